From an optimization exercise on the open Yosys and OpenROAD flow, aimed at small area and a short achievable clock period; shortcuts taken in it are not production practice.
The RTL was checked by simulation tests, not by an equivalence proof against the original design.
Order is by start time. A run may have started before the one above it ended, and the first run may already hold edits.
Not every run is shown, and edits may drop behaviour that the tests do not exercise.

==> flow/run.sh <==
#!/bin/bash
# synth_recipe.tcl (not shown) runs the flow's synth.tcl, then flattens the netlist and writes it again
# the make line also repeats each setting of config.mk as NAME=value (left out here)
make -C /OpenROAD-flow-scripts/flow DESIGN_CONFIG=/design/flow/config.mk WORK_HOME=/design/flow/orfs CLKGATE_MAP_FILE= SYNTH_SCRIPT=/design/flow/synth_recipe.tcl finish
==> flow/config.mk <==
export PLATFORM = sky130hd
export DESIGN_NAME = fft_output_reorder
export DESIGN_NICKNAME = fft_output_reorder
export VERILOG_FILES = /design/flow/design.v
export SDC_FILE = /design/flow/constraint.sdc
export NUM_CORES = 4
export LEC_CHECK = 0
export CAP_MARGIN = 20
export CORE_MARGIN = 2
export CORE_UTILIZATION = 40
export SLEW_MARGIN = 20
==> flow/constraint.sdc <==
create_clock -name core_clock -period 3.5 [get_ports {clk}]
set_input_delay 0.7000 -clock core_clock [delete_from_list [all_inputs] [get_ports {clk}]]
set_output_delay 0.7000 -clock core_clock [all_outputs]
set_load 0.01 [all_outputs]
==> flow/design.v <==
package fft_pkg;
  localparam int BIT_WIDTH = 24;
  localparam int N_PTS = 16;
  localparam int SIZE_W = 4;
  localparam int BANKS = 2;
  typedef struct packed {
    logic signed [BIT_WIDTH-1:0] re;
    logic signed [BIT_WIDTH-1:0] im;
  } sample_t;
  typedef enum logic [1:0] {IDLE, FETCH, SEND} rd_state_e;
endpackage
module pingpong_ram #(
  parameter int W = 2 * fft_pkg::BIT_WIDTH,
  parameter int AW = $clog2(fft_pkg::BANKS) + fft_pkg::SIZE_W
) (
  input  logic          clk,
  input  logic          rst_n,
  input  logic          we,
  input  logic [AW-1:0] waddr,
  input  logic [W-1:0]  wdata,
  input  logic          re,
  input  logic [AW-1:0] raddr,
  output logic [W-1:0]  rdata
);
  logic [W-1:0] mem [2**AW];
  logic [W-1:0] rdata_q, rdata_d;
  always_ff @(posedge clk)
    if (we) mem[waddr] <= wdata;
  always_comb rdata_d = re ? mem[raddr] : rdata_q;
  always_ff @(posedge clk or negedge rst_n)
    if (!rst_n) rdata_q <= '0;
    else rdata_q <= rdata_d;
  assign rdata = rdata_q;
endmodule
module fft_output_reorder #(
  parameter int bit_width = fft_pkg::BIT_WIDTH,
  parameter int N = fft_pkg::N_PTS,
  parameter int SIZE = fft_pkg::SIZE_W
) (
  input  logic                        clk,
  input  logic                        rst_n,
  input  logic                        valid_i,
  input  logic signed [bit_width-1:0] Re_i,
  input  logic signed [bit_width-1:0] Im_i,
  input  logic [SIZE-1:0]             wr_ptr_i,
  output logic signed [bit_width-1:0] Re_o,
  output logic signed [bit_width-1:0] Im_o,
  output logic [SIZE-1:0]             idx_o,
  output logic                        valid_o,
  input  logic                        ready_i,
  output logic                        last_o,
  output logic                        frame_done_o,
  output logic                        overflow_o
);
  localparam int BANKS = fft_pkg::BANKS;
  logic [BANKS-1:0] full_q, full_d, rel, set;
  logic wr_bank_q, wr_bank_d, overflow_q, overflow_d;
  logic [SIZE:0] wr_cnt_q, wr_cnt_d;
  fft_pkg::rd_state_e state_q, state_d;
  logic rd_bank_q, rd_bank_d, valid_q, valid_d, done_q, done_d;
  logic [SIZE-1:0] rd_idx_q, rd_idx_d, rd_addr_idx;
  logic wr_ok, acc, last_acc, rd_en;
  logic [2*bit_width-1:0] rdata;
  always_comb begin
    acc = valid_q && ready_i;
    last_acc = acc && rd_idx_q == SIZE'(N - 1);
    rel = last_acc ? BANKS'(1) << rd_bank_q : '0;
    wr_ok = valid_i && !(full_q[wr_bank_q] && !rel[wr_bank_q]);
    set = (wr_ok && wr_cnt_q == (SIZE+1)'(N - 1)) ? BANKS'(1) << wr_bank_q : '0;
    full_d = (full_q & ~rel) | set;
    wr_cnt_d = wr_ok ? (|set ? '0 : wr_cnt_q + 1'b1) : wr_cnt_q;
    wr_bank_d = wr_bank_q ^ (|set);
    overflow_d = overflow_q | (valid_i && !wr_ok);
    done_d = last_acc;
    state_d = state_q;
    rd_bank_d = rd_bank_q;
    rd_idx_d = rd_idx_q;
    valid_d = valid_q;
    rd_en = 1'b0;
    rd_addr_idx = rd_idx_q;
    case (state_q)
      fft_pkg::IDLE: if (|full_d) begin
        state_d = fft_pkg::FETCH;
        rd_bank_d = &full_d ? wr_bank_d : !full_d[0];
        rd_idx_d = '0;
      end
      fft_pkg::FETCH: begin
        rd_en = 1'b1;
        valid_d = 1'b1;
        state_d = fft_pkg::SEND;
      end
      fft_pkg::SEND: if (last_acc) begin
        valid_d = 1'b0;
        state_d = full_d[!rd_bank_q] ? fft_pkg::FETCH : fft_pkg::IDLE;
        rd_bank_d = full_d[!rd_bank_q] ? !rd_bank_q : rd_bank_q;
        rd_idx_d = '0;
      end else if (acc) begin
        rd_idx_d = rd_idx_q + 1'b1;
        rd_en = 1'b1;
        rd_addr_idx = rd_idx_d;
      end
      default: state_d = fft_pkg::IDLE;
    endcase
  end
  always_ff @(posedge clk or negedge rst_n)
    if (!rst_n) begin
      full_q <= '0;
      wr_bank_q <= 1'b0;
      wr_cnt_q <= '0;
      overflow_q <= 1'b0;
      state_q <= fft_pkg::IDLE;
      rd_bank_q <= 1'b0;
      rd_idx_q <= '0;
      valid_q <= 1'b0;
      done_q <= 1'b0;
    end else begin
      full_q <= full_d;
      wr_bank_q <= wr_bank_d;
      wr_cnt_q <= wr_cnt_d;
      overflow_q <= overflow_d;
      state_q <= state_d;
      rd_bank_q <= rd_bank_d;
      rd_idx_q <= rd_idx_d;
      valid_q <= valid_d;
      done_q <= done_d;
    end
  pingpong_ram #(.W(2 * bit_width), .AW(SIZE + 1)) u_ram (
    .clk   (clk),
    .rst_n (rst_n),
    .we    (wr_ok),
    .waddr ({wr_bank_q, wr_ptr_i}),
    .wdata ({Re_i, Im_i}),
    .re    (rd_en),
    .raddr ({rd_bank_q, rd_addr_idx}),
    .rdata (rdata)
  );
  assign Re_o = rdata[2*bit_width-1:bit_width];
  assign Im_o = rdata[bit_width-1:0];
  assign idx_o = rd_idx_q;
  assign valid_o = valid_q;
  assign last_o = valid_q && rd_idx_q == SIZE'(N - 1);
  assign frame_done_o = done_q;
  assign overflow_o = overflow_q;
endmodule
==> results of run 1 <==
sequential cells by signal (all words and copies together), names as in the netlist:
| signal | cells |
|---|---|
| u_ram.mem | 1536 |
| u_ram.rdata_q | 48 |
| wr_cnt_q | 5 |
| rd_idx_q | 4 |
| full_q | 2 |
| state_q | 2 |
| done_q | 1 |
| overflow_q | 1 |
| rd_bank_q | 1 |
| valid_q | 1 |
| wr_bank_q | 1 |
final timing paths:
| path | slack (ns) | end | cells past startpoint |
|---|---|---|---|
| min in group asynchronous | 0.45 | u_ram.rdata_q[12]$_DFFE_PN0P_ | 2 |
| worst max-delay path | 0.24 | u_ram.rdata_q[4]$_DFFE_PN0P_ | 11 |
| worst min register to register | 0.48 | wr_cnt_q[3]$_DFFE_PN0P_ | 1 |
| worst min-delay path | 0.41 | u_ram.mem[9][40]$_DFFE_PP_ | 1 |
| worst max register to register | 0.24 | u_ram.rdata_q[4]$_DFFE_PN0P_ | 11 |
| max in group asynchronous | 2.21 | u_ram.rdata_q[1]$_DFFE_PN0P_ | 3 |
worst max-delay path, stage by stage (launching register included):
cell	delay, ns
dfrtp_1	0.35
ha_1	0.26
and3_1	0.44
nor2_2	0.12
xnor2_2	0.44
buf_12	0.24
buf_12	0.18
buf_4	0.17
and3_1	0.15
a311oi_1	0.05
a311oi_1	0.54
o41ai_2	0.16
cell families (layout without fill, tap and decap cells):
group,count (synthesis),in the layout,synth area share [%]
flip-flops,1602,1602,75.5
AND/OR/NAND/NOR,2240,2240,15.1
AO/OA/AOI/OAI,476,476,5.67
buffers and inverters,322,834,2.46
adder cells (fa/ha/maj),9,9,0.178
multiplexers,66,66,1.10
XOR/XNOR,1,1,0.0138
metrics by stage:
step / setup TNS (ns) / setup slack, ns / area (um^2) / std cells / utilization, %
2_1_floorplan: -523.36 / -0.348 / 63300 / 4716 / -
3_3_place_gp: -13.16 / -0.273 / 71100 / 6978 / 45.4
3_5_place_dp: -20.43 / -0.256 / 71100 / 6978 / 45.4
4_1_cts: 0 / 0.180 / 76500 / 7286 / 48.8
5_1_grt: 0 / 0.106 / 76400 / 7286 / 48.8
6_report: 0 / 0.239 / 76400 / 7286 / 48.8
cells in the final DEF, fill, tap and decap left out, types with 6 or more instances in the layout:
cell type,count
edfxtp_1,1536
nand2_1,1486
nand3_1,572
buf_4,224
a21oi_1,194
buf_12,181
clkbuf_16,169
clkdlybuf4s50_1,100
a311oi_1,92
dfrtp_1,66
mux2i_1,60
and3_1,53
a31oi_1,50
a32oi_1,48
or4_1,47
clkbuf_1,47
o41ai_2,41
nor2_4,32
clkinv_2,27
clkbuf_8,17
clkinv_1,15
o21ai_0,13
inv_1,11
buf_2,10
nor2_1,9
ha_1,9
bufinv_16,8
and2_1,6
or3_1,6
nand4_1,6
a2111oi_0,6
o41ai_1,6
inv_6,6
clkinvlp_4,6
inv_16,6
cells in the mapped netlist, drive strengths merged, types with 9 or more instances:
library cell,number
edfxtp,1536
nand2,1488
nand3,573
a21oi,194
buf,192
clkbuf,119
a311oi,92
dfrtp,66
mux2i,61
and3,55
a31oi,51
a32oi,48
o41ai,47
or4,47
nor2,42
o21ai,14
inv,11
ha,9
or3,9
per-layer routing:
metal  share of wire (%)  GRT usage, %
met5               0.019             0
met2                  49          37.2
met1                  42          30.6
met4                 2.5          6.57
met3                 6.8          3.14
final cells by class:
type | instances | area (um^2)
Tap cell | 2058 | 2570
Inverter | 11 | 41.3
Timing Repair Buffer | 516 | 6370
Multi-Input combinational cell | 2792 | 14300
Clock inverter | 74 | 738
Sequential cell | 1602 | 47800
Clock buffer | 233 | 4640
Fill cell | 13278 | 80100
==> summary.txt, run 1 <==
Run status
  • Status: complete, no violations

Critical path
  • Reg2reg start: rd_idx_q[1]$_DFFE_PN0P_
  • Arrival @ worst endpoint: 3.92 ns
  • Crit path from: rd_idx_q[1]$_DFFE_PN0P_
  • Nature of the critical path endpoint: flip-flop
  • Path type of the worst setup path: reg -> reg
  • Worst Path Required: 4.16 ns
  • Crit-path max FO: 16
  • Startpoint Class: flip-flop

Floorplan
  • Initial Util: 40.4%
  • Die Width: 402 um
  • Core Area: 157,000 um^2
  • Ports: 112
  • Cell Rows: 145
  • Die span in y: 402 um
  • Die area: 161,000 um^2

Finish
  • Share of cells above drive strength 1: 14.5%
  • Area grow syn2layout: 20.8%
  • Final #Nets: 5,154
  • Ant diodes: 0

Detailed routing
  • Routed wire length: 183 mm
  • Initial detailed-routing violation count: 4,461
  • Routed len/inst: 25.2 um
  • Routed Antenna Nets: 0
  • First-pass DRT Iterations: 6
  • DRC errors left: 0
  • Via count: 41.0k
  • Avg Vias per Cell: 5.63

CTS
  • Clock sinks: 1,602
  • CTS buffer count: 166
  • Bufs on Longest Clock Path: 3
  • CTS H-tree lvls: 4
  • Clk slew on worst S/H paths: 0.06 ns
  • CTS tree: built
  • Post-CTS Resized: 0
  • Clock latency on the worst-skew pair: 0.81 ns
  • Post-CTS Setup Bufs: 0
  • Hold-fix buffers, CTS: 1
  • CTS root buf: clkbuf_16

Synthesis
  • Area contributors post-synth: edfxtp_1 (73%), nand2_1 (8.8%), nand3_1 (4.5%)
  • Post-synthesis sequential area ratio: 75.5%
  • Syn Std Cell Area: 63,300 um^2
  • Synth Net Count: 4,781
  • #FFs+latches synth: 1,602
  • Number of flops mapped to enable cells by yosys: 1,536
  • Synth area leader: edfxtp_1
  • Synth async-reset ratio: 4.12%
  • Yosys top cell area share: 72.9%
  • Syn_area_per_cell: 13.4 um^2
  • Top_reg_cell synth: edfxtp_1
  • Cell variety after synth: 56
  • Syn Inst Count: 4,716
  • Warning count from the yosys run: 2

STA
  • Hold Fails Final Rpt: 0
  • Endpoints failing setup: 0
  • Worst rel slew slack: 26.4%
  • RSZ-0062 raised after global routing: no
  • Worst Clk Skew: 0.0286 ns
  • Min Tclk post-route: 3.26 ns
  • Max Clk Rate: 0.307 GHz
  • Worst-margin pin slew: 1.10 ns
  • Slew Limit Fails: 0
  • Tcrit/Tclk final: 93.2%
  • Hold WS: 0.407 ns

Hold path
  • Worst hold start: Re_i[16]
  • Min-Delay Path Class: in -> reg

Placed design
  • Hpwl dp: 108 mm
  • GPL Wtd Cong: 0.817
  • PortBufs: 111

Global routing
  • Pin count of the biggest net entering global routing: 67
  • GRT Residual Overflow: 0
  • Global-route wire length before repair: 268 mm
  • Initial antenna violation count: 5
  • Number of global-route vias before repair: 39.3k
  • GRT Util Overall: 22.4%

Job
  • Max_cap viols: 0
Power of run 1 is not shown: the default activity estimate is doubtful for this run.
==> inputs of run 2 (changes only) <==
==> flow/design.v (replaced) <==
package fft_pkg;
  localparam int BIT_WIDTH = 24;
  localparam int N_PTS = 16;
  localparam int SIZE_W = 4;
  localparam int BANKS = 2;
  typedef struct packed {
    logic signed [BIT_WIDTH-1:0] re;
    logic signed [BIT_WIDTH-1:0] im;
  } sample_t;
  typedef enum logic [1:0] {IDLE, FETCH, SEND} rd_state_e;
endpackage
module pingpong_ram #(
  parameter int W = 2 * fft_pkg::BIT_WIDTH,
  parameter int AW = $clog2(fft_pkg::BANKS) + fft_pkg::SIZE_W
) (
  input  logic          clk,
  input  logic          we,
  input  logic [AW-1:0] waddr,
  input  logic [W-1:0]  wdata,
  input  logic          re,
  input  logic [AW-1:0] raddr,
  output logic [W-1:0]  rdata
);
  localparam int R = 2 ** AW;
  logic [W-1:0] mem [R];
  logic [R-1:0] wsel, rsel;
  logic [W-1:0] rmux, rdata_q;
  always_comb begin
    for (int r = 0; r < R; r++) begin
      wsel[r] = we && waddr == AW'(r);
      rsel[r] = raddr == AW'(r);
    end
    rmux = '0;
    for (int r = 0; r < R; r++) rmux = rmux | (rsel[r] ? mem[r] : '0);
  end
  always_ff @(posedge clk)
    for (int r = 0; r < R; r++) if (wsel[r]) mem[r] <= wdata;
  always_ff @(posedge clk)
    if (re) rdata_q <= rmux;
  assign rdata = rdata_q;
endmodule
module fft_output_reorder #(
  parameter int bit_width = fft_pkg::BIT_WIDTH,
  parameter int N = fft_pkg::N_PTS,
  parameter int SIZE = fft_pkg::SIZE_W
) (
  input  logic                        clk,
  input  logic                        rst_n,
  input  logic                        valid_i,
  input  logic signed [bit_width-1:0] Re_i,
  input  logic signed [bit_width-1:0] Im_i,
  input  logic [SIZE-1:0]             wr_ptr_i,
  output logic signed [bit_width-1:0] Re_o,
  output logic signed [bit_width-1:0] Im_o,
  output logic [SIZE-1:0]             idx_o,
  output logic                        valid_o,
  input  logic                        ready_i,
  output logic                        last_o,
  output logic                        frame_done_o,
  output logic                        overflow_o
);
  logic [1:0] full_q, full_d, set;
  logic wr_bank_q, wr_bank_d, overflow_q, overflow_d;
  logic [SIZE-1:0] wr_cnt_q, wr_cnt_d;
  logic fetch_q, fetch_d, valid_q, valid_d, last_q, last_d, done_q, done_d;
  logic rd_bank_q, rd_bank_d;
  logic [SIZE-1:0] rd_idx_q, rd_idx_d, ra_q, ra_d;
  logic wr_ok, acc, last_acc, rel_wr, other_full;
  logic [2*bit_width-1:0] rdata;
  always_comb begin
    acc = valid_q && ready_i;
    last_acc = last_q && ready_i;
    rel_wr = last_acc && rd_bank_q == wr_bank_q;
    wr_ok = valid_i && (!full_q[wr_bank_q] || rel_wr);
    set = (wr_ok && wr_cnt_q == SIZE'(N - 1)) ? 2'(1) << wr_bank_q : '0;
    full_d = full_q | set;
    if (last_acc) full_d[rd_bank_q] = set[rd_bank_q];
    wr_cnt_d = wr_ok ? wr_cnt_q + 1'b1 : wr_cnt_q;
    wr_bank_d = wr_bank_q ^ (|set);
    overflow_d = overflow_q | (valid_i && !wr_ok);
    done_d = last_acc;
    other_full = full_d[!rd_bank_q];
    fetch_d = 1'b0;
    valid_d = valid_q;
    rd_bank_d = rd_bank_q;
    rd_idx_d = rd_idx_q;
    if (fetch_q) begin
      valid_d = 1'b1;
    end else if (valid_q) begin
      if (last_acc) begin
        valid_d = 1'b0;
        fetch_d = other_full;
        rd_bank_d = rd_bank_q ^ other_full;
        rd_idx_d = '0;
      end else if (acc) rd_idx_d = rd_idx_q + 1'b1;
    end else if (|full_d) begin
      fetch_d = 1'b1;
      rd_bank_d = &full_d ? wr_bank_d : !full_d[0];
      rd_idx_d = '0;
    end
    last_d = valid_d && rd_idx_d == SIZE'(N - 1);
    ra_d = fetch_d ? '0 : rd_idx_d + 1'b1;
  end
  always_ff @(posedge clk or negedge rst_n)
    if (!rst_n) begin
      full_q <= '0;
      wr_bank_q <= 1'b0;
      wr_cnt_q <= '0;
      overflow_q <= 1'b0;
      fetch_q <= 1'b0;
      valid_q <= 1'b0;
      last_q <= 1'b0;
      rd_bank_q <= 1'b0;
      rd_idx_q <= '0;
      ra_q <= '0;
      done_q <= 1'b0;
    end else begin
      full_q <= full_d;
      wr_bank_q <= wr_bank_d;
      wr_cnt_q <= wr_cnt_d;
      overflow_q <= overflow_d;
      fetch_q <= fetch_d;
      valid_q <= valid_d;
      last_q <= last_d;
      rd_bank_q <= rd_bank_d;
      rd_idx_q <= rd_idx_d;
      ra_q <= ra_d;
      done_q <= done_d;
    end
  pingpong_ram #(.W(2 * bit_width), .AW(SIZE + 1)) u_ram (
    .clk   (clk),
    .we    (wr_ok),
    .waddr ({wr_bank_q, wr_ptr_i}),
    .wdata ({Re_i, Im_i}),
    .re    (fetch_q || ready_i),
    .raddr ({rd_bank_q, ra_q}),
    .rdata (rdata)
  );
  assign Re_o = rdata[2*bit_width-1:bit_width];
  assign Im_o = rdata[bit_width-1:0];
  assign idx_o = rd_idx_q;
  assign valid_o = valid_q;
  assign last_o = last_q;
  assign frame_done_o = done_q;
  assign overflow_o = overflow_q;
endmodule
==> run 2 against run 1 <==
Against the previous run:
- maximum frequency fell by 5.2%
- critical path depth fell by 3
- core utilization fell by 1.0 points
- synthesized cell count fell by 32%
- non-clock buffer count fell by 122
- wire length rose by 7.1%
==> summary.txt, run 2 <==
Finish
  • Area grow syn2layout: 19.0% (was 20.8%)
  • Largest register FFs: 1,536 (unchanged)
  • Post-Layout Cell Count: 5,582 (was 7,286)
  • Share of cells above drive strength 1: 16.0% (was 14.5%)
  • Most frequent cells in the layout: edfxtp_1 (1,584), a22oi_1 (575), and3_1 (241) (was edfxtp_1 (1,536), nand2_1 (1,486), nand3_1 (572))
  • Reg with most FFs: u_ram.mem (unchanged)
  • Post-route cell area: 69,400 um^2 (was 76,400 um^2)
  • Regs by FF count: u_ram.mem: 1536 flops, u_ram.rdata_q: 48 flops (was u_ram.mem: 1536 flops, u_ram.rdata_q: 48 flops, wr_cnt_q: 5 flops)
  • Final #Nets: 3,599 (was 5,154)
  • Most common cell after layout, fill and taps aside: edfxtp_1 (unchanged)

Placed design
  • PortBufs: 111 (unchanged)
  • GPL Wtd Cong: 0.827 (was 0.817)
  • Placed Cells: 5,290 (was 6,978)
  • DP Area: 64,400 um^2 (was 71,100 um^2)
  • Hpwl dp: 110 mm (was 108 mm)

Detailed routing
  • Initial detailed-routing violation count: 5,195 (was 4,461)
  • Via count: 35.5k (was 41.0k)
  • Routed wire length: 196 mm (was 183 mm)
  • Routed Antenna Nets: 0 (unchanged)
  • Routed len/inst: 35.2 um (was 25.2 um)
  • DRC errors left: 0 (unchanged)
  • Avg Vias per Cell: 6.35 (was 5.63)
  • First-pass DRT Iterations: 6 (unchanged)

Synthesis
  • Syn_area_per_cell: 18.3 um^2 (was 13.4 um^2)
  • Top_reg_cell synth: edfxtp_1 (unchanged)
  • Synth area leader: edfxtp_1 (unchanged)
  • Number of flops mapped to enable cells by yosys: 1,584 (was 1,536)
  • Warning count from the yosys run: 3 (was 2)
  • Post-synthesis sequential area ratio: 82.5% (was 75.5%)
  • Syn Std Cell Area: 58,300 um^2 (was 63,300 um^2)
  • Yosys top cell area share: 81.6% (was 72.9%)
  • Area contributors post-synth: edfxtp_1 (82%), a22oi_1 (7.4%), and3_1 (2.6%) (was edfxtp_1 (73%), nand2_1 (8.8%), nand3_1 (4.5%))
  • Cell variety after synth: 55 (was 56)
  • Top cell types by occurrence after synthesis: edfxtp_1 (1,584), a22oi_1 (575), and3_1 (241) (was edfxtp_1 (1,536), nand2_1 (1,487), nand3_1 (573))
  • Most frequent cell after synthesis: edfxtp_1 (unchanged)
  • Synth Net Count: 3,245 (was 4,781)
  • Syn Inst Count: 3,184 (was 4,716)
  • #FFs+latches synth: 1,605 (was 1,602)
  • Synth async-reset ratio: 1.31% (was 4.12%)

Global routing
  • Global-route wire length before repair: 267 mm (was 268 mm)
  • Pin count of the biggest net entering global routing: 49 (was 67)
  • Initial antenna violation count: 4 (was 5)
  • GRT Residual Overflow: 0 (unchanged)
  • GRT Util Overall: 26.0% (was 22.4%)
  • Number of global-route vias before repair: 33.4k (was 39.3k)

Critical path
  • Path type of the worst setup path: reg -> reg (unchanged)
  • R2r setup slk: 0.06 ns (was 0.24 ns)
  • Arrival @ worst endpoint: 3.96 ns (was 3.92 ns)
  • Startpoint Class: flip-flop (unchanged)
  • Nature of the critical path endpoint: flip-flop (unchanged)
  • Crit-path max FO: 14 (was 16)
  • Worst Path Required: 4.02 ns (was 4.16 ns)

Floorplan
  • Initial Util: 40.2% (was 40.4%)
  • Core Area: 145,000 um^2 (was 157,000 um^2)
  • Die area: 149,000 um^2 (was 161,000 um^2)
  • Die Width: 386 um (was 402 um)
  • Die span in y: 386 um (was 402 um)
  • Ports: 112 (unchanged)
  • Cell Rows: 140 (was 145)

Run status
  • Status: complete, no violations (unchanged)

CTS
  • Clock latency on the worst-skew pair: 0.81 ns (about the same)
  • Clock sinks: 1,605 (was 1,602)
  • CTS tree: built (unchanged)
  • Bufs on Longest Clock Path: 3 (unchanged)
  • CTS root buf: clkbuf_16 (unchanged)
  • CTS H-tree lvls: 4 (unchanged)
  • Post-CTS Setup Bufs: 0 (unchanged)
  • Post-CTS Resized: 0 (unchanged)
  • Clk slew on worst S/H paths: 0.06 ns (about the same)
  • CTS buffer count: 160 (was 166)

STA
  • Worst Clk Skew: 0.0245 ns (was 0.0286 ns)
  • Max Clk Rate: 0.291 GHz (was 0.307 GHz)
  • Endpoints failing setup: 0 (unchanged)
  • Tcrit/Tclk final: 98.3% (was 93.2%)
  • Slew Limit Fails: 0 (unchanged)
  • Min Tclk post-route: 3.44 ns (was 3.26 ns)
  • RSZ-0062 raised after global routing: no (unchanged)
  • Worst-margin pin slew: 1.18 ns (was 1.10 ns)
  • Worst rel slew slack: 21.2% (was 26.4%)
  • Hold Fails Final Rpt: 0 (unchanged)

Hold path
  • Min-Delay Path Class: in -> async (was in -> reg)

Job
  • Max_cap viols: 0 (unchanged)
==> run 2: changes by cell type in the layout (fill, tap and decap cells not counted), moves of 58 or more <==
cell	change
a22oi_1	+575
a21oi_1	-186
nand2_1	-1463
a2111oi_0	+71
mux2i_1	-58
a311oi_1	-92
nand4_1	+106
buf_12	-111
and3_1	+188
nand3_1	-464
==> run 2: area by class of cell <==
cell class | instances | area (um^2)
clock buffer | 198 | 4150
fill | 11941 | 75800
inverter | 11 | 41.3
antenna | 1 | 2.50
multi-input combinational | 1366 | 9820
clock inverter | 90 | 812
timing repair buffer | 394 | 4090
tap | 1917 | 2400
sequential | 1605 | 48100
==> run 2: per-stage QoR <==
stage	util (%)	hold slack (ns)	worst slack [ns]	TNS [ns]
after floorplan	-	0.404	-0.518	-581.93
after global placement	44.4	0.446	-0.296	-0.878
after detailed placement	44.4	0.466	-0.223	-0.749
after CTS	47.8	0.421	0.173	0
after global routing	47.8	0.409	0.0861	0
final	47.8	0.392	0.0601	0
==> run 2: cells by family after synthesis <==
logic type               Yosys count  share of synthesized area, %
flip-flops                      1605                          82.5
AO/OA/AOI/OAI                    700                          9.20
AND/OR/NAND/NOR                  652                          6.60
buffers and inverters            213                          1.48
XOR/XNOR                           5                        0.0751
adder cells (fa/ha/maj)            5                         0.107
multiplexers                       4                        0.0729
==> run 2: routing by layer <==
layer  GRT usage, %  up-vias  wire length, um
met2           40.6     2529            91000
met4           9.13        6             6820
li1               -    14071                -
met3           5.67      410            23100
met5              0        -               44
met1           36.1    18455            75500
==> run 2: final timing paths <==
check,to,cells past startpoint,from
min in group core_clock,u_ram.mem[6][28]$_DFFE_PP_,1,Re_i[4]
min,overflow_q$_DFF_PN0_,2,rst_n
max in group asynchronous,last_q$_DFF_PN0_,2,rst_n
max reg2reg,u_ram.rdata_q[5]$_DFFE_PP_,8,ra_q[2]$_DFF_PN0_
max,u_ram.rdata_q[5]$_DFFE_PP_,8,ra_q[2]$_DFF_PN0_
min reg2reg,wr_cnt_q[3]$_DFFE_PN0P_,1,wr_cnt_q[3]$_DFFE_PN0P_
==> run 2: critical path, cell delays in order (launching register included) <==
cell	delay, ns
dfrtp_1	0.57
buf_4	0.24
and3b_1	0.18
buf_4	0.24
and3_1	0.22
a2111oi_0	0.79
buf_4	0.24
nand3_1	0.11
or4_1	0.56
==> run 2: timing repair <==
item / 4_1_cts / 5_1_grt
endpoints found under the setup margin: 0 / 0
hold endpoints to repair: 0 / 21
hold buffers: 0 / 1
Power of run 2 is not shown: the default activity estimate is doubtful for this run.
==> inputs of run 3 (changes only) <==
--- a/flow/config.mk
+++ b/flow/config.mk
@@ -5,7 +5,12 @@
 export SDC_FILE = /design/flow/constraint.sdc
 export NUM_CORES = 4
 export LEC_CHECK = 0
+export ABC_CLOCK_PERIOD_IN_PS = 2000
 export CAP_MARGIN = 20
 export CORE_MARGIN = 2
-export CORE_UTILIZATION = 40
+export CORE_UTILIZATION = 65
+export CTS_CLUSTER_DIAMETER = 80
+export CTS_CLUSTER_SIZE = 30
+export PLACE_DENSITY = 0.75
+export SETUP_SLACK_MARGIN = 1.5
 export SLEW_MARGIN = 20
==> run 3 against run 2 <==
Against the previous run:
- the flow now stops in 5_1_grt
- synthesized area is the same
- synthesized cell count is the same
==> summary.txt, run 3 <==
Run status
  • Status: aborted with a tool error (was complete, no violations)
  • Halt point of the flow: 5_1_grt
  • Log Error: [ERROR GRT-0232] Routing congestion too high. Check the congestion heatmap in the GUI.

CTS
  • Bufs on Longest Clock Path: 3 (unchanged)
  • CTS root buf: clkbuf_16 (unchanged)
  • CTS H-tree lvls: 2 (was 4)
  • Clock sinks: 1,605 (unchanged)
  • CTS buffer count: 61 (was 160)
  • Hold-fix buffers, CTS: 0 (unchanged)

Synthesis
  • Synth async-reset ratio: 1.31% (unchanged)
  • Post-synthesis sequential area ratio: 82.5% (unchanged)
  • Yosys top cell area share: 81.6% (unchanged)
  • Number of flops mapped to enable cells by yosys: 1,584 (unchanged)
  • Area contributors post-synth: edfxtp_1 (82%), a22oi_1 (7.4%), and3_1 (2.6%) (unchanged)
  • Syn_area_per_cell: 18.3 um^2 (unchanged)
  • Cell variety after synth: 55 (unchanged)
  • Top cell types by occurrence after synthesis: edfxtp_1 (1,584), a22oi_1 (575), and3_1 (241) (unchanged)
  • #FFs+latches synth: 1,605 (unchanged)
  • Synth area leader: edfxtp_1 (unchanged)
  • Syn Std Cell Area: 58,300 um^2 (unchanged)
  • Warning count from the yosys run: 3 (unchanged)
  • Most frequent cell after synthesis: edfxtp_1 (unchanged)
  • Syn Inst Count: 3,184 (unchanged)
  • Synth Net Count: 3,245 (unchanged)
  • Top_reg_cell synth: edfxtp_1 (unchanged)

Placed design
  • PortBufs: 111 (unchanged)
  • DP Area: 63,000 um^2 (was 64,400 um^2)
  • GPL Wtd Cong: 0.880 (was 0.827)
  • Hpwl dp: 101 mm (was 110 mm)

Global routing
  • Pin count of the biggest net entering global routing: 33
  • GRT Residual Overflow: 221
  • GRT Util Overall: 79.3%

Floorplan
  • Die span in y: 304 um (was 386 um)
  • Initial Util: 65.8% (was 40.2%)
  • Ports: 112 (unchanged)
  • Die Width: 304 um (was 386 um)
  • Cell Rows: 109 (was 140)
[run 3: what timing repair did]
item                                    4_1_cts
gates cloned                                195
pin swaps                                   238
resized for setup                          1158
endpoints found under the setup margin     1659
hold endpoints to repair                      0
setup buffers                               378
[run 3: worst min path at each step]
stage	startpoint	to	slack [ns]	cells past startpoint
floorplan	rst_n	done_q$_DFF_PN0_	0.40	0
global placement	overflow_q$_DFF_PN0_	overflow_q$_DFF_PN0_	0.44	1
detailed placement	overflow_q$_DFF_PN0_	overflow_q$_DFF_PN0_	0.46	1
CTS	wr_cnt_q[3]$_DFFE_PN0P_	wr_cnt_q[3]$_DFFE_PN0P_	0.50	1
[run 3: metal layers]
metal  track usage (%)  GRT overflow
met2              90.0            97
met4              75.7           110
met3              70.6            10
met5              53.0             0
met1              79.7             4
[run 3: kinds of logic after synthesis]
group	count (synthesis)	synth area share, %
xor gates and xnor gates	5	0.0751
AOI/OAI and AO/OA	700	9.20
muxes	4	0.0729
DFF	1605	82.5
buffers and inverters	213	1.48
adders and majority gates	5	0.107
and+or+nand+nor	652	6.60
[run 3: metrics by stage]
| stage | instances | util (%) | setup slack [ns] | hold slack [ns] | TNS [ns] |
|---|---|---|---|---|---|
| floorplan | 3184 | - | 0.498 | 0.404 | 0 |
| global placement | 4459 | 71.0 | 0.0377 | 0.440 | 0 |
| detailed placement | 4460 | 71.1 | -0.0494 | 0.460 | -0.0790 |
| CTS | 5111 | 87.2 | 0.753 | 0.499 | 0 |
==> inputs of run 4 (changes only) <==
==> flow/config.mk (replaced) <==
export PLATFORM = sky130hd
export DESIGN_NAME = fft_output_reorder
export DESIGN_NICKNAME = fft_output_reorder
export VERILOG_FILES = /design/flow/design.v
export SDC_FILE = /design/flow/constraint.sdc
export NUM_CORES = 4
export LEC_CHECK = 0
export CAP_MARGIN = 20
export CORE_MARGIN = 2
export CORE_UTILIZATION = 65
export PLACE_DENSITY = 0.75
export SETUP_SLACK_MARGIN = 1.5
export SLEW_MARGIN = 20
==> run 4 against run 3 <==
Against the previous run:
- synthesized cell count is the same
- the run again fails in 5_1_grt
- synthesized area unchanged
==> summary.txt, run 4 <==
CTS
  • Bufs on Longest Clock Path: 3 (unchanged)
  • CTS root buf: clkbuf_16 (unchanged)
  • Clock sinks: 1,605 (unchanged)
  • Hold-fix buffers, CTS: 0 (unchanged)
  • CTS H-tree lvls: 4 (was 2)
  • CTS buffer count: 151 (was 61)

Synthesis
  • Syn_area_per_cell: 18.3 um^2 (unchanged)
  • Post-synthesis sequential area ratio: 82.5% (unchanged)
  • Syn Std Cell Area: 58,300 um^2 (unchanged)
  • Synth area leader: edfxtp_1 (unchanged)
  • Synth async-reset ratio: 1.31% (unchanged)
  • Cell variety after synth: 55 (unchanged)
  • Warning count from the yosys run: 3 (unchanged)
  • Yosys top cell area share: 81.6% (unchanged)
  • Number of flops mapped to enable cells by yosys: 1,584 (unchanged)
  • Area contributors post-synth: edfxtp_1 (82%), a22oi_1 (7.4%), and3_1 (2.6%) (unchanged)
  • #FFs+latches synth: 1,605 (unchanged)
  • Top cell types by occurrence after synthesis: edfxtp_1 (1,584), a22oi_1 (575), and3_1 (241) (unchanged)
  • Top_reg_cell synth: edfxtp_1 (unchanged)
  • Most frequent cell after synthesis: edfxtp_1 (unchanged)
  • Syn Inst Count: 3,184 (unchanged)
  • Synth Net Count: 3,245 (unchanged)

Placed design
  • DP Area: 63,000 um^2 (unchanged)
  • GPL Wtd Cong: 0.880 (unchanged)
  • Placed Cells: 4,460 (unchanged)
  • Place WS: -0.0494 ns (unchanged)
  • Hpwl dp: 101 mm (unchanged)
  • PortBufs: 111 (unchanged)

Global routing
  • Pin count of the biggest net entering global routing: 33
  • GRT Residual Overflow: 292
  • GRT Util Overall: 82.8%

Floorplan
  • Ports: 112 (unchanged)
  • Die span in y: 304 um (unchanged)
  • Initial Util: 65.8% (unchanged)
  • Cell Rows: 109 (unchanged)
  • Die Width: 304 um (unchanged)

Run status
  • Status: aborted with a tool error (unchanged)
  • Log Error: [ERROR GRT-0232] Routing congestion too high. Check the congestion heatmap in the GUI. (unchanged)
  • Halt point of the flow: 5_1_grt (unchanged)
run 4: cell counts after synthesis:
No cell type changed its count.
run 4: timing repair:
item / CTS
endpoints found under the setup margin: 1659
gates resized for setup: 1075
hold endpoints to repair: 0
setup buffers: 347
gates cloned: 180
pin swaps: 215
run 4: worst max path at each step:
stage | from | end | cells past startpoint
after detailed placement | ready_i | last_q$_DFF_PN0_ | 12
after floorplan | ready_i | ra_q[2]$_DFF_PN0_ | 13
after global placement | ready_i | ra_q[2]$_DFF_PN0_ | 13
after CTS | rd_bank_q$_DFFE_PN0P_ | u_ram.rdata_q[36]$_DFFE_PP_ | 10
run 4: logic make-up after synthesis:
group | Yosys count | share of synthesized area (%)
AOI/OAI and AO/OA | 700 | 9.20
DFF | 1605 | 82.5
buffers and inverters | 213 | 1.48
adders and majority gates | 5 | 0.107
xor gates and xnor gates | 5 | 0.0751
muxes | 4 | 0.0729
and+or+nand+nor | 652 | 6.60
run 4: metrics by stage:
stage | hold WS (ns) | utilization, %
floorplan | 0.404 | -
global placement | 0.440 | 71.0
detailed placement | 0.460 | 71.1
CTS | 0.469 | 89.8
run 4: layer usage:
layer | GRT overflow | track usage (%)
met5 | 4 | 63.5
met4 | 126 | 78.3
met3 | 23 | 76.8
met2 | 123 | 91.9
met1 | 16 | 82.4
==> inputs of run 5 (changes only) <==
==> flow/design.v (replaced) <==
package fft_pkg;
  localparam int BIT_WIDTH = 24;
  localparam int N_PTS = 16;
  localparam int SIZE_W = 4;
  localparam int BANKS = 2;
  typedef struct packed {
    logic signed [BIT_WIDTH-1:0] re;
    logic signed [BIT_WIDTH-1:0] im;
  } sample_t;
  typedef enum logic [1:0] {IDLE, FETCH, SEND} rd_state_e;
endpackage
module pingpong_ram #(
  parameter int W = 2 * fft_pkg::BIT_WIDTH,
  parameter int AW = $clog2(fft_pkg::BANKS) + fft_pkg::SIZE_W
) (
  input  logic            clk,
  input  logic            we,
  input  logic [AW-1:0]   waddr,
  input  logic [W-1:0]    wdata,
  input  logic            re,
  input  logic [2**AW-1:0] rsel,
  output logic [W-1:0]    rdata
);
  localparam int R = 2 ** AW;
  logic [W-1:0] mem [R];
  logic [R-1:0] wsel;
  logic [W-1:0] rmux, rdata_q;
  always_comb begin
    for (int r = 0; r < R; r++) wsel[r] = we && waddr == AW'(r);
    rmux = '0;
    for (int r = 0; r < R; r++) rmux = rmux | (rsel[r] ? mem[r] : '0);
  end
  always_ff @(posedge clk)
    for (int r = 0; r < R; r++) if (wsel[r]) mem[r] <= wdata;
  always_ff @(posedge clk)
    if (re) rdata_q <= rmux;
  assign rdata = rdata_q;
endmodule
module fft_output_reorder #(
  parameter int bit_width = fft_pkg::BIT_WIDTH,
  parameter int N = fft_pkg::N_PTS,
  parameter int SIZE = fft_pkg::SIZE_W
) (
  input  logic                        clk,
  input  logic                        rst_n,
  input  logic                        valid_i,
  input  logic signed [bit_width-1:0] Re_i,
  input  logic signed [bit_width-1:0] Im_i,
  input  logic [SIZE-1:0]             wr_ptr_i,
  output logic signed [bit_width-1:0] Re_o,
  output logic signed [bit_width-1:0] Im_o,
  output logic [SIZE-1:0]             idx_o,
  output logic                        valid_o,
  input  logic                        ready_i,
  output logic                        last_o,
  output logic                        frame_done_o,
  output logic                        overflow_o
);
  logic [1:0] full_q, full_d;
  logic wr_bank_q, wr_bank_d, overflow_q, overflow_d;
  logic [SIZE-1:0] wr_cnt_q, wr_cnt_d;
  logic fetch_q, fetch_d, valid_q, valid_d, last_q, last_d, done_q, done_d;
  logic rd_bank_q, rd_bank_d;
  logic [SIZE-1:0] rd_idx_q, rd_idx_d;
  logic cnt15_q, wfull_q, same_q, ofull_q, anyfull_q;
  logic [2*N-1:0] rsel_q;
  logic valid_oq, last_oq;
  logic [SIZE-1:0] idx_oq;
  logic wr_ok, acc, last_acc, fill, idle, rd_en, rd_adv;
  logic [2*bit_width-1:0] rdata;
  always_comb begin
    acc = valid_q && ready_i;
    last_acc = last_q && ready_i;
    idle = !fetch_q && !valid_q;
    wr_ok = valid_i && (!wfull_q || (last_acc && same_q));
    fill = wr_ok && cnt15_q;
    full_d = full_q;
    if (last_acc) full_d[rd_bank_q] = 1'b0;
    if (fill) full_d[wr_bank_q] = 1'b1;
    wr_cnt_d = wr_ok ? wr_cnt_q + 1'b1 : wr_cnt_q;
    wr_bank_d = wr_bank_q ^ fill;
    overflow_d = overflow_q | (valid_i && !wr_ok);
    done_d = last_acc;
    fetch_d = (idle && (anyfull_q || fill)) ||
              (last_acc && (ofull_q || (fill && !same_q)));
    valid_d = fetch_q || (valid_q && !last_acc);
    rd_bank_d = rd_bank_q ^ last_acc;
    rd_idx_d = acc ? rd_idx_q + 1'b1 : rd_idx_q;
    last_d = acc ? rd_idx_q == SIZE'(N - 2) : last_q;
    rd_en = fetch_q || ready_i;
    rd_adv = fetch_q || (acc && !last_q);
  end
  always_ff @(posedge clk or negedge rst_n)
    if (!rst_n) begin
      full_q <= '0;
      wr_bank_q <= 1'b0;
      wr_cnt_q <= '0;
      overflow_q <= 1'b0;
      fetch_q <= 1'b0;
      valid_q <= 1'b0;
      last_q <= 1'b0;
      rd_bank_q <= 1'b0;
      rd_idx_q <= '0;
      done_q <= 1'b0;
      cnt15_q <= 1'b0;
      wfull_q <= 1'b0;
      same_q <= 1'b1;
      ofull_q <= 1'b0;
      anyfull_q <= 1'b0;
      valid_oq <= 1'b0;
      last_oq <= 1'b0;
      idx_oq <= '0;
    end else begin
      full_q <= full_d;
      wr_bank_q <= wr_bank_d;
      wr_cnt_q <= wr_cnt_d;
      overflow_q <= overflow_d;
      fetch_q <= fetch_d;
      valid_q <= valid_d;
      last_q <= last_d;
      rd_bank_q <= rd_bank_d;
      rd_idx_q <= rd_idx_d;
      done_q <= done_d;
      cnt15_q <= wr_cnt_d == SIZE'(N - 1);
      wfull_q <= full_d[wr_bank_d];
      same_q <= rd_bank_d == wr_bank_d;
      ofull_q <= full_d[!rd_bank_d];
      anyfull_q <= |full_d;
      if (fetch_q) valid_oq <= 1'b1;
      else if (last_acc) valid_oq <= 1'b0;
      if (acc && rd_idx_q == SIZE'(N - 2)) last_oq <= 1'b1;
      else if (last_acc) last_oq <= 1'b0;
      if (acc) idx_oq <= idx_oq + 1'b1;
    end
  always_ff @(posedge clk or negedge rst_n)
    if (!rst_n) rsel_q <= (2*N)'(1);
    else if (rd_adv) rsel_q <= {rsel_q[2*N-2:0], rsel_q[2*N-1]};
  pingpong_ram #(.W(2 * bit_width), .AW(SIZE + 1)) u_ram (
    .clk     (clk),
    .we      (wr_ok),
    .waddr   ({wr_bank_q, wr_ptr_i}),
    .wdata   ({Re_i, Im_i}),
    .re      (rd_en),
    .rsel    (rsel_q),
    .rdata   (rdata)
  );
  assign Re_o = rdata[2*bit_width-1:bit_width];
  assign Im_o = rdata[bit_width-1:0];
  assign idx_o = idx_oq;
  assign valid_o = valid_oq;
  assign last_o = last_oq;
  assign frame_done_o = done_q;
  assign overflow_o = overflow_q;
endmodule
--- a/flow/config.mk
+++ b/flow/config.mk
@@ -7,7 +7,8 @@
 export LEC_CHECK = 0
 export CAP_MARGIN = 20
 export CORE_MARGIN = 2
-export CORE_UTILIZATION = 65
-export PLACE_DENSITY = 0.75
-export SETUP_SLACK_MARGIN = 1.5
+export CORE_UTILIZATION = 45
+export CTS_CLUSTER_DIAMETER = 60
+export CTS_CLUSTER_SIZE = 20
+export SETUP_SLACK_MARGIN = 1.2
 export SLEW_MARGIN = 20
==> run 5 against run 4 <==
Against the previous run:
- now fails the layout checks on negative hold slack
- synthesized area rose by 1.4%
- synthesized cell count fell by 5.7%
==> summary.txt, run 5 <==
Synthesis
  • Cell variety after synth: 37 (was 55)
  • #FFs+latches synth: 1,644 (was 1,605)
  • Post-synthesis simple-gate area fraction: 3.22% (was 6.60%)
  • Post-synthesis sequential area ratio: 83.0% (was 82.5%)
  • Warning count from the yosys run: 3 (unchanged)
  • Top cell types by occurrence after synthesis: edfxtp_1 (1,584), a22oi_1 (758), nand4_1 (198) (was edfxtp_1 (1,584), a22oi_1 (575), and3_1 (241))
  • Most frequent cell after synthesis: edfxtp_1 (unchanged)
  • Main combinational cell family by area after synthesis: compound AO/OA/AOI/OAI gates (unchanged)
  • Post-synthesis adder-cell area fraction: 0.0846% (was 0.107%)
  • Syn Std Cell Area: 59,100 um^2 (was 58,300 um^2)
  • Syn Inst Count: 3,003 (was 3,184)
  • Synth async-reset ratio: 3.65% (was 1.31%)
  • Multiplexer share of the synthesized area: 0.662% (was 0.0729%)
  • Compound-Gate Fraction of Synth Area: 10.0% (was 9.20%)
  • Yosys top cell area share: 80.4% (was 81.6%)
  • Syn_area_per_cell: 19.7 um^2 (was 18.3 um^2)
  • Synth area leader: edfxtp_1 (unchanged)
  • Top_reg_cell synth: edfxtp_1 (unchanged)
  • Synth Net Count: 3,063 (was 3,245)
  • Area contributors post-synth: edfxtp_1 (80%), a22oi_1 (9.6%), dfrtp_1 (2.5%) (was edfxtp_1 (82%), a22oi_1 (7.4%), and3_1 (2.6%))
  • Post-synthesis xor/xnor area fraction: 0.193% (was 0.0751%)
  • Number of flops mapped to enable cells by yosys: 1,584 (unchanged)

Finish
  • Most common cell after layout, fill and taps aside: edfxtp_1
  • Final #Nets: 3,444
  • Most frequent cells in the layout: edfxtp_1 (1,584), a22oi_1 (753), nand4_1 (198)
  • Fillers: 10.1k
  • Regs by FF count: u_ram.mem: 1536 flops, u_ram.rdata_q: 48 flops, rsel_q: 32 flops
  • Reg with most FFs: u_ram.mem
  • Largest register FFs: 1,536
  • Share of cells above drive strength 1: 19.4%
  • Register area: 49,200 um^2
  • Footprint of the multi-input gates: 8710 um^2
  • Area grow syn2layout: 18.4%

Critical path
  • Arrival @ worst endpoint: 2.82 ns
  • Nature of the critical path endpoint: flip-flop
  • Reg-to-Reg End: u_ram.rdata_q[43]$_DFFE_PP_
  • Path type of the worst setup path: reg -> reg
  • R2r setup slk: 1.14 ns
  • Worst Path Required: 3.96 ns
  • Crit-path max FO: 11
  • Reg2Reg Depth: 4
  • Crit path from: rsel_q[22]$_DFFE_PN0P_
  • Startpoint Class: flip-flop
  • Reg2reg start: rsel_q[22]$_DFFE_PN0P_

CTS
  • CTS root buf: clkbuf_16 (unchanged)
  • Bufs on Longest Clock Path: 3 (unchanged)
  • Clock sinks: 1,644 (was 1,605)
  • CTS buffer count: 111 (was 151)
  • CTS tree: built
  • Clock latency on the worst-skew pair: 0.75 ns
  • Clk slew on worst S/H paths: 0.08 ns
  • CTS H-tree lvls: 3 (was 4)

STA
  • Hold WS: -0.0428 ns
  • TNS Setup: 0 ns
  • RSZ-0062 raised after global routing: yes
  • Tcrit/Tclk final: 67.4%
  • Worst-margin pin slew: 1.02 ns
  • Max Clk Rate: 0.424 GHz
  • Slew Limit Fails: 0
  • Worst Clk Skew: 0.0345 ns
  • Worst rel slew slack: 32.0%
  • Min Tclk post-route: 2.36 ns
  • Endpoints failing setup: 0
  • Hold Fails Final Rpt: 40

Floorplan
  • Core Area: 131,000 um^2
  • Die span in y: 366 um (was 304 um)
  • Die area: 134,000 um^2
  • Die Width: 366 um (was 304 um)
  • Ports: 112 (unchanged)
  • Cell Rows: 133 (was 109)
  • Initial Util: 45.1% (was 65.8%)

Job
  • Max_cap viols: 0

Detailed routing
  • DRC errors left: 0
  • Avg Vias per Cell: 6.96
  • First-pass DRT Iterations: 7
  • Via count: 36.4k
  • Routed Antenna Nets: 0
  • Routed wire length: 223 mm
  • Routed len/inst: 42.6 um
  • Initial detailed-routing violation count: 6,984

Global routing
  • GRT Util Overall: 31.7%
  • Initial antenna violation count: 14
  • Number of global-route vias before repair: 33.9k
  • GRT Residual Overflow: 0
  • Global-route wire length before repair: 290 mm
  • Pin count of the biggest net entering global routing: 51

Run status
  • Layout Check Fails: negative hold slack
  • Status: failed layout checks (was aborted with a tool error)

Placed design
  • GPL Wtd Cong: 0.837 (was 0.880)
  • PortBufs: 111 (unchanged)
  • Hpwl dp: 101 mm (about the same)

Hold path
  • Min-Delay Path Class: in -> async
run 5: logic make-up (layout without fill, tap and decap cells):
logic type	after synthesis	count (layout)
flops	1644	1644
fa+ha+maj	4	4
simple gates	317	317
buf+inv	204	668
compound gates	786	786
mux	35	35
other cells	0	13
xor+xnor	13	13
run 5: layout make-up:
class,count,share of cell area [%]
flip-flops and latches,1644,70.2
diodes,13,0.0465
clock inverters,76,1.30
multi-input cells,1155,12.4
clock buffers,120,4.09
inverters,4,0.0214
well taps,1755,3.14
repair buffers,468,8.72
run 5: per-layer routing:
metal  up-vias  GRT usage, %  wire length, um
met3       622          8.91            34000
met1     18713          42.8            78200
met2      3593          46.5            97000
met4        12          17.5            13900
met5         -             0              253
li1      13495             -                -
run 5: timing repair:
item	CTS	global route
setup buffers	110	45
hold buffers	0	0
cloned	0	23
resized for setup	66	30
setup endpoints to repair	410	1054
pin swaps	4	12
run 5: worst max-delay path by stage:
stage	endpoint	slack (ns)	cells after the start
6_report	u_ram.rdata_q[43]$_DFFE_PP_	1.14	4
5_1_grt	u_ram.mem[14][25]$_DFFE_PP_	1.15	8
4_1_cts	u_ram.mem[12][36]$_DFFE_PP_	1.17	8
3_5_place_dp	u_ram.mem[20][15]$_DFFE_PP_	0.11	6
3_3_place_gp	u_ram.mem[20][15]$_DFFE_PP_	0.09	6
2_1_floorplan	u_ram.mem[28][0]$_DFFE_PP_	0.88	4
run 5: stage by stage:
stage | util, % | instances | setup WS, ns | cell area [um^2] | hold WS (ns)
6_report | 53.5 | 5235 | 1.14 | 70000 | -0.0428
5_1_grt | 53.4 | 5222 | 1.15 | 70000 | 0.0167
4_1_cts | 52.6 | 5154 | 1.17 | 68800 | 0.168
3_5_place_dp | 48.3 | 4848 | 0.107 | 63300 | 0.466
3_3_place_gp | 48.3 | 4848 | 0.0856 | 63300 | 0.462
2_1_floorplan | - | 3003 | 0.879 | 59400 | 0.404
run 5: critical path, stage by stage (launching register included):
cell and delay [ns]:
dfrtp_4 0.70, buf_12 0.26, a22oi_1 0.31, nand4_1 0.14
or4_4 0.64
Power of run 5 is not shown: the default activity estimate is doubtful for this run.
==> inputs of run 6 (changes only) <==
--- a/flow/design.v
+++ b/flow/design.v
@@ -16,6 +16,7 @@
   input  logic            clk,
   input  logic            we,
   input  logic [AW-1:0]   waddr,
+  input  logic            wbank_n,
   input  logic [W-1:0]    wdata,
   input  logic            re,
   input  logic [2**AW-1:0] rsel,
@@ -23,15 +24,18 @@
 );
   localparam int R = 2 ** AW;
   logic [W-1:0] mem [R];
-  logic [R-1:0] wsel;
+  logic [R-1:0] wsel, wkeep;
   logic [W-1:0] rmux, rdata_q;
   always_comb begin
-    for (int r = 0; r < R; r++) wsel[r] = we && waddr == AW'(r);
+    for (int r = 0; r < R; r++) begin
+      wsel[r] = we && waddr == AW'(r);
+      wkeep[r] = !(we && waddr[AW-2:0] == (AW-1)'(r) && wbank_n != r[AW-1]);
+    end
     rmux = '0;
     for (int r = 0; r < R; r++) rmux = rmux | (rsel[r] ? mem[r] : '0);
   end
   always_ff @(posedge clk)
-    for (int r = 0; r < R; r++) if (wsel[r]) mem[r] <= wdata;
+    for (int r = 0; r < R; r++) mem[r] <= ({W{wsel[r]}} & wdata) | ({W{wkeep[r]}} & mem[r]);
   always_ff @(posedge clk)
     if (re) rdata_q <= rmux;
   assign rdata = rdata_q;
@@ -57,7 +61,7 @@
   output logic                        overflow_o
 );
   logic [1:0] full_q, full_d;
-  logic wr_bank_q, wr_bank_d, overflow_q, overflow_d;
+  logic wr_bank_q, wr_bank_d, wr_bank_n_q, overflow_q, overflow_d;
   logic [SIZE-1:0] wr_cnt_q, wr_cnt_d;
   logic fetch_q, fetch_d, valid_q, valid_d, last_q, last_d, done_q, done_d;
   logic rd_bank_q, rd_bank_d;
@@ -94,6 +98,7 @@
     if (!rst_n) begin
       full_q <= '0;
       wr_bank_q <= 1'b0;
+      wr_bank_n_q <= 1'b1;
       wr_cnt_q <= '0;
       overflow_q <= 1'b0;
       fetch_q <= 1'b0;
@@ -113,6 +118,7 @@
     end else begin
       full_q <= full_d;
       wr_bank_q <= wr_bank_d;
+      wr_bank_n_q <= !wr_bank_d;
       wr_cnt_q <= wr_cnt_d;
       overflow_q <= overflow_d;
       fetch_q <= fetch_d;
@@ -139,6 +145,7 @@
     .clk     (clk),
     .we      (wr_ok),
     .waddr   ({wr_bank_q, wr_ptr_i}),
+    .wbank_n (wr_bank_n_q),
     .wdata   ({Re_i, Im_i}),
     .re      (rd_en),
     .rsel    (rsel_q),
==> run 6 against run 5 <==
Against the previous run:
- still fails the layout checks on negative hold slack
- via count grew 45%
- maximum frequency down 1.5%
- core utilization fell by 0.30 points
- design area down 1.7%
- sequential share of layout area down 21 points
- critical path depth did not move
- global-route usage is 11 points higher
- worst hold slack improved by 0.022 ns
- critical endpoint is now u_ram.rdata_q[6]$_DFFE_PP_
- first-iteration DRC count up 58%
- register-to-register slack got worse by 0.04 ns
- highest routed layer unchanged
==> summary.txt, run 6 <==
Run status
  • Status: failed layout checks (unchanged)
  • Layout Check Fails: negative hold slack (unchanged)

CTS
  • Clock latency on the worst-skew pair: 0.76 ns (was 0.75 ns)
  • Clk slew on worst S/H paths: 0.09 ns (was 0.08 ns)
  • Bufs on Longest Clock Path: 3 (unchanged)
  • CTS H-tree lvls: 3 (unchanged)
  • CTS tree: built (unchanged)
  • CTS buffer count: 119 (was 111)
  • Clock sinks: 1,645 (was 1,644)
  • CTS root buf: clkbuf_16 (unchanged)

Finish
  • Footprint of the multi-input gates: 22,700 um^2 (was 8710 um^2)
  • Largest register FFs: 1,536 (unchanged)
  • Fillers: 11.1k (was 10.1k)
  • Register area: 33,800 um^2 (was 49,200 um^2)
  • Regs by FF count: u_ram.mem: 1536 flops, u_ram.rdata_q: 48 flops, rsel_q: 32 flops (unchanged)
  • Final #Nets: 5,027 (was 3,444)
  • Final Core Density: 53.2% (was 53.5%)
  • Share of cells above drive strength 1: 14.4% (was 19.4%)
  • Most frequent cells in the layout: a22o_1 (1,536), dfxtp_1 (1,536), a22oi_1 (767) (was edfxtp_1 (1,584), a22oi_1 (753), nand4_1 (198))
  • Post-Layout Cell Count: 6,830 (was 5,235)
  • Reg with most FFs: u_ram.mem (unchanged)
  • Area grow syn2layout: 17.2% (was 18.4%)

Global routing
  • Global-route wire length before repair: 395 mm (was 290 mm)
  • Initial antenna violation count: 20 (was 14)
  • GRT Residual Overflow: 0 (unchanged)
  • GRT Util Overall: 42.3% (was 31.7%)
  • Number of global-route vias before repair: 47.7k (was 33.9k)
  • Pin count of the biggest net entering global routing: 49 (was 51)

Floorplan
  • Die area: 134,000 um^2 (about the same)
  • Ports: 112 (unchanged)
  • Core Area: 129,000 um^2 (was 131,000 um^2)
  • Die Width: 365 um (was 366 um)
  • Initial Util: 45.4% (was 45.1%)
  • Die span in y: 365 um (was 366 um)
  • Cell Rows: 132 (was 133)

Detailed routing
  • Via count: 52.8k (was 36.4k)
  • First-pass DRT Iterations: 9 (was 7)
  • Routed wire length: 297 mm (was 223 mm)
  • Routed Antenna Nets: 0 (unchanged)
  • Initial detailed-routing violation count: 11.1k (was 6,984)
  • DRC errors left: 0 (unchanged)
  • Avg Vias per Cell: 7.73 (was 6.96)
  • Routed len/inst: 43.5 um (was 42.6 um)

Synthesis
  • Synth async-reset ratio: 3.71% (was 3.65%)
  • Top cell types by occurrence after synthesis: a22o_1 (1,536), dfxtp_1 (1,536), a22oi_1 (769) (was edfxtp_1 (1,584), a22oi_1 (758), nand4_1 (198))
  • Top_reg_cell synth: dfxtp_1 (was edfxtp_1)
  • Area contributors post-synth: dfxtp_1 (52%), a22o_1 (23%), a22oi_1 (9.8%) (was edfxtp_1 (80%), a22oi_1 (9.6%), dfrtp_1 (2.5%))
  • Warning count from the yosys run: 3 (unchanged)
  • Number of flops mapped to enable cells by yosys: 48 (was 1,584)
  • Syn_area_per_cell: 11.6 um^2 (was 19.7 um^2)
  • #FFs+latches synth: 1,645 (was 1,644)
  • Post-synthesis sequential area ratio: 57.4% (was 83.0%)
  • Synth Net Count: 5,126 (was 3,063)
  • Cell variety after synth: 48 (was 37)
  • Synth area leader: dfxtp_1 (was edfxtp_1)
  • Syn Std Cell Area: 58,800 um^2 (was 59,100 um^2)
  • Syn Inst Count: 5,066 (was 3,003)
  • Yosys top cell area share: 52.3% (was 80.4%)

STA
  • TNS Setup: 0 ns (unchanged)
  • Endpoints failing setup: 0 (unchanged)
  • Max Clk Rate: 0.418 GHz (was 0.424 GHz)
  • Slew Limit Fails: 0 (unchanged)
  • Setup ws final: 1.11 ns (was 1.14 ns)
  • RSZ-0062 raised after global routing: yes (unchanged)
  • Hold Fails Final Rpt: 24 (was 40)
  • Hold WS: -0.0212 ns (was -0.0428 ns)
  • Min Tclk post-route: 2.39 ns (was 2.36 ns)
  • Tcrit/Tclk final: 68.4% (was 67.4%)
  • Worst Clk Skew: 0.0353 ns (was 0.0345 ns)
  • Worst rel slew slack: 44.4% (was 32.0%)
  • Worst-margin pin slew: 0.834 ns (was 1.02 ns)

Placed design
  • Placed Cells: 6,471 (was 4,848)
  • PortBufs: 111 (unchanged)
  • Hpwl dp: 134 mm (was 101 mm)
  • GPL Wtd Cong: 0.853 (was 0.837)
  • Place WS: 0.359 ns (was 0.107 ns)

Critical path
  • Crit-path max FO: 12 (was 11)
  • Critical path's slowest cell: dfrtp_4 (unchanged)
  • Startpoint Class: flip-flop (unchanged)
  • CP Cell Sequence: buf_4 > a22oi_1 > nand4_1 > or4_1 (was buf_12 > a22oi_1 > nand4_1 > or4_4)
  • Path type of the worst setup path: reg -> reg (unchanged)
  • Arrival @ worst endpoint: 2.86 ns (was 2.82 ns)
  • Nature of the critical path endpoint: flip-flop (unchanged)
  • Max stage delay on crit path: 0.71 ns (was 0.70 ns)
  • Worst Path Required: 3.96 ns (about the same)

Job
  • Max_cap viols: 0 (unchanged)

Hold path
  • Min-Delay Path Class: in -> async (unchanged)
run 6: path summary, 6_finish.rpt:
check | from | endpoint | slack, ns | cells past startpoint
min reg2reg | idx_oq[3]$_DFFE_PN0P_ | idx_oq[3]$_DFFE_PN0P_ | 0.47 | 1
max | rsel_q[22]$_DFFE_PN0P_ | u_ram.rdata_q[6]$_DFFE_PP_ | 1.11 | 4
max reg2reg | rsel_q[22]$_DFFE_PN0P_ | u_ram.rdata_q[6]$_DFFE_PP_ | 1.11 | 4
min in group core_clock | idx_oq[3]$_DFFE_PN0P_ | idx_oq[3]$_DFFE_PN0P_ | 0.47 | 1
max in group asynchronous | rst_n | rsel_q[4]$_DFFE_PN0P_ | 2.60 | 2
min | rst_n | rd_idx_q[3]$_DFFE_PN0P_ | -0.02 | 1
run 6: layer usage:
metal,part of all wire [%],track usage (%)
met4,8.1,27.3
met2,39,57.9
met1,36,55.7
met5,0.046,0
met3,16,15.3
run 6: final cells by class:
type | count | area share, %
diodes | 19 | 0.0691
clock buffers | 155 | 5.09
clock inverters | 68 | 1.26
inverters | 11 | 0.0600
multi-input cells | 2740 | 33.0
flip-flops and latches | 1645 | 49.2
well taps | 1742 | 3.17
repair buffers | 450 | 8.17
run 6: kinds of logic after synthesis:
logic type               share of synthesized area [%]
XOR/XNOR                                         0.194
AO/OA/AOI/OAI                                     33.3
buffers and inverters                             4.81
flip-flops                                        57.4
multiplexers                                     0.649
adder cells (fa/ha/maj)                         0.0852
AND/OR/NAND/NOR                                   3.55
run 6: critical path: cells and delay by family (launching register included):
family / cells / cell delay [ns]
buffers and inverters: 1 / 0.32
AOI/OAI and AO/OA: 1 / 0.18
DFF: 1 / 0.71
and+or+nand+nor: 2 / 0.87
run 6: per-stage QoR:
step	hold WS [ns]	cell area [um^2]
after floorplan	0.404	58800
after CTS	0.000714	68200
after global routing	0.0531	68800
final	-0.0212	68800
after global placement	0.462	62500
after detailed placement	0.462	62500
run 6: timing repair:
| item | CTS | global route |
|---|---|---|
| resized for setup | 66 | 21 |
| endpoints found under the setup margin | 1047 | 616 |
| hold buffers | 0 | 0 |
| setup buffers | 81 | 29 |
| cloned | 0 | 7 |
| pin swaps | 3 | 4 |
Power of run 6 is not shown: the default activity estimate is doubtful for this run.
==> inputs of run 7 (changes only) <==
--- a/flow/config.mk
+++ b/flow/config.mk
@@ -10,5 +10,6 @@
 export CORE_UTILIZATION = 45
 export CTS_CLUSTER_DIAMETER = 60
 export CTS_CLUSTER_SIZE = 20
+export HOLD_SLACK_MARGIN = 0.1
 export SETUP_SLACK_MARGIN = 1.2
 export SLEW_MARGIN = 20
==> run 7 against run 6 <==
Against the previous run:
- now clean on timing, DRC and antenna
- critical endpoint unchanged
- sequential cell count unchanged
- largest cell class unchanged
- via count decreased by 0.17%
- synthesized cell count unchanged
==> summary.txt, run 7 <==
Critical path
  • Critical path's slowest cell: dfrtp_4 (unchanged)
  • Max stage delay on crit path: 0.71 ns (about the same)
  • CP Cell Sequence: buf_4 > a22oi_1 > nand4_1 > or4_1 (unchanged)
  • Reg-to-Reg End: u_ram.rdata_q[6]$_DFFE_PP_ (unchanged)
  • Arrival @ worst endpoint: 2.85 ns (was 2.86 ns)
  • R2r setup slk: 1.11 ns (about the same)
  • CP Buf/Inv Count: 1 (unchanged)
  • Nature of the critical path endpoint: flip-flop (unchanged)
  • CP top delay family: simple AND/OR/NAND/NOR gates (unchanged)
  • Reg2Reg Depth: 4 (unchanged)
  • Startpoint Class: flip-flop (unchanged)
  • Worst Path Required: 3.96 ns (about the same)
  • Crit path from: rsel_q[22]$_DFFE_PN0P_ (unchanged)
  • Path type of the worst setup path: reg -> reg (unchanged)
  • Crit-path max FO: 12 (unchanged)
  • Reg2reg start: rsel_q[22]$_DFFE_PN0P_ (unchanged)

STA
  • Endpoints failing setup: 0 (unchanged)
  • Min Tclk post-route: 2.39 ns (about the same)
  • Slew Limit Fails: 0 (unchanged)
  • Max Clk Rate: 0.418 GHz (about the same)
  • RSZ-0062 raised after global routing: yes (unchanged)
  • Worst Clk Skew: 0.0274 ns (was 0.0353 ns)
  • Worst-margin pin slew: 0.814 ns (was 0.834 ns)
  • Hold Fails Final Rpt: 0 (was 24)
  • Worst rel slew slack: 45.7% (was 44.4%)
  • Tcrit/Tclk final: 68.4% (about the same)
  • TNS Setup: 0 ns (unchanged)

Finish
  • Share of cells above drive strength 1: 14.4% (about the same)
  • Most frequent cells in the layout: a22o_1 (1,536), dfxtp_1 (1,536), a22oi_1 (767) (unchanged)
  • Fillers: 11.1k (unchanged)
  • Regs by FF count: u_ram.mem: 1536 flops, u_ram.rdata_q: 48 flops, rsel_q: 32 flops (unchanged)
  • Area grow syn2layout: 17.1% (was 17.2%)
  • Final #Nets: 5,028 (was 5,027)
  • Reg with most FFs: u_ram.mem (unchanged)
  • Largest register FFs: 1,536 (unchanged)

Synthesis
  • Post-synthesis xor/xnor area fraction: 0.194% (unchanged)
  • Syn Std Cell Area: 58,800 um^2 (unchanged)
  • Main combinational cell family by area after synthesis: compound AO/OA/AOI/OAI gates (unchanged)
  • Syn Inst Count: 5,066 (unchanged)
  • Post-synthesis sequential area ratio: 57.4% (unchanged)
  • Number of flops mapped to enable cells by yosys: 48 (unchanged)
  • Cell variety after synth: 48 (unchanged)
  • Syn_area_per_cell: 11.6 um^2 (unchanged)
  • Synth area leader: dfxtp_1 (unchanged)
  • Top cell types by occurrence after synthesis: a22o_1 (1,536), dfxtp_1 (1,536), a22oi_1 (769) (unchanged)
  • Area contributors post-synth: dfxtp_1 (52%), a22o_1 (23%), a22oi_1 (9.8%) (unchanged)
  • Post-synthesis adder-cell area fraction: 0.0852% (unchanged)
  • Yosys top cell area share: 52.3% (unchanged)
  • #FFs+latches synth: 1,645 (unchanged)
  • Multiplexer share of the synthesized area: 0.649% (unchanged)
  • Synth async-reset ratio: 3.71% (unchanged)
  • Warning count from the yosys run: 3 (unchanged)
  • Compound-Gate Fraction of Synth Area: 33.3% (unchanged)
  • Synth Net Count: 5,126 (unchanged)
  • Post-synthesis simple-gate area fraction: 3.55% (unchanged)
  • Top_reg_cell synth: dfxtp_1 (unchanged)

CTS
  • Clock sinks: 1,645 (unchanged)
  • Bufs on Longest Clock Path: 3 (unchanged)
  • Clock latency on the worst-skew pair: 0.76 ns (about the same)
  • CTS buffer count: 119 (unchanged)
  • CTS root buf: clkbuf_16 (unchanged)
  • Clk slew on worst S/H paths: 0.09 ns (about the same)
  • CTS tree: built (unchanged)
  • CTS H-tree lvls: 3 (unchanged)

Global routing
  • Initial antenna violation count: 20 (unchanged)
  • GRT Residual Overflow: 0 (unchanged)
  • Number of global-route vias before repair: 47.7k (unchanged)
  • GRT Util Overall: 42.3% (unchanged)
  • Global-route wire length before repair: 395 mm (unchanged)
  • Pin count of the biggest net entering global routing: 49 (unchanged)

Hold path
  • Worst hold start: idx_oq[3]$_DFFE_PN0P_
  • Min-Delay Path Class: reg -> reg (was in -> async)
  • Min-Delay Path Depth: 1
  • Hold endpoint: idx_oq[3]$_DFFE_PN0P_

Run status
  • Status: complete, no violations (was failed layout checks)

Placed design
  • PortBufs: 111 (unchanged)
  • GPL Wtd Cong: 0.853 (unchanged)
  • Hpwl dp: 134 mm (unchanged)

Detailed routing
  • Routed len/inst: 43.5 um (about the same)
  • Routed wire length: 297 mm (about the same)
  • Initial detailed-routing violation count: 11.2k (was 11.1k)
  • Avg Vias per Cell: 7.73 (about the same)
  • First-pass DRT Iterations: 8 (was 9)
  • DRC errors left: 0 (unchanged)
  • Via count: 52.7k (was 52.8k)
  • Routed Antenna Nets: 0 (unchanged)

Floorplan
  • Die Width: 365 um (unchanged)
  • Die span in y: 365 um (unchanged)
  • Die area: 134,000 um^2 (unchanged)
  • Initial Util: 45.4% (unchanged)
  • Cell Rows: 132 (unchanged)
  • Core Area: 129,000 um^2 (unchanged)
  • Ports: 112 (unchanged)

Job
  • Max_cap viols: 0 (unchanged)
==> run 7: changes by cell type in the layout (fill, tap and decap cells not counted), sizes merged <==
cell,previous run,this run
diode,19,13
dlygate4sd3,0,1
==> run 7: kinds of logic after synthesis <==
group                      count (synthesis)
xor gates and xnor gates                  13
buffers and inverters                    681
AOI/OAI and AO/OA                       2336
DFF                                     1645
muxes                                     34
adders and majority gates                  4
and+or+nand+nor                          353
==> run 7: worst register-to-register path, delay by kind of cell, from the launching register on <==
family / cells / cell delay, ns
AND/OR/NAND/NOR: 2 / 0.87
flip-flops: 1 / 0.71
buffers and inverters: 1 / 0.34
AO/OA/AOI/OAI: 1 / 0.18
==> run 7: what timing repair did <==
action	CTS	global route
pin swaps	3	4
endpoints found under the setup margin	1047	616
hold buffers	1	0
gates cloned	0	7
resized for setup	66	21
endpoints found under the hold margin	27	0
setup buffers	81	29
==> run 7: layout make-up <==
class | count | area [um^2] | area share [%]
multi-input cells | 2740 | 22700 | 33.0
flip-flops and latches | 1645 | 33800 | 49.2
diodes | 13 | 32.5 | 0.0473
clock inverters | 68 | 867 | 1.26
well taps | 1742 | 2180 | 3.17
repair buffers | 451 | 5630 | 8.18
clock buffers | 155 | 3510 | 5.09
inverters | 11 | 41.3 | 0.0600
==> run 7: stage by stage <==
stage / area [um^2] / cells / worst slack [ns] / hold WS, ns / util [%]
2_1_floorplan: 58800 / 5066 / 1.24 / 0.404 / -
3_3_place_gp: 62500 / 6471 / 0.359 / 0.462 / 48.3
3_5_place_dp: 62500 / 6471 / 0.359 / 0.462 / 48.3
4_1_cts: 68200 / 6776 / 1.10 / 0.475 / 52.7
5_1_grt: 68800 / 6814 / 1.15 / 0.493 / 53.1
6_report: 68800 / 6825 / 1.11 / 0.473 / 53.2
==> run 7: per-layer routing <==
metal  GRT usage [%]  part of all wire (%)  vias to the layer above
met1            55.7                    36                    26176
met2            57.9                    39                     5391
met3            15.3                    16                     1263
met5               0                 0.072                        -
li1                -                     -                    19880
met4            27.3                   7.9                       28
==> run 7: how the worst max path moves through the flow <==
| stage | end | slack, ns | cells after the start |
|---|---|---|---|
| after global routing | u_ram.mem[17][34]$_DFF_P_ | 1.15 | 7 |
| final | u_ram.rdata_q[6]$_DFFE_PP_ | 1.11 | 4 |
| after floorplan | u_ram.mem[18][27]$_DFF_P_ | 1.24 | 6 |
| after detailed placement | u_ram.mem[12][29]$_DFF_P_ | 0.36 | 6 |
| after CTS | u_ram.rdata_q[6]$_DFFE_PP_ | 1.10 | 4 |
| after global placement | u_ram.mem[0][3]$_DFF_P_ | 0.36 | 6 |
Power of run 7 is not shown: the default activity estimate is doubtful for this run.
==> inputs of run 8 (changes only) <==
--- a/flow/config.mk
+++ b/flow/config.mk
@@ -9,7 +9,7 @@
 export CORE_MARGIN = 2
 export CORE_UTILIZATION = 45
 export CTS_CLUSTER_DIAMETER = 60
-export CTS_CLUSTER_SIZE = 20
+export CTS_CLUSTER_SIZE = 24
 export HOLD_SLACK_MARGIN = 0.1
-export SETUP_SLACK_MARGIN = 1.2
+export SETUP_SLACK_MARGIN = 1.5
 export SLEW_MARGIN = 20
==> run 8 against run 7 <==
Against the previous run:
- the run now fails in 5_1_grt
- synthesized cell count unchanged
- synthesized area unchanged
==> summary.txt, run 8 <==
Synthesis
  • Multiplexer share of the synthesized area: 0.649% (unchanged)
  • Main combinational cell family by area after synthesis: compound AO/OA/AOI/OAI gates (unchanged)
  • Post-synthesis xor/xnor area fraction: 0.194% (unchanged)
  • Area contributors post-synth: dfxtp_1 (52%), a22o_1 (23%), a22oi_1 (9.8%) (unchanged)
  • Post-synthesis adder-cell area fraction: 0.0852% (unchanged)
  • Syn Inst Count: 5,066 (unchanged)
  • Syn_area_per_cell: 11.6 um^2 (unchanged)
  • Syn Std Cell Area: 58,800 um^2 (unchanged)
  • Top cell types by occurrence after synthesis: a22o_1 (1,536), dfxtp_1 (1,536), a22oi_1 (769) (unchanged)
  • Post-synthesis simple-gate area fraction: 3.55% (unchanged)
  • Synth Net Count: 5,126 (unchanged)
  • Post-synthesis sequential area ratio: 57.4% (unchanged)
  • Number of flops mapped to enable cells by yosys: 48 (unchanged)
  • Synth area leader: dfxtp_1 (unchanged)
  • Yosys top cell area share: 52.3% (unchanged)
  • Compound-Gate Fraction of Synth Area: 33.3% (unchanged)
  • Top_reg_cell synth: dfxtp_1 (unchanged)
  • Cell variety after synth: 48 (unchanged)
  • Warning count from the yosys run: 3 (unchanged)
  • #FFs+latches synth: 1,645 (unchanged)
  • Synth async-reset ratio: 3.71% (unchanged)

Run status
  • Status: aborted with a tool error (was complete, no violations)
  • Halt point of the flow: 5_1_grt
  • Log Error: [ERROR GRT-0232] Routing congestion too high. Check the congestion heatmap in the GUI.

Global routing
  • GRT Util Overall: 58.9%
  • Pin count of the biggest net entering global routing: 49
  • GRT Residual Overflow: 2

Placed design
  • DP Area: 62,200 um^2 (was 62,500 um^2)
  • GPL Wtd Cong: 0.828 (was 0.853)
  • Hpwl dp: 128 mm (was 134 mm)
  • PortBufs: 111 (unchanged)

Floorplan
  • Initial Util: 45.4% (unchanged)
  • Cell Rows: 132 (unchanged)
  • Ports: 112 (unchanged)
  • Die Width: 365 um (unchanged)
  • Die span in y: 365 um (unchanged)

CTS
  • CTS H-tree lvls: 3 (unchanged)
  • CTS root buf: clkbuf_16 (unchanged)
  • Bufs on Longest Clock Path: 3 (unchanged)
  • CTS buffer count: 119 (unchanged)
  • Clock sinks: 1,645 (unchanged)
-- run 8: cell counts after synthesis --
Identical to the previous run, type by type.
-- run 8: repair_timing --
| item | CTS |
|---|---|
| endpoints found under the hold margin | 33 |
| pin swaps | 111 |
| hold buffers | 1 |
| gates resized for setup | 635 |
| cloned | 115 |
| setup buffers | 318 |
| setup endpoints to repair | 1640 |
-- run 8: routing by layer --
layer	track usage, %	overflow
met4	52.0	0
met3	49.0	0
met5	30.5	0
met1	61.5	1
met2	69.4	1
-- run 8: how the worst max path moves through the flow --
stage	start	endpoint	slack [ns]	cells past startpoint
after floorplan	wr_ptr_i[2]	u_ram.mem[16][27]$_DFF_P_	1.46	6
after global placement	ready_i	u_ram.mem[3][9]$_DFF_P_	0.30	6
after detailed placement	ready_i	u_ram.mem[3][13]$_DFF_P_	0.28	6
after CTS	rsel_q[23]$_DFFE_PN0P_	u_ram.rdata_q[11]$_DFFE_PP_	1.36	6
-- run 8: kinds of logic after synthesis --
| logic type | after synthesis |
|---|---|
| compound gates | 2336 |
| flops | 1645 |
| buf+inv | 681 |
| simple gates | 353 |
| mux | 34 |
| xor+xnor | 13 |
| fa+ha+maj | 4 |
-- run 8: through the flow --
step,std cells,worst slack [ns]
3_3_place_gp,6437,0.297
2_1_floorplan,5066,1.46
4_1_cts,7098,1.36
3_5_place_dp,6437,0.281
==> inputs of run 9 (changes only) <==
==> flow/flow/run.sh (new file) <==
#!/bin/bash
# The standard layout, with the port buffers made as buf_4 cells rather than the
# default buffer_ports choice. Make's full output goes to standard.log here; the
# ORFS step logs stay under orfs/logs.
set -euo pipefail
export BUFFER_PORTS_ARGS="-buffer_cell sky130_fd_sc_hd__buf_4"
bash standard.sh > standard.log 2>&1
==> flow/standard.sh (new file) <==
#!/bin/bash
# synth_recipe.tcl (not shown) runs the flow's synth.tcl, then flattens the netlist and writes it again
# the make line also repeats each setting of config.mk as NAME=value (left out here)
make -C /OpenROAD-flow-scripts/flow DESIGN_CONFIG=/design/flow/config.mk WORK_HOME=/design/flow/orfs CLKGATE_MAP_FILE= SYNTH_SCRIPT=/design/flow/synth_recipe.tcl "${@:-finish}"
--- a/flow/config.mk
+++ b/flow/config.mk
@@ -9,7 +9,7 @@
 export CORE_MARGIN = 2
 export CORE_UTILIZATION = 45
 export CTS_CLUSTER_DIAMETER = 60
-export CTS_CLUSTER_SIZE = 24
+export CTS_CLUSTER_SIZE = 20
 export HOLD_SLACK_MARGIN = 0.1
-export SETUP_SLACK_MARGIN = 1.5
+export SETUP_SLACK_MARGIN = 1.2
 export SLEW_MARGIN = 20
removed: flow/run.sh
==> run 9 against run 8 <==
Against the previous run:
- now clean on timing, DRC and antenna
- synthesized area unchanged
- synthesized cell count unchanged
==> summary.txt, run 9 <==
Run status
  • Status: complete, no violations (was aborted with a tool error)

CTS
  • Clock sinks: 1,645 (unchanged)
  • Bufs on Longest Clock Path: 3 (unchanged)
  • CTS tree: built
  • Clk slew on worst S/H paths: 0.08 ns
  • CTS root buf: clkbuf_16 (unchanged)
  • CTS H-tree lvls: 3 (unchanged)
  • CTS buffer count: 119 (unchanged)
  • Clock latency on the worst-skew pair: 0.81 ns

Detailed routing
  • First-pass DRT Iterations: 10
  • Routed len/inst: 44.7 um
  • Routed wire length: 304 mm
  • Initial detailed-routing violation count: 12.3k
  • DRC errors left: 0
  • Via count: 53.8k
  • Routed Antenna Nets: 0
  • Avg Vias per Cell: 7.90

Critical path
  • Nature of the critical path endpoint: flip-flop
  • Crit-path max FO: 25
  • CP Cell Sequence: buf_16 > a22oi_1 > nand4_1 > or4_1
  • Path type of the worst setup path: reg -> reg
  • CP top delay family: flip-flops
  • Worst Path Required: 3.98 ns
  • Critical path's slowest cell: dfrtp_4
  • Reg2reg start: rsel_q[14]$_DFFE_PN0P_
  • CP Buf/Inv Count: 1
  • Arrival @ worst endpoint: 2.92 ns
  • Max stage delay on crit path: 0.72 ns
  • Crit path from: rsel_q[14]$_DFFE_PN0P_
  • Startpoint Class: flip-flop

Synthesis
  • Syn Inst Count: 5,066 (unchanged)
  • #FFs+latches synth: 1,645 (unchanged)
  • Post-synthesis sequential area ratio: 57.4% (unchanged)
  • Warning count from the yosys run: 3 (unchanged)
  • Yosys top cell area share: 52.3% (unchanged)
  • Number of flops mapped to enable cells by yosys: 48 (unchanged)
  • Synth area leader: dfxtp_1 (unchanged)
  • Syn_area_per_cell: 11.6 um^2 (unchanged)
  • Top cell types by occurrence after synthesis: a22o_1 (1,536), dfxtp_1 (1,536), a22oi_1 (769) (unchanged)
  • Area contributors post-synth: dfxtp_1 (52%), a22o_1 (23%), a22oi_1 (9.8%) (unchanged)
  • Syn Std Cell Area: 58,800 um^2 (unchanged)
  • Synth Net Count: 5,126 (unchanged)
  • Top_reg_cell synth: dfxtp_1 (unchanged)
  • Cell variety after synth: 48 (unchanged)
  • Synth async-reset ratio: 3.71% (unchanged)

STA
  • TNS Setup: 0 ns
  • Worst-margin pin slew: 1.12 ns
  • RSZ-0062 raised after global routing: yes
  • Slew Limit Fails: 0
  • Tcrit/Tclk final: 69.7%
  • Worst Clk Skew: 0.0719 ns
  • Worst rel slew slack: 25.5%
  • Max Clk Rate: 0.410 GHz
  • Hold Fails Final Rpt: 0
  • Endpoints failing setup: 0
  • Min Tclk post-route: 2.44 ns

Finish
  • Reg with most FFs: u_ram.mem
  • Fillers: 11.0k
  • Footprint of the multi-input gates: 22,800 um^2
  • Share of cells above drive strength 1: 15.4%
  • Final #Nets: 4,987
  • Largest register FFs: 1,536
  • Most frequent cells in the layout: a22o_1 (1,536), dfxtp_1 (1,536), a22oi_1 (769)
  • Area grow syn2layout: 16.4%
  • Regs by FF count: u_ram.mem: 1536 flops, u_ram.rdata_q: 48 flops, rsel_q: 32 flops
  • Register area: 33,800 um^2

Placed design
  • Hpwl dp: 126 mm (was 128 mm)
  • GPL Wtd Cong: 0.828 (about the same)
  • PortBufs: 111 (unchanged)

Hold path
  • Worst hold start: Im_i[18]
  • Min-Delay Path Class: in -> reg

Floorplan
  • Core Area: 129,000 um^2
  • Die area: 134,000 um^2
  • Die Width: 365 um (unchanged)
  • Die span in y: 365 um (unchanged)
  • Ports: 112 (unchanged)
  • Initial Util: 45.4% (unchanged)
  • Cell Rows: 132 (unchanged)

Global routing
  • Global-route wire length before repair: 404 mm
  • Pin count of the biggest net entering global routing: 62
  • GRT Residual Overflow: 0
  • Number of global-route vias before repair: 47.7k
  • Initial antenna violation count: 24
  • GRT Util Overall: 43.5%

Job
  • Max_cap viols: 0
-- run 9: routing by layer --
layer | GRT usage, % | vias up | wire length [um]
li1 | - | 19877 | -
met3 | 19.1 | 1409 | 51100
met4 | 28.5 | 30 | 23600
met1 | 56.6 | 26824 | 110000
met5 | 0 | - | 493
met2 | 57.9 | 5684 | 119000
-- run 9: logic make-up (layout without fill, tap and decap cells) --
kind of cell,after synthesis,in the layout,share of synthesized area [%]
XOR/XNOR,13,13,0.194
adder cells (fa/ha/maj),4,4,0.0852
buffers and inverters,681,645,4.81
AND/OR/NAND/NOR,353,354,3.55
flip-flops,1645,1645,57.4
other,0,43,0
AO/OA/AOI/OAI,2336,2336,33.3
multiplexers,34,34,0.649
-- run 9: worst paths after layout --
kind                                               to  depth (start not counted)  slack (ns)
setup / recovery           u_ram.rdata_q[6]$_DFFE_PP_                          4        1.06
hold / removal              u_ram.mem[13][18]$_DFF_P_                          2        0.39
setup reg to reg           u_ram.rdata_q[6]$_DFFE_PP_                          4        1.06
hold reg to reg               rd_idx_q[3]$_DFFE_PN0P_                          1        0.48
max in group asynchronous      rsel_q[22]$_DFFE_PN0P_                          2        2.23
min in group asynchronous       rsel_q[6]$_DFFE_PN0P_                          2        0.61
-- run 9: cell type report --
class / count / share of cell area [%]
Antenna cell: 43 / 0.157
Clock inverter: 80 / 1.43
Clock buffer: 145 / 4.75
Tap cell: 1742 / 3.19
Sequential cell: 1645 / 49.5
Multi-Input combinational cell: 2741 / 33.3
Timing Repair Buffer: 409 / 7.69
Inverter: 11 / 0.0603
-- run 9: what timing repair did --
action                                  4_1_cts  5_1_grt
cloned                                        4        2
pin swaps                                     7        5
hold endpoints to repair                     58        0
gates resized for setup                      21       23
setup buffers                                90       50
hold buffers                                  1        0
endpoints found under the setup margin      865      586
-- run 9: stage by stage --
step / instance area, um^2 / utilization [%] / cells / hold WS (ns) / setup WS [ns]
3_5_place_dp: 61500 / 47.5 / 6401 / 0.461 / 0.466
3_3_place_gp: 61500 / 47.5 / 6401 / 0.458 / 0.465
6_report: 68400 / 52.8 / 6816 / 0.389 / 1.06
5_1_grt: 68300 / 52.8 / 6775 / 0.394 / 1.15
4_1_cts: 67600 / 52.2 / 6721 / 0.357 / 1.15
2_1_floorplan: 58800 / - / 5066 / 0.404 / 1.24
Power of run 9 is not shown: the default activity estimate is doubtful for this run.
==> inputs of run 10 (changes only) <==
--- a/flow/config.mk
+++ b/flow/config.mk
@@ -11,5 +11,5 @@
 export CTS_CLUSTER_DIAMETER = 60
 export CTS_CLUSTER_SIZE = 20
 export HOLD_SLACK_MARGIN = 0.1
-export SETUP_SLACK_MARGIN = 1.2
+export SETUP_SLACK_MARGIN = 1.4
 export SLEW_MARGIN = 20
==> run 10 against run 9 <==
Against the previous run:
- the flow now stops in 5_1_grt
- synthesized cell count stayed put
- synthesized area stayed put
==> summary.txt, run 10 <==
Run status
  • Status: aborted with a tool error (was complete, no violations)
  • Halt point of the flow: 5_1_grt
  • Log Error: [ERROR GRT-0232] Routing congestion too high. Check the congestion heatmap in the GUI.

Floorplan
  • Ports: 112 (unchanged)
  • Die span in y: 365 um (unchanged)
  • Cell Rows: 132 (unchanged)
  • Initial Util: 45.4% (unchanged)
  • Die Width: 365 um (unchanged)

Synthesis
  • Cell variety after synth: 48 (unchanged)
  • Synth Net Count: 5,126 (unchanged)
  • Area contributors post-synth: dfxtp_1 (52%), a22o_1 (23%), a22oi_1 (9.8%) (unchanged)
  • Syn_area_per_cell: 11.6 um^2 (unchanged)
  • Post-synthesis sequential area ratio: 57.4% (unchanged)
  • Warning count from the yosys run: 3 (unchanged)
  • #FFs+latches synth: 1,645 (unchanged)
  • Top cell types by occurrence after synthesis: a22o_1 (1,536), dfxtp_1 (1,536), a22oi_1 (769) (unchanged)
  • Yosys top cell area share: 52.3% (unchanged)
  • Synth area leader: dfxtp_1 (unchanged)
  • Top_reg_cell synth: dfxtp_1 (unchanged)
  • Number of flops mapped to enable cells by yosys: 48 (unchanged)
  • Syn Std Cell Area: 58,800 um^2 (unchanged)
  • Synth async-reset ratio: 3.71% (unchanged)
  • Syn Inst Count: 5,066 (unchanged)

Placed design
  • PortBufs: 111 (unchanged)
  • Hpwl dp: 123 mm (was 126 mm)
  • GPL Wtd Cong: 0.816 (was 0.828)
  • DP Area: 61,300 um^2 (was 61,500 um^2)
  • Place WS: 0.532 ns (was 0.466 ns)

CTS
  • Bufs on Longest Clock Path: 3 (unchanged)
  • CTS buffer count: 130 (was 119)
  • CTS H-tree lvls: 4 (was 3)
  • CTS root buf: clkbuf_16 (unchanged)
  • Clock sinks: 1,645 (unchanged)

Global routing
  • GRT Util Overall: 55.8%
  • GRT Residual Overflow: 1
  • Pin count of the biggest net entering global routing: 62
## run 10: metrics by stage
step | util, % | instances | hold WS [ns]
3_5_place_dp | 47.4 | 6383 | 0.463
3_3_place_gp | 47.4 | 6383 | 0.456
2_1_floorplan | - | 5066 | 0.404
4_1_cts | 54.9 | 6888 | 0.359
## run 10: logic make-up after synthesis
| logic type | count (synthesis) | synth area share [%] |
|---|---|---|
| AO/OA/AOI/OAI | 2336 | 33.3 |
| flip-flops | 1645 | 57.4 |
| buffers and inverters | 681 | 4.81 |
| AND/OR/NAND/NOR | 353 | 3.55 |
| multiplexers | 34 | 0.649 |
| XOR/XNOR | 13 | 0.194 |
| adder cells (fa/ha/maj) | 4 | 0.0852 |
## run 10: how the worst min path moves through the flow
stage | startpoint | to | slack [ns]
after global placement | wr_cnt_q[3]$_DFF_PN0_ | wr_cnt_q[3]$_DFF_PN0_ | 0.46
after detailed placement | rd_idx_q[3]$_DFFE_PN0P_ | rd_idx_q[3]$_DFFE_PN0P_ | 0.46
after floorplan | rst_n | anyfull_q$_DFF_PN0_ | 0.40
after CTS | Re_i[5] | u_ram.mem[13][29]$_DFF_P_ | 0.36
## run 10: layer usage
| layer | global-route usage [%] | GRT overflow |
|---|---|---|
| met1 | 59.1 | 0 |
| met2 | 68.2 | 0 |
| met3 | 43.1 | 0 |
| met4 | 48.5 | 1 |
| met5 | 21.8 | 0 |
## run 10: timing repair
action,4_1_cts
resized for setup,159
hold endpoints to repair,58
gates cloned,55
pin swaps,76
hold buffers,1
setup endpoints to repair,1584
setup buffers,215

separate check: timing with driven ports:
Ports are ideal in the flow. The routed layouts listed here were re-timed in OpenROAD.
Step 1: set_driving_cell puts a clkbuf_16 on clk and a buf_2 on each other input, an assumption about the parent block.
Step 2 also shifts input and output timing later by t, the mid clock arrival at the registers, as if the neighbouring blocks saw the same clock.
a / b / c = ideal ports / drivers / drivers and shift; a / b = the first two.
run	t (ns)	setup WS [ns]	hold slack, ns	clock arrival spread, ns	slew at the worst register clock pin (ns)
run 1	0.875	0.239 / 0.159 / -0.286	0.407 / 0.351 / 0.480	0.033 / 0.033	0.06 / 0.06
run 2	0.873	0.060 / 0.060 / -0.267	0.392 / 0.338 / 0.472	0.035 / 0.035	0.06 / 0.06
run 5	0.817	1.142 / 1.142 / 0.445	-0.043 / -0.099 / 0.477	0.037 / 0.037	0.09 / 0.09
run 6	0.825	1.105 / 1.105 / 0.362	-0.021 / -0.076 / 0.474	0.040 / 0.040	0.09 / 0.09
run 7	0.826	1.106 / 1.106 / 0.365	0.473 / 0.449 / 0.473	0.035 / 0.035	0.09 / 0.09
run 9	0.857	1.060 / 1.060 / 0.709	0.389 / 0.329 / 0.481	0.072 / 0.072	0.09 / 0.09
Met with ideal ports but missed after step 2: setup timing in run 1 and run 2. For run 6, which loses most, drivers alone change the setup slack by 0.000 ns; drivers and shift together by -0.743 ns.
